From an optimization exercise on the open Yosys and OpenROAD flow, aimed at a short achievable clock period and few clock cycles per item; shortcuts taken in it are not production practice. The RTL was checked by simulation tests, not by an equivalence proof against the original design. Order is by start time. A run may have started before the one above it ended, and the first run may already hold edits. Some runs may be left out. An edit can pass the tests and still lose a function that they never use. Power is estimated from default activity; no workload was simulated.

File: flow/config.mk
export PLATFORM = sky130hd
export DESIGN_NAME = legv8_pipeline
export DESIGN_NICKNAME = legv8_pipeline
export VERILOG_FILES = /design/flow/design.v
export SDC_FILE = /design/flow/constraint.sdc
export NUM_CORES = 4
export LEC_CHECK = 0
export CAP_MARGIN = 20
export CORE_MARGIN = 2
export CORE_UTILIZATION = 25
export PLACE_DENSITY = 0.3
export SETUP_SLACK_MARGIN = 0.3
export SLEW_MARGIN = 20
File: flow/constraint.sdc
create_clock -name core_clock -period 7.0 [get_ports {CLOCK}]
set_input_delay 1.4000 -clock core_clock [delete_from_list [all_inputs] [get_ports {CLOCK}]]
set_output_delay 1.4000 -clock core_clock [all_outputs]
set_load 0.01 [all_outputs]
File: flow/run.sh
#!/bin/bash
# synth_recipe.tcl (not shown) runs the flow's synth.tcl, then flattens the netlist and writes it again
# the make line also repeats each setting of config.mk as NAME=value (left out here)
make -C /OpenROAD-flow-scripts/flow DESIGN_CONFIG=/design/flow/config.mk WORK_HOME=/design/flow/orfs CLKGATE_MAP_FILE= SYNTH_SCRIPT=/design/flow/synth_recipe.tcl finish
File: flow/design.v
`default_nettype none
package legv8_isa_pkg;
  localparam int NUM_REGS = 32;
  localparam int OFFSET_WIDTH = 9;   
  typedef logic [4:0] reg_index_t;
  localparam reg_index_t ZERO_REG = 5'd31;   
  typedef logic [10:0] opcode_t;
  localparam opcode_t OPCODE_LDUR = 11'b11111000010;
  localparam opcode_t OPCODE_STUR = 11'b11111000000;
  localparam opcode_t OPCODE_ADD  = 11'b10001011000;
  localparam opcode_t OPCODE_SUB  = 11'b11001011000;
  localparam opcode_t OPCODE_AND  = 11'b10001010000;
  localparam opcode_t OPCODE_ORR  = 11'b10101010000;
  typedef enum logic [3:0] {
    ALU_AND = 4'b0000,
    ALU_ORR = 4'b0001,
    ALU_ADD = 4'b0010,
    ALU_SUB = 4'b0110
  } alu_op_t;
endpackage
`default_nettype wire
`default_nettype none
package pipeline_pkg;
  localparam int DATA_WIDTH = 64;
  typedef logic [DATA_WIDTH-1:0] word_t;
  typedef enum logic [1:0] {
    FWD_NONE      = 2'b00,
    FWD_WRITEBACK = 2'b01,
    FWD_MEMORY    = 2'b10
  } forward_sel_t;
  typedef struct packed {
    logic                       reg_write;
    logic                       mem_read;
    logic                       mem_write;
    logic                       mem_to_reg;
    logic                       use_immediate;
    logic [3:0]                alu_op;
    word_t                      rn_data;
    word_t                      rm_data;
    word_t                      immediate;
    logic [4:0]                 rd;
    logic [4:0]                 rn;
    logic [4:0]                 rm;
  } decode_payload_t;
  typedef struct packed {
    logic                       reg_write;
    logic                       mem_read;
    logic                       mem_write;
    logic                       mem_to_reg;
    word_t                      alu_result;
    word_t                      store_data;
    logic [4:0]                 rd;
  } execute_payload_t;
  typedef struct packed {
    logic                       reg_write;
    logic                       mem_to_reg;
    word_t                      alu_result;
    word_t                      load_data;
    logic [4:0]                 rd;
  } memory_payload_t;
endpackage
`default_nettype wire
`timescale 1ns/1ps
`default_nettype none
module stage_register #(
  parameter int WIDTH = 1
) (
  input  wire              CLOCK,
  input  wire              reset,
  input  wire [WIDTH-1:0]  d,
  output logic [WIDTH-1:0] q
);
  always_ff @(posedge CLOCK) begin
    if (reset) begin
      q <= '0;   
    end else begin
      q <= d;
    end
  end
endmodule
`default_nettype wire
`timescale 1ns/1ps
`default_nettype none
import pipeline_pkg::*;
module fetch_unit #(
  parameter logic [63:0] RESET_PC = '0
) (
  input  wire                 CLOCK,
  input  wire                 reset,
  input  wire                 stall,
  input  wire [31:0]          instruction,
  output logic [63:0] instruction_address,
  output logic [63:0] fetched_pc,
  output logic [31:0]         fetched_instruction
);
  localparam logic [31:0] NOP_INSTRUCTION = 32'h0000_0000;   
  always_ff @(posedge CLOCK) begin
    if (reset) begin
      instruction_address <= RESET_PC;
    end else if (!stall) begin
      instruction_address <= instruction_address + 64'd4;
    end
  end
  always_ff @(posedge CLOCK) begin
    if (reset) begin
      fetched_pc          <= RESET_PC;
      fetched_instruction <= NOP_INSTRUCTION;
    end else if (!stall) begin   
      fetched_pc          <= instruction_address;
      fetched_instruction <= instruction;
    end
  end
endmodule
`default_nettype wire
`timescale 1ns/1ps
`default_nettype none
import legv8_isa_pkg::*;
import pipeline_pkg::*;
module instruction_decoder (
  input  wire [31:0]                   fetched_instruction,
  input  wire                          kill,
  input  wire [63:0]     rn_data,
  input  wire [63:0]     rm_data,
  output logic [4:0]    rn,
  output logic [4:0]    rm,
  output pipeline_pkg::decode_payload_t payload
);
  logic [10:0]    opcode;
  logic       reg_write;
  logic       mem_read;
  logic       mem_write;
  logic       mem_to_reg;
  logic       use_immediate;
  logic [3:0]    alu_op;
  logic [63:0]      offset;
  logic [4:0] rd;
  assign opcode = fetched_instruction[31:21];
  always_comb begin
    reg_write     = 1'b0;
    mem_read      = 1'b0;
    mem_write     = 1'b0;
    mem_to_reg    = 1'b0;
    use_immediate = 1'b0;
    alu_op        = ALU_ADD;
    offset        = '0;
    rn            = ZERO_REG;   
    rm            = ZERO_REG;
    rd            = ZERO_REG;
    case (opcode)
      OPCODE_LDUR: begin
        reg_write     = 1'b1;
        mem_read      = 1'b1;
        mem_to_reg    = 1'b1;
        use_immediate = 1'b1;
        offset        = {{(DATA_WIDTH-OFFSET_WIDTH){fetched_instruction[20]}},
                         fetched_instruction[20:12]};
        rn            = fetched_instruction[9:5];
        rd            = fetched_instruction[4:0];
      end
      OPCODE_STUR: begin
        mem_write     = 1'b1;
        use_immediate = 1'b1;
        offset        = {{(DATA_WIDTH-OFFSET_WIDTH){fetched_instruction[20]}},
                         fetched_instruction[20:12]};
        rn            = fetched_instruction[9:5];
        rm            = fetched_instruction[4:0];   
      end
      OPCODE_ADD, OPCODE_SUB, OPCODE_AND, OPCODE_ORR: begin
        reg_write = 1'b1;
        rn        = fetched_instruction[9:5];
        rm        = fetched_instruction[20:16];
        rd        = fetched_instruction[4:0];
        case (opcode)
          OPCODE_SUB: alu_op = ALU_SUB;
          OPCODE_AND: alu_op = ALU_AND;
          OPCODE_ORR: alu_op = ALU_ORR;
          default:    alu_op = ALU_ADD;
        endcase
      end
      default: ;   
    endcase
  end
  always_comb begin
    payload.reg_write     = reg_write && !kill;   
    payload.mem_read      = mem_read && !kill;
    payload.mem_write     = mem_write && !kill;
    payload.mem_to_reg    = mem_to_reg;
    payload.use_immediate = use_immediate;
    payload.alu_op        = alu_op;
    payload.rn_data       = rn_data;
    payload.rm_data       = rm_data;
    payload.immediate     = offset;
    payload.rd            = rd;
    payload.rn            = rn;
    payload.rm            = rm;
  end
endmodule
`default_nettype wire
`timescale 1ns/1ps
`default_nettype none
import legv8_isa_pkg::*;
import pipeline_pkg::*;
module register_file (
  input  wire                             CLOCK,
  input  wire                             reset,
  input  wire [4:0]  rn,
  input  wire [4:0]  rm,
  input  wire                             write_enable,
  input  wire [4:0]  write_index,
  input  wire [63:0]        write_data,
  output logic [63:0]             rn_data,
  output logic [63:0]             rm_data
);
  logic [63:0] regs [NUM_REGS];
  always_ff @(posedge CLOCK) begin
    if (reset) begin
      for (int i = 0; i < NUM_REGS; i++) begin
        regs[i] <= 64'(i);   
      end
    end else if (write_enable && write_index != ZERO_REG) begin
      regs[write_index] <= write_data;
    end
  end
  function automatic [63:0] read_port(input logic [4:0] index);
    if (index == ZERO_REG) begin
      read_port = 64'd0;
    end else if (write_enable && write_index == index) begin
      read_port = write_data;   
    end else begin
      read_port = regs[index];
    end
  endfunction
  always_comb begin
    rn_data = read_port(rn);
    rm_data = read_port(rm);
  end
endmodule
`default_nettype wire
`timescale 1ns/1ps
`default_nettype none
import legv8_isa_pkg::*;
import pipeline_pkg::*;
module hazard_unit (
  input  wire                             CLOCK,
  input  wire                             reset,
  input  wire [4:0]  rn,
  input  wire [4:0]  rm,
  input  wire                             execute_mem_read,
  input  wire [4:0]  execute_rd,
  input  wire [4:0]  ex_rn,
  input  wire [4:0]  ex_rm,
  input  wire                             memory_reg_write,
  input  wire [4:0]  memory_rd,
  input  wire                             writeback_reg_write,
  input  wire [4:0]  writeback_rd,
  output logic                            stall,
  output logic [1:0]      forward_rn,
  output logic [1:0]      forward_rm
);
  function automatic [1:0] select_source(input logic [4:0] source);
    if (memory_reg_write && memory_rd != ZERO_REG && memory_rd == source) begin
      select_source = FWD_MEMORY;
    end else if (writeback_reg_write && writeback_rd != ZERO_REG && writeback_rd == source) begin
      select_source = FWD_WRITEBACK;
    end else begin
      select_source = FWD_NONE;
    end
  endfunction
  always_comb begin
    forward_rn = select_source(ex_rn);
    forward_rm = select_source(ex_rm);
  end
  assign stall = execute_mem_read && execute_rd != ZERO_REG &&
                 (execute_rd == rn || execute_rd == rm);
endmodule
`default_nettype wire
`timescale 1ns/1ps
`default_nettype none
import legv8_isa_pkg::*;
import pipeline_pkg::*;
module execute_stage (
  input  wire pipeline_pkg::decode_payload_t  payload,
  input  wire [1:0]     forward_rn,
  input  wire [1:0]     forward_rm,
  input  wire [63:0]            memory_result,
  input  wire [63:0]            writeback_result,
  output pipeline_pkg::execute_payload_t      result
);
  logic [63:0] operand_a;
  logic [63:0] rm_value;
  logic [63:0] operand_b;
  logic [63:0] alu_result;
  function automatic [63:0] forward_mux(input logic [1:0] sel, input logic [63:0] own);
    case (sel)
      FWD_MEMORY:    forward_mux = memory_result;
      FWD_WRITEBACK: forward_mux = writeback_result;
      default:       forward_mux = own;
    endcase
  endfunction
  always_comb begin
    operand_a = forward_mux(forward_rn, payload.rn_data);
    rm_value  = forward_mux(forward_rm, payload.rm_data);
    operand_b = payload.use_immediate ? payload.immediate : rm_value;   
  end
  always_comb begin
    case (payload.alu_op)
      ALU_AND: alu_result = operand_a & operand_b;
      ALU_ORR: alu_result = operand_a | operand_b;
      ALU_ADD: alu_result = operand_a + operand_b;
      ALU_SUB: alu_result = operand_a - operand_b;
      default: alu_result = '0;
    endcase
  end
  always_comb begin
    result.reg_write  = payload.reg_write;
    result.mem_read   = payload.mem_read;
    result.mem_write  = payload.mem_write;
    result.mem_to_reg = payload.mem_to_reg;
    result.alu_result = alu_result;
    result.store_data = rm_value;   
    result.rd         = payload.rd;
  end
endmodule
`default_nettype wire
`timescale 1ns/1ps
`default_nettype none
import legv8_isa_pkg::*;
import pipeline_pkg::*;
module legv8_pipeline #(
  parameter logic [63:0] RESET_PC = '0
) (
  input  wire                      CLOCK,
  input  wire                      reset,
  input  wire [31:0]               instruction,
  input  wire [63:0] mem_read_data,
  output logic [63:0]      instruction_address,
  output logic [63:0]      mem_address,
  output logic [63:0]      mem_write_data,
  output logic                     mem_read,
  output logic                     mem_write
);
  logic [63:0]            fetched_pc;
  logic [31:0]      fetched_instruction;
  logic             stall;
  logic [4:0]       rn;
  logic [4:0]       rm;
  logic [63:0]            rn_data;
  logic [63:0]            rm_data;
  pipeline_pkg::decode_payload_t  decoded;
  pipeline_pkg::decode_payload_t  id_ex;
  logic [1:0]     forward_rn;
  logic [1:0]     forward_rm;
  pipeline_pkg::execute_payload_t executed;
  pipeline_pkg::execute_payload_t ex_mem;
  pipeline_pkg::memory_payload_t  memory_out;
  pipeline_pkg::memory_payload_t  mem_wb;
  logic [63:0]            writeback_value;
  fetch_unit #(
    .RESET_PC (RESET_PC)
  ) i_fetch_unit (
    .CLOCK               (CLOCK),
    .reset               (reset),
    .stall               (stall),
    .instruction         (instruction),
    .instruction_address (instruction_address),
    .fetched_pc          (fetched_pc),
    .fetched_instruction (fetched_instruction)
  );
  instruction_decoder i_instruction_decoder (
    .fetched_instruction (fetched_instruction),
    .kill                (stall),
    .rn_data             (rn_data),
    .rm_data             (rm_data),
    .rn                  (rn),
    .rm                  (rm),
    .payload             (decoded)
  );
  register_file i_register_file (
    .CLOCK        (CLOCK),
    .reset        (reset),
    .rn           (rn),
    .rm           (rm),
    .write_enable (mem_wb.reg_write),
    .write_index  (mem_wb.rd),
    .write_data   (writeback_value),
    .rn_data      (rn_data),
    .rm_data      (rm_data)
  );
  hazard_unit i_hazard_unit (
    .CLOCK               (CLOCK),
    .reset               (reset),
    .rn                  (rn),
    .rm                  (rm),
    .execute_mem_read    (id_ex.mem_read),
    .execute_rd          (id_ex.rd),
    .ex_rn               (id_ex.rn),
    .ex_rm               (id_ex.rm),
    .memory_reg_write    (ex_mem.reg_write),
    .memory_rd           (ex_mem.rd),
    .writeback_reg_write (mem_wb.reg_write),
    .writeback_rd        (mem_wb.rd),
    .stall               (stall),
    .forward_rn          (forward_rn),
    .forward_rm          (forward_rm)
  );
  stage_register #(.WIDTH($bits(decoded))) i_id_ex (
    .CLOCK (CLOCK),
    .reset (reset),
    .d     (decoded),
    .q     (id_ex)
  );
  execute_stage i_execute_stage (
    .payload          (id_ex),
    .forward_rn       (forward_rn),
    .forward_rm       (forward_rm),
    .memory_result    (ex_mem.alu_result),
    .writeback_result (writeback_value),
    .result           (executed)
  );
  stage_register #(.WIDTH($bits(executed))) i_ex_mem (
    .CLOCK (CLOCK),
    .reset (reset),
    .d     (executed),
    .q     (ex_mem)
  );
  assign mem_address    = ex_mem.alu_result;
  assign mem_write_data = ex_mem.store_data;
  assign mem_read       = ex_mem.mem_read;
  assign mem_write      = ex_mem.mem_write;
  always_comb begin
    memory_out.reg_write  = ex_mem.reg_write;
    memory_out.mem_to_reg = ex_mem.mem_to_reg;
    memory_out.alu_result = ex_mem.alu_result;
    memory_out.load_data  = ex_mem.mem_read ? mem_read_data : '0;   
    memory_out.rd         = ex_mem.rd;
  end
  stage_register #(.WIDTH($bits(memory_out))) i_mem_wb (
    .CLOCK (CLOCK),
    .reset (reset),
    .d     (memory_out),
    .q     (mem_wb)
  );
  assign writeback_value = mem_wb.mem_to_reg ? mem_wb.load_data : mem_wb.alu_result;
endmodule
`default_nettype wire
==> results of run 1 <==
timing repair:
item	in CTS	in global routing
pin swaps	7	28
setup buffers	5	22
endpoints found under the setup margin	13	11
resized for setup	25	44
gates cloned	0	2
final timing paths:
| check | startpoint | endpoint | slack [ns] | cells after the start |
|---|---|---|---|---|
| max | i_id_ex.q[1] | i_ex_mem.q[125] | 0.43 | 27 |
| min | i_id_ex.q[213] | i_ex_mem.q[134] | 0.45 | 1 |
| max reg2reg | i_id_ex.q[1] | i_ex_mem.q[125] | 0.43 | 27 |
| min reg2reg | i_id_ex.q[213] | i_ex_mem.q[134] | 0.45 | 1 |
where the power goes:
part	switching [mW]	total [mW]	internal (mW)
logic	2.68	3.96	1.28
registers	0.405	17.4	17.0
clock network	7.56	17.5	9.93
cells by family (layout without fill, tap and decap cells):
family,count (synthesis),count (layout)
flip-flops,2572,2572
XOR/XNOR,203,203
AO/OA/AOI/OAI,2279,2279
buffers and inverters,1545,1773
adder cells (fa/ha/maj),143,143
other,2,90
AND/OR/NAND/NOR,6653,6653
multiplexers,767,767
flip-flops by register name (all words and copies together), names as in the netlist:
register,cells
i_id_ex.q,160
i_fetch_unit.instruction_address,62
i_ex_mem.q,137
i_fetch_unit.fetched_instruction,30
i_register_file.regs,2048
i_mem_wb.q,135
final cells by class:
class | instances | area (sq um) | share of cell area (%)
timing repair buffer | 1096 | 10420 | 6.414
clock buffer | 459 | 9400 | 5.789
antenna | 24 | 60.06 | 0.03698
tap | 7234 | 9051 | 5.574
inverter | 57 | 216.5 | 0.1333
multi-input combinational | 10110 | 59940 | 36.91
clock inverter | 161 | 1286 | 0.7921
sequential | 2572 | 72020 | 44.35
per-stage QoR:
step                      setup WS, ns  power (mW)  util (%)  std cells
after floorplan                 0.3056       19.44         -      14230
after global placement         -0.5790       21.61     27.75      21040
after detailed placement       -0.3363       21.58     27.76      21040
after CTS                       0.3021       39.19     29.75      21670
after global routing            0.2181       40.02     29.83      21690
final                           0.4325       38.85     29.84      21710
cells in the mapped netlist, types with 258 or more instances:
cell type,count,area [sq um]
sky130_fd_sc_hd__nor2_1,2442,9166
sky130_fd_sc_hd__nand3_1,588,2943
sky130_fd_sc_hd__clkbuf_1,1051,3945
sky130_fd_sc_hd__mux2i_1,314,3143
sky130_fd_sc_hd__edfxtp_1,2048,61500
sky130_fd_sc_hd__a21oi_1,406,2032
sky130_fd_sc_hd__and3_1,305,1908
sky130_fd_sc_hd__dfxtp_1,524,10490
sky130_fd_sc_hd__nor3_1,258,1291
sky130_fd_sc_hd__o21ai_0,612,3063
sky130_fd_sc_hd__a211oi_1,287,2155
sky130_fd_sc_hd__nand2_1,2680,10060
sky130_fd_sc_hd__a311oi_1,520,4554
routing by layer:
metal	vias to the layer above	wire length, um
met5	-	145
met4	22	22580
met3	1025	64280
met2	5789	345900
met1	60910	349800
li1	50490	-
worst register-to-register path: stages, from the launching register on:
cell and delay, ns:
sky130_fd_sc_hd__dfxtp_1 0.34, sky130_fd_sc_hd__xnor2_2 0.23, sky130_fd_sc_hd__o2111ai_4 0.19, sky130_fd_sc_hd__buf_6 0.17, sky130_fd_sc_hd__nor4_4 0.23, sky130_fd_sc_hd__buf_4 0.18, sky130_fd_sc_hd__nor2_1 0.07, sky130_fd_sc_hd__a221oi_2 0.36
sky130_fd_sc_hd__o211ai_1 0.25, sky130_fd_sc_hd__or3_4 0.50, sky130_fd_sc_hd__or4_4 0.57, sky130_fd_sc_hd__nand2_1 0.10, sky130_fd_sc_hd__xor2_1 0.20, sky130_fd_sc_hd__ha_1 0.30, sky130_fd_sc_hd__o2111ai_1 0.17, sky130_fd_sc_hd__o21ai_0 0.22
sky130_fd_sc_hd__a21o_1 0.24, sky130_fd_sc_hd__a211o_1 0.30, sky130_fd_sc_hd__a31oi_1 0.18, sky130_fd_sc_hd__buf_4 0.17, sky130_fd_sc_hd__o32a_1 0.33, sky130_fd_sc_hd__a41oi_2 0.17, sky130_fd_sc_hd__buf_4 0.18, sky130_fd_sc_hd__a221oi_1 0.26
sky130_fd_sc_hd__buf_4 0.19, sky130_fd_sc_hd__o21bai_1 0.10, sky130_fd_sc_hd__xnor2_1 0.15, sky130_fd_sc_hd__o21ai_0 0.09
==> flow_summary_export.csv, run 1 <==
group,metric,value,unit
worst_setup_path,path_max_fanout,4,
logic_synthesis,synthesis.yosys.warnings,9,
global_route,globalRoute.totalOverflow,0,
global_route,grt_first_pass_wirelength,1045000,um
final_layout,layout_common_cells,"sky130_fd_sc_hd__nand2_1 (2611), sky130_fd_sc_hd__nor2_1 (2435), sky130_fd_sc_hd__edfxtp_1 (2048)",
routing,dr.pass1.iters,6,
floorplanning,core_area,544200,sq um
sta,fin_worst_skew,0.05692,ns
clock_tree,cts_tree,"built",
logic_synthesis,ys_seq_elements,2572,
sta,final.min_clock_period,6.567,ns
final_layout,final_common_cell,"sky130_fd_sc_hd__nand2_1",
place,gpl.final_weighted_congestion,0.8581,
sta,finalHoldViolCount,0,
floorplanning,floorplan.io_pins,292,
sta,achievable-frequency,152.3,MHz
sta,worst_hold_slack,0.4519,ns
logic_synthesis,number_of_flops_mapped_to_enable_cells_by_yosys,2048,
job,maxCapViolations,0,
min_path,worst_hold_path_type,"flop to flop",
clock_tree,cts_root_buffer,"sky130_fd_sc_hd__clkbuf_16",
sta,maxSlewViolCount,0,
global_route,first_global_vias,114500,
worst_setup_path,crit_arrival,7.42,ns
worst_setup_path,worst-path-buf-inv,5,
worst_setup_path,critPathKind,"flop to flop",
floorplanning,dieWidth,742.7,um
logic_synthesis,synthesized_netlist_cell_count,14160,
sta,rsz0062_at_grt,"false",
logic_synthesis,synth_xor_xnor_area_share,1.314,%
global_route,grt_start_max_net_pins,96,
sta,fin_crit_sh,93.82,%
clock_tree,numClockSinks,2572,
final_layout,layout-area-overhead-vs-synth,19.03,%
worst_setup_path,path_common_cell,"sky130_fd_sc_hd__buf_4",
clock_tree,cts_made_buffers,343,
final_layout,fillCellCount,56360,
logic_synthesis,dominant_combinational_cell_family_by_area_after_synthesis,"simple AND/OR/NAND/NOR gates",
clock_tree,clk_pin_slew,0.06,ns
routing,detailroute.via_count,118200,
clock_tree,htree_num_levels,5,
routing,drt_drc_violations_left,0,
logic_synthesis,post_synth_instance_area,136400,sq um
floorplanning,floorplan.die.height,742.7,um
clock_tree,clockBufferDepth,4,
routing,routedWlPerCell,36.05,um
final_layout,postLayoutCellArea,162400,sq um
logic_synthesis,synthArstFlopShare,0,%
logic_synthesis,synth-main-ff-cell,"sky130_fd_sc_hd__edfxtp_1",
place,placedInstanceArea,151100,sq um
logic_synthesis,netlist-cell-type-count,99,
worst_setup_path,cpLargestDelayFamily,"compound AO/OA/AOI/OAI gates",
routing,route.detailed.vias_per_inst,5.445,
logic_synthesis,synth_compound_area_share,11.21,%
global_route,globalRouteMet1Util,38.97,%
worst_setup_path,critPathRequiredTime,7.85,ns
global_route,grt_use_total,27.43,%
place,io_buffers,287,
power_and_ir_drop,static-leakage-power,54.61,nW
global_route,globalRouteMet3Util,5.089,%
final_layout,final_nets,14360,
logic_synthesis,synth.area.mux_share,8.171,%
run_status,result_of_the_run,"timing/DRC/antenna clean",
logic_synthesis,synth-seq-area-share,52.77,%
sta,timing.final.setup_violations,0,
place,dp_hpwl,471600,um
final_layout,fraction_of_final_layout_cells_sized_beyond_drive_strength_1,13.93,%
routing,detail_route_antenna_nets,0,
global_route,gr-max-usage-layer,"met2",
clock_tree,insertion_delay,1.01,ns
routing,route.final.wire_length,782700,um
routing,drtIter0Drc,14450,
worst_setup_path,worst_setup_path_end_kind,"flop",
worst_setup_path,timing.critical_path.slowest_cell_delay,0.56,ns
logic_synthesis,postSynthAreaPerCell,9.632,sq um
global_route,grtUsageMet2,42.78,%
logic_synthesis,yosys.area_share.simple,20.45,%
clock_tree,cts-hold-fix-buffers,0,
sta,tightest_slew,1.255,ns
sta,slew_headroom,16.32,%
floorplanning,floorplan.rows,271,
logic_synthesis,synth-adder-area-share,1.203,%
sta,tns,0,ns
worst_setup_path,critPathSlowestCell,"sky130_fd_sc_hd__or4_4",
power_and_ir_drop,power-per-cell-area,239.2,nW/um^2
power_and_ir_drop,irDropWorstVdd,0.1791,mV
worst_setup_path,critical_path_source_type,"flop",
floorplanning,start_util,25.07,%
floorplanning,floorplan.die_area,551700,sq um
global_route,antenna_violations_before_repair,95,
Testbench counts, summed over its fixed seeds: cycles 29,464, items 27,584.
==> run 2, diff against run 1 <==
==> flow/design.v (replaced) <==
`default_nettype none
package legv8_isa_pkg;
  localparam int NUM_REGS = 32;
  localparam int OFFSET_WIDTH = 9;   
  typedef logic [4:0] reg_index_t;
  localparam reg_index_t ZERO_REG = 5'd31;   
  typedef logic [10:0] opcode_t;
  localparam opcode_t OPCODE_LDUR = 11'b11111000010;
  localparam opcode_t OPCODE_STUR = 11'b11111000000;
  localparam opcode_t OPCODE_ADD  = 11'b10001011000;
  localparam opcode_t OPCODE_SUB  = 11'b11001011000;
  localparam opcode_t OPCODE_AND  = 11'b10001010000;
  localparam opcode_t OPCODE_ORR  = 11'b10101010000;
  typedef enum logic [3:0] {
    ALU_AND = 4'b0000,
    ALU_ORR = 4'b0001,
    ALU_ADD = 4'b0010,
    ALU_SUB = 4'b0110
  } alu_op_t;
endpackage
`default_nettype wire
`default_nettype none
package pipeline_pkg;
  localparam int DATA_WIDTH = 64;
  typedef logic [DATA_WIDTH-1:0] word_t;
  typedef enum logic [1:0] {
    FWD_NONE      = 2'b00,
    FWD_WRITEBACK = 2'b01,
    FWD_MEMORY    = 2'b10
  } forward_sel_t;
  typedef struct packed {
    logic                       reg_write;
    logic                       mem_read;
    logic                       mem_write;
    logic                       mem_to_reg;
    logic                       use_immediate;
    logic [3:0]                alu_op;
    word_t                      rn_data;
    word_t                      rm_data;
    word_t                      immediate;
    logic [4:0]                 rd;
    logic [4:0]                 rn;
    logic [4:0]                 rm;
  } decode_payload_t;
  typedef struct packed {
    logic                       reg_write;
    logic                       mem_read;
    logic                       mem_write;
    logic                       mem_to_reg;
    word_t                      alu_result;
    word_t                      store_data;
    logic [4:0]                 rd;
  } execute_payload_t;
  typedef struct packed {
    logic                       reg_write;
    logic                       mem_to_reg;
    word_t                      alu_result;
    word_t                      load_data;
    logic [4:0]                 rd;
  } memory_payload_t;
endpackage
`default_nettype wire
`timescale 1ns/1ps
`default_nettype none
module c_nand2 (input wire a, input wire b, output wire y);
  assign y = ~(a & b);
endmodule
module c_nor2 (input wire a, input wire b, output wire y);
  assign y = ~(a | b);
endmodule
module c_nand3 (input wire a, input wire b, input wire c, output wire y);
  assign y = ~(a & b & c);
endmodule
module c_nor3 (input wire a, input wire b, input wire c, output wire y);
  assign y = ~(a | b | c);
endmodule
module c_aoi21 (input wire a1, input wire a2, input wire b1, output wire y);
  assign y = ~((a1 & a2) | b1);
endmodule
module c_oai21 (input wire a1, input wire a2, input wire b1, output wire y);
  assign y = ~((a1 | a2) & b1);
endmodule
module c_oai22 (input wire a1, input wire a2, input wire b1, input wire b2, output wire y);
  assign y = ~((a1 | a2) & (b1 | b2));
endmodule
module c_oai211 (input wire a1, input wire a2, input wire b1, input wire c1, output wire y);
  assign y = ~((a1 | a2) & b1 & c1);
endmodule
module c_aoi211 (input wire a1, input wire a2, input wire b1, input wire c1, output wire y);
  assign y = ~((a1 & a2) | b1 | c1);
endmodule
module c_oai21b (input wire a1, input wire a2, input wire b1n, output wire y);
  assign y = ~((a1 | a2) & ~b1n);
endmodule
module c_nor3b (input wire a, input wire b, input wire cn, output wire y);
  assign y = ~(a | b | ~cn);
endmodule
module c_inv (input wire a, output wire y);
  assign y = ~a;
endmodule
module c_or2 (input wire a, input wire b, output wire y);
  assign y = a | b;
endmodule
module c_and2 (input wire a, input wire b, output wire y);
  assign y = a & b;
endmodule
module c_xor2 (input wire a, input wire b, output wire y);
  assign y = a ^ b;
endmodule
module c_xnor2 (input wire a, input wire b, output wire y);
  assign y = ~(a ^ b);
endmodule
module c_a22oi (input wire a1, input wire a2, input wire b1, input wire b2, output wire y);
  assign y = ~((a1 & a2) | (b1 & b2));
endmodule
module c_nand4 (input wire a, input wire b, input wire c, input wire d, output wire y);
  assign y = ~(a & b & c & d);
endmodule
module c_and4 (input wire a, input wire b, input wire c, input wire d, output wire y);
  assign y = a & b & c & d;
endmodule
module ks_tree (
  input  wire [63:0] gn,
  input  wire [63:0] tn,
  input  wire [63:0] x,
  input  wire        cin,
  output wire [63:0] s
);
  wire g1_1;
  wire g1_2;
  wire t1_2;
  wire g1_3;
  wire t1_3;
  wire g1_4;
  wire t1_4;
  wire g1_5;
  wire t1_5;
  wire g1_6;
  wire t1_6;
  wire g1_7;
  wire t1_7;
  wire g1_8;
  wire t1_8;
  wire g1_9;
  wire t1_9;
  wire g1_10;
  wire t1_10;
  wire g1_11;
  wire t1_11;
  wire g1_12;
  wire t1_12;
  wire g1_13;
  wire t1_13;
  wire g1_14;
  wire t1_14;
  wire g1_15;
  wire t1_15;
  wire g1_16;
  wire t1_16;
  wire g1_17;
  wire t1_17;
  wire g1_18;
  wire t1_18;
  wire g1_19;
  wire t1_19;
  wire g1_20;
  wire t1_20;
  wire g1_21;
  wire t1_21;
  wire g1_22;
  wire t1_22;
  wire g1_23;
  wire t1_23;
  wire g1_24;
  wire t1_24;
  wire g1_25;
  wire t1_25;
  wire g1_26;
  wire t1_26;
  wire g1_27;
  wire t1_27;
  wire g1_28;
  wire t1_28;
  wire g1_29;
  wire t1_29;
  wire g1_30;
  wire t1_30;
  wire g1_31;
  wire t1_31;
  wire g1_32;
  wire t1_32;
  wire g1_33;
  wire t1_33;
  wire g1_34;
  wire t1_34;
  wire g1_35;
  wire t1_35;
  wire g1_36;
  wire t1_36;
  wire g1_37;
  wire t1_37;
  wire g1_38;
  wire t1_38;
  wire g1_39;
  wire t1_39;
  wire g1_40;
  wire t1_40;
  wire g1_41;
  wire t1_41;
  wire g1_42;
  wire t1_42;
  wire g1_43;
  wire t1_43;
  wire g1_44;
  wire t1_44;
  wire g1_45;
  wire t1_45;
  wire g1_46;
  wire t1_46;
  wire g1_47;
  wire t1_47;
  wire g1_48;
  wire t1_48;
  wire g1_49;
  wire t1_49;
  wire g1_50;
  wire t1_50;
  wire g1_51;
  wire t1_51;
  wire g1_52;
  wire t1_52;
  wire g1_53;
  wire t1_53;
  wire g1_54;
  wire t1_54;
  wire g1_55;
  wire t1_55;
  wire g1_56;
  wire t1_56;
  wire g1_57;
  wire t1_57;
  wire g1_58;
  wire t1_58;
  wire g1_59;
  wire t1_59;
  wire g1_60;
  wire t1_60;
  wire g1_61;
  wire t1_61;
  wire g1_62;
  wire t1_62;
  wire g1_63;
  wire t1_63;
  wire gn_0_i;
  wire g2_2;
  wire g2_3;
  wire g2_4;
  wire t2_4;
  wire g2_5;
  wire t2_5;
  wire g2_6;
  wire t2_6;
  wire g2_7;
  wire t2_7;
  wire g2_8;
  wire t2_8;
  wire g2_9;
  wire t2_9;
  wire g2_10;
  wire t2_10;
  wire g2_11;
  wire t2_11;
  wire g2_12;
  wire t2_12;
  wire g2_13;
  wire t2_13;
  wire g2_14;
  wire t2_14;
  wire g2_15;
  wire t2_15;
  wire g2_16;
  wire t2_16;
  wire g2_17;
  wire t2_17;
  wire g2_18;
  wire t2_18;
  wire g2_19;
  wire t2_19;
  wire g2_20;
  wire t2_20;
  wire g2_21;
  wire t2_21;
  wire g2_22;
  wire t2_22;
  wire g2_23;
  wire t2_23;
  wire g2_24;
  wire t2_24;
  wire g2_25;
  wire t2_25;
  wire g2_26;
  wire t2_26;
  wire g2_27;
  wire t2_27;
  wire g2_28;
  wire t2_28;
  wire g2_29;
  wire t2_29;
  wire g2_30;
  wire t2_30;
  wire g2_31;
  wire t2_31;
  wire g2_32;
  wire t2_32;
  wire g2_33;
  wire t2_33;
  wire g2_34;
  wire t2_34;
  wire g2_35;
  wire t2_35;
  wire g2_36;
  wire t2_36;
  wire g2_37;
  wire t2_37;
  wire g2_38;
  wire t2_38;
  wire g2_39;
  wire t2_39;
  wire g2_40;
  wire t2_40;
  wire g2_41;
  wire t2_41;
  wire g2_42;
  wire t2_42;
  wire g2_43;
  wire t2_43;
  wire g2_44;
  wire t2_44;
  wire g2_45;
  wire t2_45;
  wire g2_46;
  wire t2_46;
  wire g2_47;
  wire t2_47;
  wire g2_48;
  wire t2_48;
  wire g2_49;
  wire t2_49;
  wire g2_50;
  wire t2_50;
  wire g2_51;
  wire t2_51;
  wire g2_52;
  wire t2_52;
  wire g2_53;
  wire t2_53;
  wire g2_54;
  wire t2_54;
  wire g2_55;
  wire t2_55;
  wire g2_56;
  wire t2_56;
  wire g2_57;
  wire t2_57;
  wire g2_58;
  wire t2_58;
  wire g2_59;
  wire t2_59;
  wire g2_60;
  wire t2_60;
  wire g2_61;
  wire t2_61;
  wire g2_62;
  wire t2_62;
  wire g2_63;
  wire t2_63;
  wire g3_4;
  wire g1_1_i;
  wire g3_5;
  wire g3_6;
  wire g3_7;
  wire g3_8;
  wire t3_8;
  wire g3_9;
  wire t3_9;
  wire g3_10;
  wire t3_10;
  wire g3_11;
  wire t3_11;
  wire g3_12;
  wire t3_12;
  wire g3_13;
  wire t3_13;
  wire g3_14;
  wire t3_14;
  wire g3_15;
  wire t3_15;
  wire g3_16;
  wire t3_16;
  wire g3_17;
  wire t3_17;
  wire g3_18;
  wire t3_18;
  wire g3_19;
  wire t3_19;
  wire g3_20;
  wire t3_20;
  wire g3_21;
  wire t3_21;
  wire g3_22;
  wire t3_22;
  wire g3_23;
  wire t3_23;
  wire g3_24;
  wire t3_24;
  wire g3_25;
  wire t3_25;
  wire g3_26;
  wire t3_26;
  wire g3_27;
  wire t3_27;
  wire g3_28;
  wire t3_28;
  wire g3_29;
  wire t3_29;
  wire g3_30;
  wire t3_30;
  wire g3_31;
  wire t3_31;
  wire g3_32;
  wire t3_32;
  wire g3_33;
  wire t3_33;
  wire g3_34;
  wire t3_34;
  wire g3_35;
  wire t3_35;
  wire g3_36;
  wire t3_36;
  wire g3_37;
  wire t3_37;
  wire g3_38;
  wire t3_38;
  wire g3_39;
  wire t3_39;
  wire g3_40;
  wire t3_40;
  wire g3_41;
  wire t3_41;
  wire g3_42;
  wire t3_42;
  wire g3_43;
  wire t3_43;
  wire g3_44;
  wire t3_44;
  wire g3_45;
  wire t3_45;
  wire g3_46;
  wire t3_46;
  wire g3_47;
  wire t3_47;
  wire g3_48;
  wire t3_48;
  wire g3_49;
  wire t3_49;
  wire g3_50;
  wire t3_50;
  wire g3_51;
  wire t3_51;
  wire g3_52;
  wire t3_52;
  wire g3_53;
  wire t3_53;
  wire g3_54;
  wire t3_54;
  wire g3_55;
  wire t3_55;
  wire g3_56;
  wire t3_56;
  wire g3_57;
  wire t3_57;
  wire g3_58;
  wire t3_58;
  wire g3_59;
  wire t3_59;
  wire g3_60;
  wire t3_60;
  wire g3_61;
  wire t3_61;
  wire g3_62;
  wire t3_62;
  wire g3_63;
  wire t3_63;
  wire g4_8;
  wire g4_9;
  wire g2_2_i;
  wire g4_10;
  wire g2_3_i;
  wire g4_11;
  wire g4_12;
  wire g4_13;
  wire g4_14;
  wire g4_15;
  wire g4_16;
  wire t4_16;
  wire g4_17;
  wire t4_17;
  wire g4_18;
  wire t4_18;
  wire g4_19;
  wire t4_19;
  wire g4_20;
  wire t4_20;
  wire g4_21;
  wire t4_21;
  wire g4_22;
  wire t4_22;
  wire g4_23;
  wire t4_23;
  wire g4_24;
  wire t4_24;
  wire g4_25;
  wire t4_25;
  wire g4_26;
  wire t4_26;
  wire g4_27;
  wire t4_27;
  wire g4_28;
  wire t4_28;
  wire g4_29;
  wire t4_29;
  wire g4_30;
  wire t4_30;
  wire g4_31;
  wire t4_31;
  wire g4_32;
  wire t4_32;
  wire g4_33;
  wire t4_33;
  wire g4_34;
  wire t4_34;
  wire g4_35;
  wire t4_35;
  wire g4_36;
  wire t4_36;
  wire g4_37;
  wire t4_37;
  wire g4_38;
  wire t4_38;
  wire g4_39;
  wire t4_39;
  wire g4_40;
  wire t4_40;
  wire g4_41;
  wire t4_41;
  wire g4_42;
  wire t4_42;
  wire g4_43;
  wire t4_43;
  wire g4_44;
  wire t4_44;
  wire g4_45;
  wire t4_45;
  wire g4_46;
  wire t4_46;
  wire g4_47;
  wire t4_47;
  wire g4_48;
  wire t4_48;
  wire g4_49;
  wire t4_49;
  wire g4_50;
  wire t4_50;
  wire g4_51;
  wire t4_51;
  wire g4_52;
  wire t4_52;
  wire g4_53;
  wire t4_53;
  wire g4_54;
  wire t4_54;
  wire g4_55;
  wire t4_55;
  wire g4_56;
  wire t4_56;
  wire g4_57;
  wire t4_57;
  wire g4_58;
  wire t4_58;
  wire g4_59;
  wire t4_59;
  wire g4_60;
  wire t4_60;
  wire g4_61;
  wire t4_61;
  wire g4_62;
  wire t4_62;
  wire g4_63;
  wire t4_63;
  wire g5_16;
  wire g5_17;
  wire g5_18;
  wire g5_19;
  wire g3_4_i;
  wire g5_20;
  wire g3_5_i;
  wire g5_21;
  wire g3_6_i;
  wire g5_22;
  wire g3_7_i;
  wire g5_23;
  wire g5_24;
  wire g5_25;
  wire g5_26;
  wire g5_27;
  wire g5_28;
  wire g5_29;
  wire g5_30;
  wire g5_31;
  wire g5_32;
  wire t5_32;
  wire g5_33;
  wire t5_33;
  wire g5_34;
  wire t5_34;
  wire g5_35;
  wire t5_35;
  wire g5_36;
  wire t5_36;
  wire g5_37;
  wire t5_37;
  wire g5_38;
  wire t5_38;
  wire g5_39;
  wire t5_39;
  wire g5_40;
  wire t5_40;
  wire g5_41;
  wire t5_41;
  wire g5_42;
  wire t5_42;
  wire g5_43;
  wire t5_43;
  wire g5_44;
  wire t5_44;
  wire g5_45;
  wire t5_45;
  wire g5_46;
  wire t5_46;
  wire g5_47;
  wire t5_47;
  wire g5_48;
  wire t5_48;
  wire g5_49;
  wire t5_49;
  wire g5_50;
  wire t5_50;
  wire g5_51;
  wire t5_51;
  wire g5_52;
  wire t5_52;
  wire g5_53;
  wire t5_53;
  wire g5_54;
  wire t5_54;
  wire g5_55;
  wire t5_55;
  wire g5_56;
  wire t5_56;
  wire g5_57;
  wire t5_57;
  wire g5_58;
  wire t5_58;
  wire g5_59;
  wire t5_59;
  wire g5_60;
  wire t5_60;
  wire g5_61;
  wire t5_61;
  wire g5_62;
  wire t5_62;
  wire g5_63;
  wire t5_63;
  wire g6_32;
  wire g6_33;
  wire g6_34;
  wire g6_35;
  wire g6_36;
  wire g6_37;
  wire g6_38;
  wire g6_39;
  wire g4_8_i;
  wire g6_40;
  wire g4_9_i;
  wire g6_41;
  wire g4_10_i;
  wire g6_42;
  wire g4_11_i;
  wire g6_43;
  wire g4_12_i;
  wire g6_44;
  wire g4_13_i;
  wire g6_45;
  wire g4_14_i;
  wire g6_46;
  wire g4_15_i;
  wire g6_47;
  wire g6_48;
  wire g6_49;
  wire g6_50;
  wire g6_51;
  wire g6_52;
  wire g6_53;
  wire g6_54;
  wire g6_55;
  wire g6_56;
  wire g6_57;
  wire g6_58;
  wire g6_59;
  wire g6_60;
  wire g6_61;
  wire g6_62;
  wire g6_63;
  c_oai21 u1 (.a1(tn[1]), .a2(gn[0]), .b1(gn[1]), .y(g1_1));
  c_oai21 u2 (.a1(tn[2]), .a2(gn[1]), .b1(gn[2]), .y(g1_2));
  c_nor2 u3 (.a(tn[2]), .b(tn[1]), .y(t1_2));
  c_oai21 u4 (.a1(tn[3]), .a2(gn[2]), .b1(gn[3]), .y(g1_3));
  c_nor2 u5 (.a(tn[3]), .b(tn[2]), .y(t1_3));
  c_oai21 u6 (.a1(tn[4]), .a2(gn[3]), .b1(gn[4]), .y(g1_4));
  c_nor2 u7 (.a(tn[4]), .b(tn[3]), .y(t1_4));
  c_oai21 u8 (.a1(tn[5]), .a2(gn[4]), .b1(gn[5]), .y(g1_5));
  c_nor2 u9 (.a(tn[5]), .b(tn[4]), .y(t1_5));
  c_oai21 u10 (.a1(tn[6]), .a2(gn[5]), .b1(gn[6]), .y(g1_6));
  c_nor2 u11 (.a(tn[6]), .b(tn[5]), .y(t1_6));
  c_oai21 u12 (.a1(tn[7]), .a2(gn[6]), .b1(gn[7]), .y(g1_7));
  c_nor2 u13 (.a(tn[7]), .b(tn[6]), .y(t1_7));
  c_oai21 u14 (.a1(tn[8]), .a2(gn[7]), .b1(gn[8]), .y(g1_8));
  c_nor2 u15 (.a(tn[8]), .b(tn[7]), .y(t1_8));
  c_oai21 u16 (.a1(tn[9]), .a2(gn[8]), .b1(gn[9]), .y(g1_9));
  c_nor2 u17 (.a(tn[9]), .b(tn[8]), .y(t1_9));
  c_oai21 u18 (.a1(tn[10]), .a2(gn[9]), .b1(gn[10]), .y(g1_10));
  c_nor2 u19 (.a(tn[10]), .b(tn[9]), .y(t1_10));
  c_oai21 u20 (.a1(tn[11]), .a2(gn[10]), .b1(gn[11]), .y(g1_11));
  c_nor2 u21 (.a(tn[11]), .b(tn[10]), .y(t1_11));
  c_oai21 u22 (.a1(tn[12]), .a2(gn[11]), .b1(gn[12]), .y(g1_12));
  c_nor2 u23 (.a(tn[12]), .b(tn[11]), .y(t1_12));
  c_oai21 u24 (.a1(tn[13]), .a2(gn[12]), .b1(gn[13]), .y(g1_13));
  c_nor2 u25 (.a(tn[13]), .b(tn[12]), .y(t1_13));
  c_oai21 u26 (.a1(tn[14]), .a2(gn[13]), .b1(gn[14]), .y(g1_14));
  c_nor2 u27 (.a(tn[14]), .b(tn[13]), .y(t1_14));
  c_oai21 u28 (.a1(tn[15]), .a2(gn[14]), .b1(gn[15]), .y(g1_15));
  c_nor2 u29 (.a(tn[15]), .b(tn[14]), .y(t1_15));
  c_oai21 u30 (.a1(tn[16]), .a2(gn[15]), .b1(gn[16]), .y(g1_16));
  c_nor2 u31 (.a(tn[16]), .b(tn[15]), .y(t1_16));
  c_oai21 u32 (.a1(tn[17]), .a2(gn[16]), .b1(gn[17]), .y(g1_17));
  c_nor2 u33 (.a(tn[17]), .b(tn[16]), .y(t1_17));
  c_oai21 u34 (.a1(tn[18]), .a2(gn[17]), .b1(gn[18]), .y(g1_18));
  c_nor2 u35 (.a(tn[18]), .b(tn[17]), .y(t1_18));
  c_oai21 u36 (.a1(tn[19]), .a2(gn[18]), .b1(gn[19]), .y(g1_19));
  c_nor2 u37 (.a(tn[19]), .b(tn[18]), .y(t1_19));
  c_oai21 u38 (.a1(tn[20]), .a2(gn[19]), .b1(gn[20]), .y(g1_20));
  c_nor2 u39 (.a(tn[20]), .b(tn[19]), .y(t1_20));
  c_oai21 u40 (.a1(tn[21]), .a2(gn[20]), .b1(gn[21]), .y(g1_21));
  c_nor2 u41 (.a(tn[21]), .b(tn[20]), .y(t1_21));
  c_oai21 u42 (.a1(tn[22]), .a2(gn[21]), .b1(gn[22]), .y(g1_22));
  c_nor2 u43 (.a(tn[22]), .b(tn[21]), .y(t1_22));
  c_oai21 u44 (.a1(tn[23]), .a2(gn[22]), .b1(gn[23]), .y(g1_23));
  c_nor2 u45 (.a(tn[23]), .b(tn[22]), .y(t1_23));
  c_oai21 u46 (.a1(tn[24]), .a2(gn[23]), .b1(gn[24]), .y(g1_24));
  c_nor2 u47 (.a(tn[24]), .b(tn[23]), .y(t1_24));
  c_oai21 u48 (.a1(tn[25]), .a2(gn[24]), .b1(gn[25]), .y(g1_25));
  c_nor2 u49 (.a(tn[25]), .b(tn[24]), .y(t1_25));
  c_oai21 u50 (.a1(tn[26]), .a2(gn[25]), .b1(gn[26]), .y(g1_26));
  c_nor2 u51 (.a(tn[26]), .b(tn[25]), .y(t1_26));
  c_oai21 u52 (.a1(tn[27]), .a2(gn[26]), .b1(gn[27]), .y(g1_27));
  c_nor2 u53 (.a(tn[27]), .b(tn[26]), .y(t1_27));
  c_oai21 u54 (.a1(tn[28]), .a2(gn[27]), .b1(gn[28]), .y(g1_28));
  c_nor2 u55 (.a(tn[28]), .b(tn[27]), .y(t1_28));
  c_oai21 u56 (.a1(tn[29]), .a2(gn[28]), .b1(gn[29]), .y(g1_29));
  c_nor2 u57 (.a(tn[29]), .b(tn[28]), .y(t1_29));
  c_oai21 u58 (.a1(tn[30]), .a2(gn[29]), .b1(gn[30]), .y(g1_30));
  c_nor2 u59 (.a(tn[30]), .b(tn[29]), .y(t1_30));
  c_oai21 u60 (.a1(tn[31]), .a2(gn[30]), .b1(gn[31]), .y(g1_31));
  c_nor2 u61 (.a(tn[31]), .b(tn[30]), .y(t1_31));
  c_oai21 u62 (.a1(tn[32]), .a2(gn[31]), .b1(gn[32]), .y(g1_32));
  c_nor2 u63 (.a(tn[32]), .b(tn[31]), .y(t1_32));
  c_oai21 u64 (.a1(tn[33]), .a2(gn[32]), .b1(gn[33]), .y(g1_33));
  c_nor2 u65 (.a(tn[33]), .b(tn[32]), .y(t1_33));
  c_oai21 u66 (.a1(tn[34]), .a2(gn[33]), .b1(gn[34]), .y(g1_34));
  c_nor2 u67 (.a(tn[34]), .b(tn[33]), .y(t1_34));
  c_oai21 u68 (.a1(tn[35]), .a2(gn[34]), .b1(gn[35]), .y(g1_35));
  c_nor2 u69 (.a(tn[35]), .b(tn[34]), .y(t1_35));
  c_oai21 u70 (.a1(tn[36]), .a2(gn[35]), .b1(gn[36]), .y(g1_36));
  c_nor2 u71 (.a(tn[36]), .b(tn[35]), .y(t1_36));
  c_oai21 u72 (.a1(tn[37]), .a2(gn[36]), .b1(gn[37]), .y(g1_37));
  c_nor2 u73 (.a(tn[37]), .b(tn[36]), .y(t1_37));
  c_oai21 u74 (.a1(tn[38]), .a2(gn[37]), .b1(gn[38]), .y(g1_38));
  c_nor2 u75 (.a(tn[38]), .b(tn[37]), .y(t1_38));
  c_oai21 u76 (.a1(tn[39]), .a2(gn[38]), .b1(gn[39]), .y(g1_39));
  c_nor2 u77 (.a(tn[39]), .b(tn[38]), .y(t1_39));
  c_oai21 u78 (.a1(tn[40]), .a2(gn[39]), .b1(gn[40]), .y(g1_40));
  c_nor2 u79 (.a(tn[40]), .b(tn[39]), .y(t1_40));
  c_oai21 u80 (.a1(tn[41]), .a2(gn[40]), .b1(gn[41]), .y(g1_41));
  c_nor2 u81 (.a(tn[41]), .b(tn[40]), .y(t1_41));
  c_oai21 u82 (.a1(tn[42]), .a2(gn[41]), .b1(gn[42]), .y(g1_42));
  c_nor2 u83 (.a(tn[42]), .b(tn[41]), .y(t1_42));
  c_oai21 u84 (.a1(tn[43]), .a2(gn[42]), .b1(gn[43]), .y(g1_43));
  c_nor2 u85 (.a(tn[43]), .b(tn[42]), .y(t1_43));
  c_oai21 u86 (.a1(tn[44]), .a2(gn[43]), .b1(gn[44]), .y(g1_44));
  c_nor2 u87 (.a(tn[44]), .b(tn[43]), .y(t1_44));
  c_oai21 u88 (.a1(tn[45]), .a2(gn[44]), .b1(gn[45]), .y(g1_45));
  c_nor2 u89 (.a(tn[45]), .b(tn[44]), .y(t1_45));
  c_oai21 u90 (.a1(tn[46]), .a2(gn[45]), .b1(gn[46]), .y(g1_46));
  c_nor2 u91 (.a(tn[46]), .b(tn[45]), .y(t1_46));
  c_oai21 u92 (.a1(tn[47]), .a2(gn[46]), .b1(gn[47]), .y(g1_47));
  c_nor2 u93 (.a(tn[47]), .b(tn[46]), .y(t1_47));
  c_oai21 u94 (.a1(tn[48]), .a2(gn[47]), .b1(gn[48]), .y(g1_48));
  c_nor2 u95 (.a(tn[48]), .b(tn[47]), .y(t1_48));
  c_oai21 u96 (.a1(tn[49]), .a2(gn[48]), .b1(gn[49]), .y(g1_49));
  c_nor2 u97 (.a(tn[49]), .b(tn[48]), .y(t1_49));
  c_oai21 u98 (.a1(tn[50]), .a2(gn[49]), .b1(gn[50]), .y(g1_50));
  c_nor2 u99 (.a(tn[50]), .b(tn[49]), .y(t1_50));
  c_oai21 u100 (.a1(tn[51]), .a2(gn[50]), .b1(gn[51]), .y(g1_51));
  c_nor2 u101 (.a(tn[51]), .b(tn[50]), .y(t1_51));
  c_oai21 u102 (.a1(tn[52]), .a2(gn[51]), .b1(gn[52]), .y(g1_52));
  c_nor2 u103 (.a(tn[52]), .b(tn[51]), .y(t1_52));
  c_oai21 u104 (.a1(tn[53]), .a2(gn[52]), .b1(gn[53]), .y(g1_53));
  c_nor2 u105 (.a(tn[53]), .b(tn[52]), .y(t1_53));
  c_oai21 u106 (.a1(tn[54]), .a2(gn[53]), .b1(gn[54]), .y(g1_54));
  c_nor2 u107 (.a(tn[54]), .b(tn[53]), .y(t1_54));
  c_oai21 u108 (.a1(tn[55]), .a2(gn[54]), .b1(gn[55]), .y(g1_55));
  c_nor2 u109 (.a(tn[55]), .b(tn[54]), .y(t1_55));
  c_oai21 u110 (.a1(tn[56]), .a2(gn[55]), .b1(gn[56]), .y(g1_56));
  c_nor2 u111 (.a(tn[56]), .b(tn[55]), .y(t1_56));
  c_oai21 u112 (.a1(tn[57]), .a2(gn[56]), .b1(gn[57]), .y(g1_57));
  c_nor2 u113 (.a(tn[57]), .b(tn[56]), .y(t1_57));
  c_oai21 u114 (.a1(tn[58]), .a2(gn[57]), .b1(gn[58]), .y(g1_58));
  c_nor2 u115 (.a(tn[58]), .b(tn[57]), .y(t1_58));
  c_oai21 u116 (.a1(tn[59]), .a2(gn[58]), .b1(gn[59]), .y(g1_59));
  c_nor2 u117 (.a(tn[59]), .b(tn[58]), .y(t1_59));
  c_oai21 u118 (.a1(tn[60]), .a2(gn[59]), .b1(gn[60]), .y(g1_60));
  c_nor2 u119 (.a(tn[60]), .b(tn[59]), .y(t1_60));
  c_oai21 u120 (.a1(tn[61]), .a2(gn[60]), .b1(gn[61]), .y(g1_61));
  c_nor2 u121 (.a(tn[61]), .b(tn[60]), .y(t1_61));
  c_oai21 u122 (.a1(tn[62]), .a2(gn[61]), .b1(gn[62]), .y(g1_62));
  c_nor2 u123 (.a(tn[62]), .b(tn[61]), .y(t1_62));
  c_oai21 u124 (.a1(tn[63]), .a2(gn[62]), .b1(gn[63]), .y(g1_63));
  c_nor2 u125 (.a(tn[63]), .b(tn[62]), .y(t1_63));
  c_inv u126 (.a(gn[0]), .y(gn_0_i));
  c_aoi21 u127 (.a1(t1_2), .a2(gn_0_i), .b1(g1_2), .y(g2_2));
  c_aoi21 u128 (.a1(t1_3), .a2(g1_1), .b1(g1_3), .y(g2_3));
  c_aoi21 u129 (.a1(t1_4), .a2(g1_2), .b1(g1_4), .y(g2_4));
  c_nand2 u130 (.a(t1_4), .b(t1_2), .y(t2_4));
  c_aoi21 u131 (.a1(t1_5), .a2(g1_3), .b1(g1_5), .y(g2_5));
  c_nand2 u132 (.a(t1_5), .b(t1_3), .y(t2_5));
  c_aoi21 u133 (.a1(t1_6), .a2(g1_4), .b1(g1_6), .y(g2_6));
  c_nand2 u134 (.a(t1_6), .b(t1_4), .y(t2_6));
  c_aoi21 u135 (.a1(t1_7), .a2(g1_5), .b1(g1_7), .y(g2_7));
  c_nand2 u136 (.a(t1_7), .b(t1_5), .y(t2_7));
  c_aoi21 u137 (.a1(t1_8), .a2(g1_6), .b1(g1_8), .y(g2_8));
  c_nand2 u138 (.a(t1_8), .b(t1_6), .y(t2_8));
  c_aoi21 u139 (.a1(t1_9), .a2(g1_7), .b1(g1_9), .y(g2_9));
  c_nand2 u140 (.a(t1_9), .b(t1_7), .y(t2_9));
  c_aoi21 u141 (.a1(t1_10), .a2(g1_8), .b1(g1_10), .y(g2_10));
  c_nand2 u142 (.a(t1_10), .b(t1_8), .y(t2_10));
  c_aoi21 u143 (.a1(t1_11), .a2(g1_9), .b1(g1_11), .y(g2_11));
  c_nand2 u144 (.a(t1_11), .b(t1_9), .y(t2_11));
  c_aoi21 u145 (.a1(t1_12), .a2(g1_10), .b1(g1_12), .y(g2_12));
  c_nand2 u146 (.a(t1_12), .b(t1_10), .y(t2_12));
  c_aoi21 u147 (.a1(t1_13), .a2(g1_11), .b1(g1_13), .y(g2_13));
  c_nand2 u148 (.a(t1_13), .b(t1_11), .y(t2_13));
  c_aoi21 u149 (.a1(t1_14), .a2(g1_12), .b1(g1_14), .y(g2_14));
  c_nand2 u150 (.a(t1_14), .b(t1_12), .y(t2_14));
  c_aoi21 u151 (.a1(t1_15), .a2(g1_13), .b1(g1_15), .y(g2_15));
  c_nand2 u152 (.a(t1_15), .b(t1_13), .y(t2_15));
  c_aoi21 u153 (.a1(t1_16), .a2(g1_14), .b1(g1_16), .y(g2_16));
  c_nand2 u154 (.a(t1_16), .b(t1_14), .y(t2_16));
  c_aoi21 u155 (.a1(t1_17), .a2(g1_15), .b1(g1_17), .y(g2_17));
  c_nand2 u156 (.a(t1_17), .b(t1_15), .y(t2_17));
  c_aoi21 u157 (.a1(t1_18), .a2(g1_16), .b1(g1_18), .y(g2_18));
  c_nand2 u158 (.a(t1_18), .b(t1_16), .y(t2_18));
  c_aoi21 u159 (.a1(t1_19), .a2(g1_17), .b1(g1_19), .y(g2_19));
  c_nand2 u160 (.a(t1_19), .b(t1_17), .y(t2_19));
  c_aoi21 u161 (.a1(t1_20), .a2(g1_18), .b1(g1_20), .y(g2_20));
  c_nand2 u162 (.a(t1_20), .b(t1_18), .y(t2_20));
  c_aoi21 u163 (.a1(t1_21), .a2(g1_19), .b1(g1_21), .y(g2_21));
  c_nand2 u164 (.a(t1_21), .b(t1_19), .y(t2_21));
  c_aoi21 u165 (.a1(t1_22), .a2(g1_20), .b1(g1_22), .y(g2_22));
  c_nand2 u166 (.a(t1_22), .b(t1_20), .y(t2_22));
  c_aoi21 u167 (.a1(t1_23), .a2(g1_21), .b1(g1_23), .y(g2_23));
  c_nand2 u168 (.a(t1_23), .b(t1_21), .y(t2_23));
  c_aoi21 u169 (.a1(t1_24), .a2(g1_22), .b1(g1_24), .y(g2_24));
  c_nand2 u170 (.a(t1_24), .b(t1_22), .y(t2_24));
  c_aoi21 u171 (.a1(t1_25), .a2(g1_23), .b1(g1_25), .y(g2_25));
  c_nand2 u172 (.a(t1_25), .b(t1_23), .y(t2_25));
  c_aoi21 u173 (.a1(t1_26), .a2(g1_24), .b1(g1_26), .y(g2_26));
  c_nand2 u174 (.a(t1_26), .b(t1_24), .y(t2_26));
  c_aoi21 u175 (.a1(t1_27), .a2(g1_25), .b1(g1_27), .y(g2_27));
  c_nand2 u176 (.a(t1_27), .b(t1_25), .y(t2_27));
  c_aoi21 u177 (.a1(t1_28), .a2(g1_26), .b1(g1_28), .y(g2_28));
  c_nand2 u178 (.a(t1_28), .b(t1_26), .y(t2_28));
  c_aoi21 u179 (.a1(t1_29), .a2(g1_27), .b1(g1_29), .y(g2_29));
  c_nand2 u180 (.a(t1_29), .b(t1_27), .y(t2_29));
  c_aoi21 u181 (.a1(t1_30), .a2(g1_28), .b1(g1_30), .y(g2_30));
  c_nand2 u182 (.a(t1_30), .b(t1_28), .y(t2_30));
  c_aoi21 u183 (.a1(t1_31), .a2(g1_29), .b1(g1_31), .y(g2_31));
  c_nand2 u184 (.a(t1_31), .b(t1_29), .y(t2_31));
  c_aoi21 u185 (.a1(t1_32), .a2(g1_30), .b1(g1_32), .y(g2_32));
  c_nand2 u186 (.a(t1_32), .b(t1_30), .y(t2_32));
  c_aoi21 u187 (.a1(t1_33), .a2(g1_31), .b1(g1_33), .y(g2_33));
  c_nand2 u188 (.a(t1_33), .b(t1_31), .y(t2_33));
  c_aoi21 u189 (.a1(t1_34), .a2(g1_32), .b1(g1_34), .y(g2_34));
  c_nand2 u190 (.a(t1_34), .b(t1_32), .y(t2_34));
  c_aoi21 u191 (.a1(t1_35), .a2(g1_33), .b1(g1_35), .y(g2_35));
  c_nand2 u192 (.a(t1_35), .b(t1_33), .y(t2_35));
  c_aoi21 u193 (.a1(t1_36), .a2(g1_34), .b1(g1_36), .y(g2_36));
  c_nand2 u194 (.a(t1_36), .b(t1_34), .y(t2_36));
  c_aoi21 u195 (.a1(t1_37), .a2(g1_35), .b1(g1_37), .y(g2_37));
  c_nand2 u196 (.a(t1_37), .b(t1_35), .y(t2_37));
  c_aoi21 u197 (.a1(t1_38), .a2(g1_36), .b1(g1_38), .y(g2_38));
  c_nand2 u198 (.a(t1_38), .b(t1_36), .y(t2_38));
  c_aoi21 u199 (.a1(t1_39), .a2(g1_37), .b1(g1_39), .y(g2_39));
  c_nand2 u200 (.a(t1_39), .b(t1_37), .y(t2_39));
  c_aoi21 u201 (.a1(t1_40), .a2(g1_38), .b1(g1_40), .y(g2_40));
  c_nand2 u202 (.a(t1_40), .b(t1_38), .y(t2_40));
  c_aoi21 u203 (.a1(t1_41), .a2(g1_39), .b1(g1_41), .y(g2_41));
  c_nand2 u204 (.a(t1_41), .b(t1_39), .y(t2_41));
  c_aoi21 u205 (.a1(t1_42), .a2(g1_40), .b1(g1_42), .y(g2_42));
  c_nand2 u206 (.a(t1_42), .b(t1_40), .y(t2_42));
  c_aoi21 u207 (.a1(t1_43), .a2(g1_41), .b1(g1_43), .y(g2_43));
  c_nand2 u208 (.a(t1_43), .b(t1_41), .y(t2_43));
  c_aoi21 u209 (.a1(t1_44), .a2(g1_42), .b1(g1_44), .y(g2_44));
  c_nand2 u210 (.a(t1_44), .b(t1_42), .y(t2_44));
  c_aoi21 u211 (.a1(t1_45), .a2(g1_43), .b1(g1_45), .y(g2_45));
  c_nand2 u212 (.a(t1_45), .b(t1_43), .y(t2_45));
  c_aoi21 u213 (.a1(t1_46), .a2(g1_44), .b1(g1_46), .y(g2_46));
  c_nand2 u214 (.a(t1_46), .b(t1_44), .y(t2_46));
  c_aoi21 u215 (.a1(t1_47), .a2(g1_45), .b1(g1_47), .y(g2_47));
  c_nand2 u216 (.a(t1_47), .b(t1_45), .y(t2_47));
  c_aoi21 u217 (.a1(t1_48), .a2(g1_46), .b1(g1_48), .y(g2_48));
  c_nand2 u218 (.a(t1_48), .b(t1_46), .y(t2_48));
  c_aoi21 u219 (.a1(t1_49), .a2(g1_47), .b1(g1_49), .y(g2_49));
  c_nand2 u220 (.a(t1_49), .b(t1_47), .y(t2_49));
  c_aoi21 u221 (.a1(t1_50), .a2(g1_48), .b1(g1_50), .y(g2_50));
  c_nand2 u222 (.a(t1_50), .b(t1_48), .y(t2_50));
  c_aoi21 u223 (.a1(t1_51), .a2(g1_49), .b1(g1_51), .y(g2_51));
  c_nand2 u224 (.a(t1_51), .b(t1_49), .y(t2_51));
  c_aoi21 u225 (.a1(t1_52), .a2(g1_50), .b1(g1_52), .y(g2_52));
  c_nand2 u226 (.a(t1_52), .b(t1_50), .y(t2_52));
  c_aoi21 u227 (.a1(t1_53), .a2(g1_51), .b1(g1_53), .y(g2_53));
  c_nand2 u228 (.a(t1_53), .b(t1_51), .y(t2_53));
  c_aoi21 u229 (.a1(t1_54), .a2(g1_52), .b1(g1_54), .y(g2_54));
  c_nand2 u230 (.a(t1_54), .b(t1_52), .y(t2_54));
  c_aoi21 u231 (.a1(t1_55), .a2(g1_53), .b1(g1_55), .y(g2_55));
  c_nand2 u232 (.a(t1_55), .b(t1_53), .y(t2_55));
  c_aoi21 u233 (.a1(t1_56), .a2(g1_54), .b1(g1_56), .y(g2_56));
  c_nand2 u234 (.a(t1_56), .b(t1_54), .y(t2_56));
  c_aoi21 u235 (.a1(t1_57), .a2(g1_55), .b1(g1_57), .y(g2_57));
  c_nand2 u236 (.a(t1_57), .b(t1_55), .y(t2_57));
  c_aoi21 u237 (.a1(t1_58), .a2(g1_56), .b1(g1_58), .y(g2_58));
  c_nand2 u238 (.a(t1_58), .b(t1_56), .y(t2_58));
  c_aoi21 u239 (.a1(t1_59), .a2(g1_57), .b1(g1_59), .y(g2_59));
  c_nand2 u240 (.a(t1_59), .b(t1_57), .y(t2_59));
  c_aoi21 u241 (.a1(t1_60), .a2(g1_58), .b1(g1_60), .y(g2_60));
  c_nand2 u242 (.a(t1_60), .b(t1_58), .y(t2_60));
  c_aoi21 u243 (.a1(t1_61), .a2(g1_59), .b1(g1_61), .y(g2_61));
  c_nand2 u244 (.a(t1_61), .b(t1_59), .y(t2_61));
  c_aoi21 u245 (.a1(t1_62), .a2(g1_60), .b1(g1_62), .y(g2_62));
  c_nand2 u246 (.a(t1_62), .b(t1_60), .y(t2_62));
  c_aoi21 u247 (.a1(t1_63), .a2(g1_61), .b1(g1_63), .y(g2_63));
  c_nand2 u248 (.a(t1_63), .b(t1_61), .y(t2_63));
  c_oai21 u249 (.a1(t2_4), .a2(gn[0]), .b1(g2_4), .y(g3_4));
  c_inv u250 (.a(g1_1), .y(g1_1_i));
  c_oai21 u251 (.a1(t2_5), .a2(g1_1_i), .b1(g2_5), .y(g3_5));
  c_oai21 u252 (.a1(t2_6), .a2(g2_2), .b1(g2_6), .y(g3_6));
  c_oai21 u253 (.a1(t2_7), .a2(g2_3), .b1(g2_7), .y(g3_7));
  c_oai21 u254 (.a1(t2_8), .a2(g2_4), .b1(g2_8), .y(g3_8));
  c_nor2 u255 (.a(t2_8), .b(t2_4), .y(t3_8));
  c_oai21 u256 (.a1(t2_9), .a2(g2_5), .b1(g2_9), .y(g3_9));
  c_nor2 u257 (.a(t2_9), .b(t2_5), .y(t3_9));
  c_oai21 u258 (.a1(t2_10), .a2(g2_6), .b1(g2_10), .y(g3_10));
  c_nor2 u259 (.a(t2_10), .b(t2_6), .y(t3_10));
  c_oai21 u260 (.a1(t2_11), .a2(g2_7), .b1(g2_11), .y(g3_11));
  c_nor2 u261 (.a(t2_11), .b(t2_7), .y(t3_11));
  c_oai21 u262 (.a1(t2_12), .a2(g2_8), .b1(g2_12), .y(g3_12));
  c_nor2 u263 (.a(t2_12), .b(t2_8), .y(t3_12));
  c_oai21 u264 (.a1(t2_13), .a2(g2_9), .b1(g2_13), .y(g3_13));
  c_nor2 u265 (.a(t2_13), .b(t2_9), .y(t3_13));
  c_oai21 u266 (.a1(t2_14), .a2(g2_10), .b1(g2_14), .y(g3_14));
  c_nor2 u267 (.a(t2_14), .b(t2_10), .y(t3_14));
  c_oai21 u268 (.a1(t2_15), .a2(g2_11), .b1(g2_15), .y(g3_15));
  c_nor2 u269 (.a(t2_15), .b(t2_11), .y(t3_15));
  c_oai21 u270 (.a1(t2_16), .a2(g2_12), .b1(g2_16), .y(g3_16));
  c_nor2 u271 (.a(t2_16), .b(t2_12), .y(t3_16));
  c_oai21 u272 (.a1(t2_17), .a2(g2_13), .b1(g2_17), .y(g3_17));
  c_nor2 u273 (.a(t2_17), .b(t2_13), .y(t3_17));
  c_oai21 u274 (.a1(t2_18), .a2(g2_14), .b1(g2_18), .y(g3_18));
  c_nor2 u275 (.a(t2_18), .b(t2_14), .y(t3_18));
  c_oai21 u276 (.a1(t2_19), .a2(g2_15), .b1(g2_19), .y(g3_19));
  c_nor2 u277 (.a(t2_19), .b(t2_15), .y(t3_19));
  c_oai21 u278 (.a1(t2_20), .a2(g2_16), .b1(g2_20), .y(g3_20));
  c_nor2 u279 (.a(t2_20), .b(t2_16), .y(t3_20));
  c_oai21 u280 (.a1(t2_21), .a2(g2_17), .b1(g2_21), .y(g3_21));
  c_nor2 u281 (.a(t2_21), .b(t2_17), .y(t3_21));
  c_oai21 u282 (.a1(t2_22), .a2(g2_18), .b1(g2_22), .y(g3_22));
  c_nor2 u283 (.a(t2_22), .b(t2_18), .y(t3_22));
  c_oai21 u284 (.a1(t2_23), .a2(g2_19), .b1(g2_23), .y(g3_23));
  c_nor2 u285 (.a(t2_23), .b(t2_19), .y(t3_23));
  c_oai21 u286 (.a1(t2_24), .a2(g2_20), .b1(g2_24), .y(g3_24));
  c_nor2 u287 (.a(t2_24), .b(t2_20), .y(t3_24));
  c_oai21 u288 (.a1(t2_25), .a2(g2_21), .b1(g2_25), .y(g3_25));
  c_nor2 u289 (.a(t2_25), .b(t2_21), .y(t3_25));
  c_oai21 u290 (.a1(t2_26), .a2(g2_22), .b1(g2_26), .y(g3_26));
  c_nor2 u291 (.a(t2_26), .b(t2_22), .y(t3_26));
  c_oai21 u292 (.a1(t2_27), .a2(g2_23), .b1(g2_27), .y(g3_27));
  c_nor2 u293 (.a(t2_27), .b(t2_23), .y(t3_27));
  c_oai21 u294 (.a1(t2_28), .a2(g2_24), .b1(g2_28), .y(g3_28));
  c_nor2 u295 (.a(t2_28), .b(t2_24), .y(t3_28));
  c_oai21 u296 (.a1(t2_29), .a2(g2_25), .b1(g2_29), .y(g3_29));
  c_nor2 u297 (.a(t2_29), .b(t2_25), .y(t3_29));
  c_oai21 u298 (.a1(t2_30), .a2(g2_26), .b1(g2_30), .y(g3_30));
  c_nor2 u299 (.a(t2_30), .b(t2_26), .y(t3_30));
  c_oai21 u300 (.a1(t2_31), .a2(g2_27), .b1(g2_31), .y(g3_31));
  c_nor2 u301 (.a(t2_31), .b(t2_27), .y(t3_31));
  c_oai21 u302 (.a1(t2_32), .a2(g2_28), .b1(g2_32), .y(g3_32));
  c_nor2 u303 (.a(t2_32), .b(t2_28), .y(t3_32));
  c_oai21 u304 (.a1(t2_33), .a2(g2_29), .b1(g2_33), .y(g3_33));
  c_nor2 u305 (.a(t2_33), .b(t2_29), .y(t3_33));
  c_oai21 u306 (.a1(t2_34), .a2(g2_30), .b1(g2_34), .y(g3_34));
  c_nor2 u307 (.a(t2_34), .b(t2_30), .y(t3_34));
  c_oai21 u308 (.a1(t2_35), .a2(g2_31), .b1(g2_35), .y(g3_35));
  c_nor2 u309 (.a(t2_35), .b(t2_31), .y(t3_35));
  c_oai21 u310 (.a1(t2_36), .a2(g2_32), .b1(g2_36), .y(g3_36));
  c_nor2 u311 (.a(t2_36), .b(t2_32), .y(t3_36));
  c_oai21 u312 (.a1(t2_37), .a2(g2_33), .b1(g2_37), .y(g3_37));
  c_nor2 u313 (.a(t2_37), .b(t2_33), .y(t3_37));
  c_oai21 u314 (.a1(t2_38), .a2(g2_34), .b1(g2_38), .y(g3_38));
  c_nor2 u315 (.a(t2_38), .b(t2_34), .y(t3_38));
  c_oai21 u316 (.a1(t2_39), .a2(g2_35), .b1(g2_39), .y(g3_39));
  c_nor2 u317 (.a(t2_39), .b(t2_35), .y(t3_39));
  c_oai21 u318 (.a1(t2_40), .a2(g2_36), .b1(g2_40), .y(g3_40));
  c_nor2 u319 (.a(t2_40), .b(t2_36), .y(t3_40));
  c_oai21 u320 (.a1(t2_41), .a2(g2_37), .b1(g2_41), .y(g3_41));
  c_nor2 u321 (.a(t2_41), .b(t2_37), .y(t3_41));
  c_oai21 u322 (.a1(t2_42), .a2(g2_38), .b1(g2_42), .y(g3_42));
  c_nor2 u323 (.a(t2_42), .b(t2_38), .y(t3_42));
  c_oai21 u324 (.a1(t2_43), .a2(g2_39), .b1(g2_43), .y(g3_43));
  c_nor2 u325 (.a(t2_43), .b(t2_39), .y(t3_43));
  c_oai21 u326 (.a1(t2_44), .a2(g2_40), .b1(g2_44), .y(g3_44));
  c_nor2 u327 (.a(t2_44), .b(t2_40), .y(t3_44));
  c_oai21 u328 (.a1(t2_45), .a2(g2_41), .b1(g2_45), .y(g3_45));
  c_nor2 u329 (.a(t2_45), .b(t2_41), .y(t3_45));
  c_oai21 u330 (.a1(t2_46), .a2(g2_42), .b1(g2_46), .y(g3_46));
  c_nor2 u331 (.a(t2_46), .b(t2_42), .y(t3_46));
  c_oai21 u332 (.a1(t2_47), .a2(g2_43), .b1(g2_47), .y(g3_47));
  c_nor2 u333 (.a(t2_47), .b(t2_43), .y(t3_47));
  c_oai21 u334 (.a1(t2_48), .a2(g2_44), .b1(g2_48), .y(g3_48));
  c_nor2 u335 (.a(t2_48), .b(t2_44), .y(t3_48));
  c_oai21 u336 (.a1(t2_49), .a2(g2_45), .b1(g2_49), .y(g3_49));
  c_nor2 u337 (.a(t2_49), .b(t2_45), .y(t3_49));
  c_oai21 u338 (.a1(t2_50), .a2(g2_46), .b1(g2_50), .y(g3_50));
  c_nor2 u339 (.a(t2_50), .b(t2_46), .y(t3_50));
  c_oai21 u340 (.a1(t2_51), .a2(g2_47), .b1(g2_51), .y(g3_51));
  c_nor2 u341 (.a(t2_51), .b(t2_47), .y(t3_51));
  c_oai21 u342 (.a1(t2_52), .a2(g2_48), .b1(g2_52), .y(g3_52));
  c_nor2 u343 (.a(t2_52), .b(t2_48), .y(t3_52));
  c_oai21 u344 (.a1(t2_53), .a2(g2_49), .b1(g2_53), .y(g3_53));
  c_nor2 u345 (.a(t2_53), .b(t2_49), .y(t3_53));
  c_oai21 u346 (.a1(t2_54), .a2(g2_50), .b1(g2_54), .y(g3_54));
  c_nor2 u347 (.a(t2_54), .b(t2_50), .y(t3_54));
  c_oai21 u348 (.a1(t2_55), .a2(g2_51), .b1(g2_55), .y(g3_55));
  c_nor2 u349 (.a(t2_55), .b(t2_51), .y(t3_55));
  c_oai21 u350 (.a1(t2_56), .a2(g2_52), .b1(g2_56), .y(g3_56));
  c_nor2 u351 (.a(t2_56), .b(t2_52), .y(t3_56));
  c_oai21 u352 (.a1(t2_57), .a2(g2_53), .b1(g2_57), .y(g3_57));
  c_nor2 u353 (.a(t2_57), .b(t2_53), .y(t3_57));
  c_oai21 u354 (.a1(t2_58), .a2(g2_54), .b1(g2_58), .y(g3_58));
  c_nor2 u355 (.a(t2_58), .b(t2_54), .y(t3_58));
  c_oai21 u356 (.a1(t2_59), .a2(g2_55), .b1(g2_59), .y(g3_59));
  c_nor2 u357 (.a(t2_59), .b(t2_55), .y(t3_59));
  c_oai21 u358 (.a1(t2_60), .a2(g2_56), .b1(g2_60), .y(g3_60));
  c_nor2 u359 (.a(t2_60), .b(t2_56), .y(t3_60));
  c_oai21 u360 (.a1(t2_61), .a2(g2_57), .b1(g2_61), .y(g3_61));
  c_nor2 u361 (.a(t2_61), .b(t2_57), .y(t3_61));
  c_oai21 u362 (.a1(t2_62), .a2(g2_58), .b1(g2_62), .y(g3_62));
  c_nor2 u363 (.a(t2_62), .b(t2_58), .y(t3_62));
  c_oai21 u364 (.a1(t2_63), .a2(g2_59), .b1(g2_63), .y(g3_63));
  c_nor2 u365 (.a(t2_63), .b(t2_59), .y(t3_63));
  c_aoi21 u366 (.a1(t3_8), .a2(gn_0_i), .b1(g3_8), .y(g4_8));
  c_aoi21 u367 (.a1(t3_9), .a2(g1_1), .b1(g3_9), .y(g4_9));
  c_inv u368 (.a(g2_2), .y(g2_2_i));
  c_aoi21 u369 (.a1(t3_10), .a2(g2_2_i), .b1(g3_10), .y(g4_10));
  c_inv u370 (.a(g2_3), .y(g2_3_i));
  c_aoi21 u371 (.a1(t3_11), .a2(g2_3_i), .b1(g3_11), .y(g4_11));
  c_aoi21 u372 (.a1(t3_12), .a2(g3_4), .b1(g3_12), .y(g4_12));
  c_aoi21 u373 (.a1(t3_13), .a2(g3_5), .b1(g3_13), .y(g4_13));
  c_aoi21 u374 (.a1(t3_14), .a2(g3_6), .b1(g3_14), .y(g4_14));
  c_aoi21 u375 (.a1(t3_15), .a2(g3_7), .b1(g3_15), .y(g4_15));
  c_aoi21 u376 (.a1(t3_16), .a2(g3_8), .b1(g3_16), .y(g4_16));
  c_nand2 u377 (.a(t3_16), .b(t3_8), .y(t4_16));
  c_aoi21 u378 (.a1(t3_17), .a2(g3_9), .b1(g3_17), .y(g4_17));
  c_nand2 u379 (.a(t3_17), .b(t3_9), .y(t4_17));
  c_aoi21 u380 (.a1(t3_18), .a2(g3_10), .b1(g3_18), .y(g4_18));
  c_nand2 u381 (.a(t3_18), .b(t3_10), .y(t4_18));
  c_aoi21 u382 (.a1(t3_19), .a2(g3_11), .b1(g3_19), .y(g4_19));
  c_nand2 u383 (.a(t3_19), .b(t3_11), .y(t4_19));
  c_aoi21 u384 (.a1(t3_20), .a2(g3_12), .b1(g3_20), .y(g4_20));
  c_nand2 u385 (.a(t3_20), .b(t3_12), .y(t4_20));
  c_aoi21 u386 (.a1(t3_21), .a2(g3_13), .b1(g3_21), .y(g4_21));
  c_nand2 u387 (.a(t3_21), .b(t3_13), .y(t4_21));
  c_aoi21 u388 (.a1(t3_22), .a2(g3_14), .b1(g3_22), .y(g4_22));
  c_nand2 u389 (.a(t3_22), .b(t3_14), .y(t4_22));
  c_aoi21 u390 (.a1(t3_23), .a2(g3_15), .b1(g3_23), .y(g4_23));
  c_nand2 u391 (.a(t3_23), .b(t3_15), .y(t4_23));
  c_aoi21 u392 (.a1(t3_24), .a2(g3_16), .b1(g3_24), .y(g4_24));
  c_nand2 u393 (.a(t3_24), .b(t3_16), .y(t4_24));
  c_aoi21 u394 (.a1(t3_25), .a2(g3_17), .b1(g3_25), .y(g4_25));
  c_nand2 u395 (.a(t3_25), .b(t3_17), .y(t4_25));
  c_aoi21 u396 (.a1(t3_26), .a2(g3_18), .b1(g3_26), .y(g4_26));
  c_nand2 u397 (.a(t3_26), .b(t3_18), .y(t4_26));
  c_aoi21 u398 (.a1(t3_27), .a2(g3_19), .b1(g3_27), .y(g4_27));
  c_nand2 u399 (.a(t3_27), .b(t3_19), .y(t4_27));
  c_aoi21 u400 (.a1(t3_28), .a2(g3_20), .b1(g3_28), .y(g4_28));
  c_nand2 u401 (.a(t3_28), .b(t3_20), .y(t4_28));
  c_aoi21 u402 (.a1(t3_29), .a2(g3_21), .b1(g3_29), .y(g4_29));
  c_nand2 u403 (.a(t3_29), .b(t3_21), .y(t4_29));
  c_aoi21 u404 (.a1(t3_30), .a2(g3_22), .b1(g3_30), .y(g4_30));
  c_nand2 u405 (.a(t3_30), .b(t3_22), .y(t4_30));
  c_aoi21 u406 (.a1(t3_31), .a2(g3_23), .b1(g3_31), .y(g4_31));
  c_nand2 u407 (.a(t3_31), .b(t3_23), .y(t4_31));
  c_aoi21 u408 (.a1(t3_32), .a2(g3_24), .b1(g3_32), .y(g4_32));
  c_nand2 u409 (.a(t3_32), .b(t3_24), .y(t4_32));
  c_aoi21 u410 (.a1(t3_33), .a2(g3_25), .b1(g3_33), .y(g4_33));
  c_nand2 u411 (.a(t3_33), .b(t3_25), .y(t4_33));
  c_aoi21 u412 (.a1(t3_34), .a2(g3_26), .b1(g3_34), .y(g4_34));
  c_nand2 u413 (.a(t3_34), .b(t3_26), .y(t4_34));
  c_aoi21 u414 (.a1(t3_35), .a2(g3_27), .b1(g3_35), .y(g4_35));
  c_nand2 u415 (.a(t3_35), .b(t3_27), .y(t4_35));
  c_aoi21 u416 (.a1(t3_36), .a2(g3_28), .b1(g3_36), .y(g4_36));
  c_nand2 u417 (.a(t3_36), .b(t3_28), .y(t4_36));
  c_aoi21 u418 (.a1(t3_37), .a2(g3_29), .b1(g3_37), .y(g4_37));
  c_nand2 u419 (.a(t3_37), .b(t3_29), .y(t4_37));
  c_aoi21 u420 (.a1(t3_38), .a2(g3_30), .b1(g3_38), .y(g4_38));
  c_nand2 u421 (.a(t3_38), .b(t3_30), .y(t4_38));
  c_aoi21 u422 (.a1(t3_39), .a2(g3_31), .b1(g3_39), .y(g4_39));
  c_nand2 u423 (.a(t3_39), .b(t3_31), .y(t4_39));
  c_aoi21 u424 (.a1(t3_40), .a2(g3_32), .b1(g3_40), .y(g4_40));
  c_nand2 u425 (.a(t3_40), .b(t3_32), .y(t4_40));
  c_aoi21 u426 (.a1(t3_41), .a2(g3_33), .b1(g3_41), .y(g4_41));
  c_nand2 u427 (.a(t3_41), .b(t3_33), .y(t4_41));
  c_aoi21 u428 (.a1(t3_42), .a2(g3_34), .b1(g3_42), .y(g4_42));
  c_nand2 u429 (.a(t3_42), .b(t3_34), .y(t4_42));
  c_aoi21 u430 (.a1(t3_43), .a2(g3_35), .b1(g3_43), .y(g4_43));
  c_nand2 u431 (.a(t3_43), .b(t3_35), .y(t4_43));
  c_aoi21 u432 (.a1(t3_44), .a2(g3_36), .b1(g3_44), .y(g4_44));
  c_nand2 u433 (.a(t3_44), .b(t3_36), .y(t4_44));
  c_aoi21 u434 (.a1(t3_45), .a2(g3_37), .b1(g3_45), .y(g4_45));
  c_nand2 u435 (.a(t3_45), .b(t3_37), .y(t4_45));
  c_aoi21 u436 (.a1(t3_46), .a2(g3_38), .b1(g3_46), .y(g4_46));
  c_nand2 u437 (.a(t3_46), .b(t3_38), .y(t4_46));
  c_aoi21 u438 (.a1(t3_47), .a2(g3_39), .b1(g3_47), .y(g4_47));
  c_nand2 u439 (.a(t3_47), .b(t3_39), .y(t4_47));
  c_aoi21 u440 (.a1(t3_48), .a2(g3_40), .b1(g3_48), .y(g4_48));
  c_nand2 u441 (.a(t3_48), .b(t3_40), .y(t4_48));
  c_aoi21 u442 (.a1(t3_49), .a2(g3_41), .b1(g3_49), .y(g4_49));
  c_nand2 u443 (.a(t3_49), .b(t3_41), .y(t4_49));
  c_aoi21 u444 (.a1(t3_50), .a2(g3_42), .b1(g3_50), .y(g4_50));
  c_nand2 u445 (.a(t3_50), .b(t3_42), .y(t4_50));
  c_aoi21 u446 (.a1(t3_51), .a2(g3_43), .b1(g3_51), .y(g4_51));
  c_nand2 u447 (.a(t3_51), .b(t3_43), .y(t4_51));
  c_aoi21 u448 (.a1(t3_52), .a2(g3_44), .b1(g3_52), .y(g4_52));
  c_nand2 u449 (.a(t3_52), .b(t3_44), .y(t4_52));
  c_aoi21 u450 (.a1(t3_53), .a2(g3_45), .b1(g3_53), .y(g4_53));
  c_nand2 u451 (.a(t3_53), .b(t3_45), .y(t4_53));
  c_aoi21 u452 (.a1(t3_54), .a2(g3_46), .b1(g3_54), .y(g4_54));
  c_nand2 u453 (.a(t3_54), .b(t3_46), .y(t4_54));
  c_aoi21 u454 (.a1(t3_55), .a2(g3_47), .b1(g3_55), .y(g4_55));
  c_nand2 u455 (.a(t3_55), .b(t3_47), .y(t4_55));
  c_aoi21 u456 (.a1(t3_56), .a2(g3_48), .b1(g3_56), .y(g4_56));
  c_nand2 u457 (.a(t3_56), .b(t3_48), .y(t4_56));
  c_aoi21 u458 (.a1(t3_57), .a2(g3_49), .b1(g3_57), .y(g4_57));
  c_nand2 u459 (.a(t3_57), .b(t3_49), .y(t4_57));
  c_aoi21 u460 (.a1(t3_58), .a2(g3_50), .b1(g3_58), .y(g4_58));
  c_nand2 u461 (.a(t3_58), .b(t3_50), .y(t4_58));
  c_aoi21 u462 (.a1(t3_59), .a2(g3_51), .b1(g3_59), .y(g4_59));
  c_nand2 u463 (.a(t3_59), .b(t3_51), .y(t4_59));
  c_aoi21 u464 (.a1(t3_60), .a2(g3_52), .b1(g3_60), .y(g4_60));
  c_nand2 u465 (.a(t3_60), .b(t3_52), .y(t4_60));
  c_aoi21 u466 (.a1(t3_61), .a2(g3_53), .b1(g3_61), .y(g4_61));
  c_nand2 u467 (.a(t3_61), .b(t3_53), .y(t4_61));
  c_aoi21 u468 (.a1(t3_62), .a2(g3_54), .b1(g3_62), .y(g4_62));
  c_nand2 u469 (.a(t3_62), .b(t3_54), .y(t4_62));
  c_aoi21 u470 (.a1(t3_63), .a2(g3_55), .b1(g3_63), .y(g4_63));
  c_nand2 u471 (.a(t3_63), .b(t3_55), .y(t4_63));
  c_oai21 u472 (.a1(t4_16), .a2(gn[0]), .b1(g4_16), .y(g5_16));
  c_oai21 u473 (.a1(t4_17), .a2(g1_1_i), .b1(g4_17), .y(g5_17));
  c_oai21 u474 (.a1(t4_18), .a2(g2_2), .b1(g4_18), .y(g5_18));
  c_oai21 u475 (.a1(t4_19), .a2(g2_3), .b1(g4_19), .y(g5_19));
  c_inv u476 (.a(g3_4), .y(g3_4_i));
  c_oai21 u477 (.a1(t4_20), .a2(g3_4_i), .b1(g4_20), .y(g5_20));
  c_inv u478 (.a(g3_5), .y(g3_5_i));
  c_oai21 u479 (.a1(t4_21), .a2(g3_5_i), .b1(g4_21), .y(g5_21));
  c_inv u480 (.a(g3_6), .y(g3_6_i));
  c_oai21 u481 (.a1(t4_22), .a2(g3_6_i), .b1(g4_22), .y(g5_22));
  c_inv u482 (.a(g3_7), .y(g3_7_i));
  c_oai21 u483 (.a1(t4_23), .a2(g3_7_i), .b1(g4_23), .y(g5_23));
  c_oai21 u484 (.a1(t4_24), .a2(g4_8), .b1(g4_24), .y(g5_24));
  c_oai21 u485 (.a1(t4_25), .a2(g4_9), .b1(g4_25), .y(g5_25));
  c_oai21 u486 (.a1(t4_26), .a2(g4_10), .b1(g4_26), .y(g5_26));
  c_oai21 u487 (.a1(t4_27), .a2(g4_11), .b1(g4_27), .y(g5_27));
  c_oai21 u488 (.a1(t4_28), .a2(g4_12), .b1(g4_28), .y(g5_28));
  c_oai21 u489 (.a1(t4_29), .a2(g4_13), .b1(g4_29), .y(g5_29));
  c_oai21 u490 (.a1(t4_30), .a2(g4_14), .b1(g4_30), .y(g5_30));
  c_oai21 u491 (.a1(t4_31), .a2(g4_15), .b1(g4_31), .y(g5_31));
  c_oai21 u492 (.a1(t4_32), .a2(g4_16), .b1(g4_32), .y(g5_32));
  c_nor2 u493 (.a(t4_32), .b(t4_16), .y(t5_32));
  c_oai21 u494 (.a1(t4_33), .a2(g4_17), .b1(g4_33), .y(g5_33));
  c_nor2 u495 (.a(t4_33), .b(t4_17), .y(t5_33));
  c_oai21 u496 (.a1(t4_34), .a2(g4_18), .b1(g4_34), .y(g5_34));
  c_nor2 u497 (.a(t4_34), .b(t4_18), .y(t5_34));
  c_oai21 u498 (.a1(t4_35), .a2(g4_19), .b1(g4_35), .y(g5_35));
  c_nor2 u499 (.a(t4_35), .b(t4_19), .y(t5_35));
  c_oai21 u500 (.a1(t4_36), .a2(g4_20), .b1(g4_36), .y(g5_36));
  c_nor2 u501 (.a(t4_36), .b(t4_20), .y(t5_36));
  c_oai21 u502 (.a1(t4_37), .a2(g4_21), .b1(g4_37), .y(g5_37));
  c_nor2 u503 (.a(t4_37), .b(t4_21), .y(t5_37));
  c_oai21 u504 (.a1(t4_38), .a2(g4_22), .b1(g4_38), .y(g5_38));
  c_nor2 u505 (.a(t4_38), .b(t4_22), .y(t5_38));
  c_oai21 u506 (.a1(t4_39), .a2(g4_23), .b1(g4_39), .y(g5_39));
  c_nor2 u507 (.a(t4_39), .b(t4_23), .y(t5_39));
  c_oai21 u508 (.a1(t4_40), .a2(g4_24), .b1(g4_40), .y(g5_40));
  c_nor2 u509 (.a(t4_40), .b(t4_24), .y(t5_40));
  c_oai21 u510 (.a1(t4_41), .a2(g4_25), .b1(g4_41), .y(g5_41));
  c_nor2 u511 (.a(t4_41), .b(t4_25), .y(t5_41));
  c_oai21 u512 (.a1(t4_42), .a2(g4_26), .b1(g4_42), .y(g5_42));
  c_nor2 u513 (.a(t4_42), .b(t4_26), .y(t5_42));
  c_oai21 u514 (.a1(t4_43), .a2(g4_27), .b1(g4_43), .y(g5_43));
  c_nor2 u515 (.a(t4_43), .b(t4_27), .y(t5_43));
  c_oai21 u516 (.a1(t4_44), .a2(g4_28), .b1(g4_44), .y(g5_44));
  c_nor2 u517 (.a(t4_44), .b(t4_28), .y(t5_44));
  c_oai21 u518 (.a1(t4_45), .a2(g4_29), .b1(g4_45), .y(g5_45));
  c_nor2 u519 (.a(t4_45), .b(t4_29), .y(t5_45));
  c_oai21 u520 (.a1(t4_46), .a2(g4_30), .b1(g4_46), .y(g5_46));
  c_nor2 u521 (.a(t4_46), .b(t4_30), .y(t5_46));
  c_oai21 u522 (.a1(t4_47), .a2(g4_31), .b1(g4_47), .y(g5_47));
  c_nor2 u523 (.a(t4_47), .b(t4_31), .y(t5_47));
  c_oai21 u524 (.a1(t4_48), .a2(g4_32), .b1(g4_48), .y(g5_48));
  c_nor2 u525 (.a(t4_48), .b(t4_32), .y(t5_48));
  c_oai21 u526 (.a1(t4_49), .a2(g4_33), .b1(g4_49), .y(g5_49));
  c_nor2 u527 (.a(t4_49), .b(t4_33), .y(t5_49));
  c_oai21 u528 (.a1(t4_50), .a2(g4_34), .b1(g4_50), .y(g5_50));
  c_nor2 u529 (.a(t4_50), .b(t4_34), .y(t5_50));
  c_oai21 u530 (.a1(t4_51), .a2(g4_35), .b1(g4_51), .y(g5_51));
  c_nor2 u531 (.a(t4_51), .b(t4_35), .y(t5_51));
  c_oai21 u532 (.a1(t4_52), .a2(g4_36), .b1(g4_52), .y(g5_52));
  c_nor2 u533 (.a(t4_52), .b(t4_36), .y(t5_52));
  c_oai21 u534 (.a1(t4_53), .a2(g4_37), .b1(g4_53), .y(g5_53));
  c_nor2 u535 (.a(t4_53), .b(t4_37), .y(t5_53));
  c_oai21 u536 (.a1(t4_54), .a2(g4_38), .b1(g4_54), .y(g5_54));
  c_nor2 u537 (.a(t4_54), .b(t4_38), .y(t5_54));
  c_oai21 u538 (.a1(t4_55), .a2(g4_39), .b1(g4_55), .y(g5_55));
  c_nor2 u539 (.a(t4_55), .b(t4_39), .y(t5_55));
  c_oai21 u540 (.a1(t4_56), .a2(g4_40), .b1(g4_56), .y(g5_56));
  c_nor2 u541 (.a(t4_56), .b(t4_40), .y(t5_56));
  c_oai21 u542 (.a1(t4_57), .a2(g4_41), .b1(g4_57), .y(g5_57));
  c_nor2 u543 (.a(t4_57), .b(t4_41), .y(t5_57));
  c_oai21 u544 (.a1(t4_58), .a2(g4_42), .b1(g4_58), .y(g5_58));
  c_nor2 u545 (.a(t4_58), .b(t4_42), .y(t5_58));
  c_oai21 u546 (.a1(t4_59), .a2(g4_43), .b1(g4_59), .y(g5_59));
  c_nor2 u547 (.a(t4_59), .b(t4_43), .y(t5_59));
  c_oai21 u548 (.a1(t4_60), .a2(g4_44), .b1(g4_60), .y(g5_60));
  c_nor2 u549 (.a(t4_60), .b(t4_44), .y(t5_60));
  c_oai21 u550 (.a1(t4_61), .a2(g4_45), .b1(g4_61), .y(g5_61));
  c_nor2 u551 (.a(t4_61), .b(t4_45), .y(t5_61));
  c_oai21 u552 (.a1(t4_62), .a2(g4_46), .b1(g4_62), .y(g5_62));
  c_nor2 u553 (.a(t4_62), .b(t4_46), .y(t5_62));
  c_oai21 u554 (.a1(t4_63), .a2(g4_47), .b1(g4_63), .y(g5_63));
  c_nor2 u555 (.a(t4_63), .b(t4_47), .y(t5_63));
  c_aoi21 u556 (.a1(t5_32), .a2(gn_0_i), .b1(g5_32), .y(g6_32));
  c_aoi21 u557 (.a1(t5_33), .a2(g1_1), .b1(g5_33), .y(g6_33));
  c_aoi21 u558 (.a1(t5_34), .a2(g2_2_i), .b1(g5_34), .y(g6_34));
  c_aoi21 u559 (.a1(t5_35), .a2(g2_3_i), .b1(g5_35), .y(g6_35));
  c_aoi21 u560 (.a1(t5_36), .a2(g3_4), .b1(g5_36), .y(g6_36));
  c_aoi21 u561 (.a1(t5_37), .a2(g3_5), .b1(g5_37), .y(g6_37));
  c_aoi21 u562 (.a1(t5_38), .a2(g3_6), .b1(g5_38), .y(g6_38));
  c_aoi21 u563 (.a1(t5_39), .a2(g3_7), .b1(g5_39), .y(g6_39));
  c_inv u564 (.a(g4_8), .y(g4_8_i));
  c_aoi21 u565 (.a1(t5_40), .a2(g4_8_i), .b1(g5_40), .y(g6_40));
  c_inv u566 (.a(g4_9), .y(g4_9_i));
  c_aoi21 u567 (.a1(t5_41), .a2(g4_9_i), .b1(g5_41), .y(g6_41));
  c_inv u568 (.a(g4_10), .y(g4_10_i));
  c_aoi21 u569 (.a1(t5_42), .a2(g4_10_i), .b1(g5_42), .y(g6_42));
  c_inv u570 (.a(g4_11), .y(g4_11_i));
  c_aoi21 u571 (.a1(t5_43), .a2(g4_11_i), .b1(g5_43), .y(g6_43));
  c_inv u572 (.a(g4_12), .y(g4_12_i));
  c_aoi21 u573 (.a1(t5_44), .a2(g4_12_i), .b1(g5_44), .y(g6_44));
  c_inv u574 (.a(g4_13), .y(g4_13_i));
  c_aoi21 u575 (.a1(t5_45), .a2(g4_13_i), .b1(g5_45), .y(g6_45));
  c_inv u576 (.a(g4_14), .y(g4_14_i));
  c_aoi21 u577 (.a1(t5_46), .a2(g4_14_i), .b1(g5_46), .y(g6_46));
  c_inv u578 (.a(g4_15), .y(g4_15_i));
  c_aoi21 u579 (.a1(t5_47), .a2(g4_15_i), .b1(g5_47), .y(g6_47));
  c_aoi21 u580 (.a1(t5_48), .a2(g5_16), .b1(g5_48), .y(g6_48));
  c_aoi21 u581 (.a1(t5_49), .a2(g5_17), .b1(g5_49), .y(g6_49));
  c_aoi21 u582 (.a1(t5_50), .a2(g5_18), .b1(g5_50), .y(g6_50));
  c_aoi21 u583 (.a1(t5_51), .a2(g5_19), .b1(g5_51), .y(g6_51));
  c_aoi21 u584 (.a1(t5_52), .a2(g5_20), .b1(g5_52), .y(g6_52));
  c_aoi21 u585 (.a1(t5_53), .a2(g5_21), .b1(g5_53), .y(g6_53));
  c_aoi21 u586 (.a1(t5_54), .a2(g5_22), .b1(g5_54), .y(g6_54));
  c_aoi21 u587 (.a1(t5_55), .a2(g5_23), .b1(g5_55), .y(g6_55));
  c_aoi21 u588 (.a1(t5_56), .a2(g5_24), .b1(g5_56), .y(g6_56));
  c_aoi21 u589 (.a1(t5_57), .a2(g5_25), .b1(g5_57), .y(g6_57));
  c_aoi21 u590 (.a1(t5_58), .a2(g5_26), .b1(g5_58), .y(g6_58));
  c_aoi21 u591 (.a1(t5_59), .a2(g5_27), .b1(g5_59), .y(g6_59));
  c_aoi21 u592 (.a1(t5_60), .a2(g5_28), .b1(g5_60), .y(g6_60));
  c_aoi21 u593 (.a1(t5_61), .a2(g5_29), .b1(g5_61), .y(g6_61));
  c_aoi21 u594 (.a1(t5_62), .a2(g5_30), .b1(g5_62), .y(g6_62));
  c_aoi21 u595 (.a1(t5_63), .a2(g5_31), .b1(g5_63), .y(g6_63));
  c_xor2 u596 (.a(x[0]), .b(cin), .y(s[0]));
  c_xnor2 u597 (.a(x[1]), .b(gn[0]), .y(s[1]));
  c_xor2 u598 (.a(x[2]), .b(g1_1), .y(s[2]));
  c_xnor2 u599 (.a(x[3]), .b(g2_2), .y(s[3]));
  c_xnor2 u600 (.a(x[4]), .b(g2_3), .y(s[4]));
  c_xor2 u601 (.a(x[5]), .b(g3_4), .y(s[5]));
  c_xor2 u602 (.a(x[6]), .b(g3_5), .y(s[6]));
  c_xor2 u603 (.a(x[7]), .b(g3_6), .y(s[7]));
  c_xor2 u604 (.a(x[8]), .b(g3_7), .y(s[8]));
  c_xnor2 u605 (.a(x[9]), .b(g4_8), .y(s[9]));
  c_xnor2 u606 (.a(x[10]), .b(g4_9), .y(s[10]));
  c_xnor2 u607 (.a(x[11]), .b(g4_10), .y(s[11]));
  c_xnor2 u608 (.a(x[12]), .b(g4_11), .y(s[12]));
  c_xnor2 u609 (.a(x[13]), .b(g4_12), .y(s[13]));
  c_xnor2 u610 (.a(x[14]), .b(g4_13), .y(s[14]));
  c_xnor2 u611 (.a(x[15]), .b(g4_14), .y(s[15]));
  c_xnor2 u612 (.a(x[16]), .b(g4_15), .y(s[16]));
  c_xor2 u613 (.a(x[17]), .b(g5_16), .y(s[17]));
  c_xor2 u614 (.a(x[18]), .b(g5_17), .y(s[18]));
  c_xor2 u615 (.a(x[19]), .b(g5_18), .y(s[19]));
  c_xor2 u616 (.a(x[20]), .b(g5_19), .y(s[20]));
  c_xor2 u617 (.a(x[21]), .b(g5_20), .y(s[21]));
  c_xor2 u618 (.a(x[22]), .b(g5_21), .y(s[22]));
  c_xor2 u619 (.a(x[23]), .b(g5_22), .y(s[23]));
  c_xor2 u620 (.a(x[24]), .b(g5_23), .y(s[24]));
  c_xor2 u621 (.a(x[25]), .b(g5_24), .y(s[25]));
  c_xor2 u622 (.a(x[26]), .b(g5_25), .y(s[26]));
  c_xor2 u623 (.a(x[27]), .b(g5_26), .y(s[27]));
  c_xor2 u624 (.a(x[28]), .b(g5_27), .y(s[28]));
  c_xor2 u625 (.a(x[29]), .b(g5_28), .y(s[29]));
  c_xor2 u626 (.a(x[30]), .b(g5_29), .y(s[30]));
  c_xor2 u627 (.a(x[31]), .b(g5_30), .y(s[31]));
  c_xor2 u628 (.a(x[32]), .b(g5_31), .y(s[32]));
  c_xnor2 u629 (.a(x[33]), .b(g6_32), .y(s[33]));
  c_xnor2 u630 (.a(x[34]), .b(g6_33), .y(s[34]));
  c_xnor2 u631 (.a(x[35]), .b(g6_34), .y(s[35]));
  c_xnor2 u632 (.a(x[36]), .b(g6_35), .y(s[36]));
  c_xnor2 u633 (.a(x[37]), .b(g6_36), .y(s[37]));
  c_xnor2 u634 (.a(x[38]), .b(g6_37), .y(s[38]));
  c_xnor2 u635 (.a(x[39]), .b(g6_38), .y(s[39]));
  c_xnor2 u636 (.a(x[40]), .b(g6_39), .y(s[40]));
  c_xnor2 u637 (.a(x[41]), .b(g6_40), .y(s[41]));
  c_xnor2 u638 (.a(x[42]), .b(g6_41), .y(s[42]));
  c_xnor2 u639 (.a(x[43]), .b(g6_42), .y(s[43]));
  c_xnor2 u640 (.a(x[44]), .b(g6_43), .y(s[44]));
  c_xnor2 u641 (.a(x[45]), .b(g6_44), .y(s[45]));
  c_xnor2 u642 (.a(x[46]), .b(g6_45), .y(s[46]));
  c_xnor2 u643 (.a(x[47]), .b(g6_46), .y(s[47]));
  c_xnor2 u644 (.a(x[48]), .b(g6_47), .y(s[48]));
  c_xnor2 u645 (.a(x[49]), .b(g6_48), .y(s[49]));
  c_xnor2 u646 (.a(x[50]), .b(g6_49), .y(s[50]));
  c_xnor2 u647 (.a(x[51]), .b(g6_50), .y(s[51]));
  c_xnor2 u648 (.a(x[52]), .b(g6_51), .y(s[52]));
  c_xnor2 u649 (.a(x[53]), .b(g6_52), .y(s[53]));
  c_xnor2 u650 (.a(x[54]), .b(g6_53), .y(s[54]));
  c_xnor2 u651 (.a(x[55]), .b(g6_54), .y(s[55]));
  c_xnor2 u652 (.a(x[56]), .b(g6_55), .y(s[56]));
  c_xnor2 u653 (.a(x[57]), .b(g6_56), .y(s[57]));
  c_xnor2 u654 (.a(x[58]), .b(g6_57), .y(s[58]));
  c_xnor2 u655 (.a(x[59]), .b(g6_58), .y(s[59]));
  c_xnor2 u656 (.a(x[60]), .b(g6_59), .y(s[60]));
  c_xnor2 u657 (.a(x[61]), .b(g6_60), .y(s[61]));
  c_xnor2 u658 (.a(x[62]), .b(g6_61), .y(s[62]));
  c_xnor2 u659 (.a(x[63]), .b(g6_62), .y(s[63]));
endmodule
module c_nor4x (input wire a, input wire b, input wire c, input wire d, output wire y);
  assign y = ~(a | b | c | d);
endmodule
module pg_n_add #(parameter bit BIT0 = 1'b0) (input wire ea, input wire xa, input wire eb, input wire xb, output wire gn, output wire tn, output wire x);
  wire g_nand;
  c_oai22 u_nand (.a1(ea), .a2(xa), .b1(eb), .b2(xb), .y(g_nand));
  c_nor4x u_nor (.a(ea), .b(xa), .c(eb), .d(xb), .y(tn));
  assign gn = g_nand;
  assign x = (ea | xa) ^ (eb | xb);
endmodule
module pg_n_sub #(parameter bit BIT0 = 1'b0) (input wire ea, input wire xa, input wire ebn, input wire xbn, output wire gn, output wire tn, output wire x);
  wire g_nand;
  c_oai211 u_nand (.a1(ea), .a2(xa), .b1(ebn), .c1(xbn), .y(g_nand));
  c_aoi211 u_nor (.a1(ebn), .a2(xbn), .b1(ea), .c1(xa), .y(tn));
  assign gn = BIT0 ? tn : g_nand;
  assign x = (ea | xa) ^ (ebn & xbn);
endmodule
module pg_a_add #(parameter bit BIT0 = 1'b0) (input wire ld, input wire eb, input wire xb, output wire gn, output wire tn, output wire x);
  wire g_nand;
  c_oai21 u_nand (.a1(eb), .a2(xb), .b1(ld), .y(g_nand));
  c_nor3 u_nor (.a(ld), .b(eb), .c(xb), .y(tn));
  assign gn = g_nand;
  assign x = ld ^ (eb | xb);
endmodule
module pg_a_sub #(parameter bit BIT0 = 1'b0) (input wire ld, input wire ebn, input wire xbn, output wire gn, output wire tn, output wire x);
  wire g_nand;
  c_nand3 u_nand (.a(ld), .b(ebn), .c(xbn), .y(g_nand));
  c_aoi21 u_nor (.a1(ebn), .a2(xbn), .b1(ld), .y(tn));
  assign gn = BIT0 ? tn : g_nand;
  assign x = ld ^ (ebn & xbn);
endmodule
module pg_b_add #(parameter bit BIT0 = 1'b0) (input wire ea, input wire xa, input wire ld, output wire gn, output wire tn, output wire x);
  wire g_nand;
  c_oai21 u_nand (.a1(ea), .a2(xa), .b1(ld), .y(g_nand));
  c_nor3 u_nor (.a(ea), .b(xa), .c(ld), .y(tn));
  assign gn = g_nand;
  assign x = (ea | xa) ^ ld;
endmodule
module pg_b_sub #(parameter bit BIT0 = 1'b0) (input wire ea, input wire xa, input wire ld, output wire gn, output wire tn, output wire x);
  wire g_nand;
  c_oai21b u_nand (.a1(ea), .a2(xa), .b1n(ld), .y(g_nand));
  c_nor3b u_nor (.a(ea), .b(xa), .cn(ld), .y(tn));
  assign gn = BIT0 ? tn : g_nand;
  assign x = (ea | xa) ^ ~ld;
endmodule
module add_case #(parameter int CASE = 0) (
  input  wire [63:0] ea, xa, eb, xb, ebn, xbn, ld,
  output wire [63:0] s
);
  wire [63:0] gn, tn, x;
  genvar i;
  generate
    for (i = 0; i < 64; i++) begin : g_bit
      if (CASE == 0) begin : g_c
        pg_n_add #(.BIT0(i == 0)) u (.ea(ea[i]), .xa(xa[i]), .eb(eb[i]), .xb(xb[i]), .gn(gn[i]), .tn(tn[i]), .x(x[i]));
      end else if (CASE == 1) begin : g_c
        pg_n_sub #(.BIT0(i == 0)) u (.ea(ea[i]), .xa(xa[i]), .ebn(ebn[i]), .xbn(xbn[i]), .gn(gn[i]), .tn(tn[i]), .x(x[i]));
      end else if (CASE == 2) begin : g_c
        pg_a_add #(.BIT0(i == 0)) u (.ld(ld[i]), .eb(eb[i]), .xb(xb[i]), .gn(gn[i]), .tn(tn[i]), .x(x[i]));
      end else if (CASE == 3) begin : g_c
        pg_a_sub #(.BIT0(i == 0)) u (.ld(ld[i]), .ebn(ebn[i]), .xbn(xbn[i]), .gn(gn[i]), .tn(tn[i]), .x(x[i]));
      end else if (CASE == 4) begin : g_c
        pg_b_add #(.BIT0(i == 0)) u (.ea(ea[i]), .xa(xa[i]), .ld(ld[i]), .gn(gn[i]), .tn(tn[i]), .x(x[i]));
      end else begin : g_c
        pg_b_sub #(.BIT0(i == 0)) u (.ea(ea[i]), .xa(xa[i]), .ld(ld[i]), .gn(gn[i]), .tn(tn[i]), .x(x[i]));
      end
    end
  endgenerate
  ks_tree u_tree (.gn(gn), .tn(tn), .x(x), .cin(CASE % 2 == 1), .s(s));
endmodule
module sel7 (
  input  wire [63:0] v0, v1, v2, v3, v4, v5, v6,
  input  wire [6:0]  s,
  input  wire [63:0] e,
  output wire [63:0] y,
  output wire [63:0] yn
);
  genvar i;
  generate
    for (i = 0; i < 64; i++) begin : g_bit
      wire n1, n2, n3, n4;
      c_a22oi u1 (.a1(s[0]), .a2(v0[i]), .b1(s[1]), .b2(v1[i]), .y(n1));
      c_a22oi u2 (.a1(s[2]), .a2(v2[i]), .b1(s[3]), .b2(v3[i]), .y(n2));
      c_a22oi u3 (.a1(s[4]), .a2(v4[i]), .b1(s[5]), .b2(v5[i]), .y(n3));
      c_aoi21 u4 (.a1(s[6]), .a2(v6[i]), .b1(e[i]), .y(n4));
      c_nand4 u5 (.a(n1), .b(n2), .c(n3), .d(n4), .y(y[i]));
      c_and4  u6 (.a(n1), .b(n2), .c(n3), .d(n4), .y(yn[i]));
    end
  endgenerate
endmodule
`default_nettype wire
`timescale 1ns/1ps
`default_nettype none
module legv8_pipeline #(
  parameter logic [63:0] RESET_PC = '0
) (
  input  wire         CLOCK,
  input  wire         reset,
  input  wire  [31:0] instruction,
  input  wire  [63:0] mem_read_data,
  output logic [63:0] instruction_address,
  output logic [63:0] mem_address,
  output logic [63:0] mem_write_data,
  output logic        mem_read,
  output logic        mem_write
);
  localparam logic [10:0] OP_LDUR = 11'b11111000010;
  localparam logic [10:0] OP_STUR = 11'b11111000000;
  localparam logic [10:0] OP_ADD  = 11'b10001011000;
  localparam logic [10:0] OP_SUB  = 11'b11001011000;
  localparam logic [10:0] OP_AND  = 11'b10001010000;
  localparam logic [10:0] OP_ORR  = 11'b10101010000;
  logic [63:0] pc;
  always_ff @(posedge CLOCK) begin
    if (reset) pc <= RESET_PC;
    else       pc <= pc + 64'd4;
  end
  assign instruction_address = pc;
  logic [10:0] f_op;
  logic        f_ld, f_st, f_add, f_sub, f_and, f_orr, f_alu;
  logic [4:0]  f_rn, f_rm;
  logic        f_wr;
  logic [30:0] f_rn1h, f_rm1h;
  always_comb begin
    f_op  = instruction[31:21];
    f_ld  = f_op == OP_LDUR;
    f_st  = f_op == OP_STUR;
    f_add = f_op == OP_ADD;
    f_sub = f_op == OP_SUB;
    f_and = f_op == OP_AND;
    f_orr = f_op == OP_ORR;
    f_alu = f_add | f_sub | f_and | f_orr;
    f_rn  = (f_ld | f_st | f_alu) ? instruction[9:5] : 5'd31;   
    f_rm  = f_st ? instruction[4:0] : (f_alu ? instruction[20:16] : 5'd31);
    f_wr  = (f_ld | f_alu) && instruction[4:0] != 5'd31;
    for (int i = 0; i < 31; i++) begin
      f_rn1h[i] = f_rn == 5'(i);
      f_rm1h[i] = f_rm == 5'(i);
    end
  end
  logic        f_a1, f_a2, f_a3, f_b1, f_b2, f_b3;
  logic        d_a1, d_a2, d_a3, d_b1, d_b2, d_b3;
  logic        d_ld, d_st, d_add, d_sub, d_and, d_orr, d_wr;
  logic [4:0]  d_rn, d_rm, d_rd;
  logic [30:0] d_rn1h, d_rm1h;
  logic [8:0]  d_imm;
  always_ff @(posedge CLOCK) begin
    if (reset) begin
      d_ld   <= 1'b0;
      d_st   <= 1'b0;
      d_add  <= 1'b0;
      d_sub  <= 1'b0;
      d_and  <= 1'b0;
      d_orr  <= 1'b0;
      d_wr   <= 1'b0;
      d_rn   <= 5'd31;
      d_rm   <= 5'd31;
      d_rn1h <= '0;
      d_rm1h <= '0;
      d_a1   <= 1'b0;
      d_a2   <= 1'b0;
      d_a3   <= 1'b0;
      d_b1   <= 1'b0;
      d_b2   <= 1'b0;
      d_b3   <= 1'b0;
    end else begin
      d_ld   <= f_ld;
      d_st   <= f_st;
      d_add  <= f_add;
      d_sub  <= f_sub;
      d_and  <= f_and;
      d_orr  <= f_orr;
      d_wr   <= f_wr;
      d_rn   <= f_rn;
      d_rm   <= f_rm;
      d_rn1h <= f_rn1h;
      d_rm1h <= f_rm1h;
      d_a1   <= f_a1;
      d_a2   <= f_a2;
      d_a3   <= f_a3;
      d_b1   <= f_b1;
      d_b2   <= f_b2;
      d_b3   <= f_b3;
    end
  end
  always_ff @(posedge CLOCK) begin
    d_rd  <= instruction[4:0];
    d_imm <= instruction[20:12];
  end
  logic        e_ld, e_st, e_wr;
  logic [4:0]  e_rd;
  logic [63:0] x_a, x_b, x_bn;                
  logic        e_fsd;                         
  logic [63:0] e_a, e_b, e_bn, e_sd;          
  logic        m_ld, m_st, m_wr;
  logic [4:0]  m_rd;
  logic [63:0] m_res, m_sd;
  logic [63:0] m_res_n;          
  logic        w_wr;
  logic [4:0]  w_rd;
  logic [30:0] w_we1h;
  logic [63:0] w_val;
  always_comb begin
    f_a1 = d_wr && f_rn == d_rd;
    f_a2 = e_wr && f_rn == e_rd;
    f_a3 = m_wr && f_rn == m_rd;
    f_b1 = d_wr && f_rm == d_rd;
    f_b2 = e_wr && f_rm == e_rd;
    f_b3 = m_wr && f_rm == m_rd;
  end
  logic [63:0] regs [31];
  always_ff @(posedge CLOCK) begin
    for (int i = 0; i < 31; i++) begin
      if (reset)          regs[i] <= 64'(i);
      else if (w_we1h[i]) regs[i] <= w_val;
    end
  end
  logic [63:0] ld, op_a, op_b, op_bn;
  logic [63:0] add_n, sub_n, add_a, sub_a, add_b, sub_b;
  logic [63:0] res, res_xa, res_xb, res_xbn, res_n, res_xan;
  logic [63:0] early, early_xa, early_xb;    
  logic [63:0] sd;
  logic [13:0] k;
  logic [13:0] k_next, ka, kb;
  logic [63:0] v [14];
  always_comb begin
    ld    = mem_read_data;
    op_a  = e_a  | x_a;
    op_b  = e_b  | x_b;
    op_bn = e_bn & x_bn;
  end
  add_case #(.CASE(0)) i_add_n (.ea(e_a), .xa(x_a), .eb(e_b), .xb(x_b), .ebn(e_bn), .xbn(x_bn), .ld(ld), .s(add_n));
  add_case #(.CASE(1)) i_sub_n (.ea(e_a), .xa(x_a), .eb(e_b), .xb(x_b), .ebn(e_bn), .xbn(x_bn), .ld(ld), .s(sub_n));
  add_case #(.CASE(2)) i_add_a (.ea(e_a), .xa(x_a), .eb(e_b), .xb(x_b), .ebn(e_bn), .xbn(x_bn), .ld(ld), .s(add_a));
  add_case #(.CASE(3)) i_sub_a (.ea(e_a), .xa(x_a), .eb(e_b), .xb(x_b), .ebn(e_bn), .xbn(x_bn), .ld(ld), .s(sub_a));
  add_case #(.CASE(4)) i_add_b (.ea(e_a), .xa(x_a), .eb(e_b), .xb(x_b), .ebn(e_bn), .xbn(x_bn), .ld(ld), .s(add_b));
  add_case #(.CASE(5)) i_sub_b (.ea(e_a), .xa(x_a), .eb(e_b), .xb(x_b), .ebn(e_bn), .xbn(x_bn), .ld(ld), .s(sub_b));
  always_comb begin
    v[0]  = add_n;
    v[1]  = sub_n;
    v[2]  = add_a;
    v[3]  = sub_a;
    v[4]  = add_b;
    v[5]  = sub_b;
    v[6]  = {ld[62:0], 1'b0};    
    v[7]  = op_a & op_b;
    v[8]  = op_a | op_b;
    v[9]  = ld & op_b;
    v[10] = ld | op_b;
    v[11] = op_a & ld;
    v[12] = op_a | ld;
    v[13] = ld;                  
    early    = '0;
    early_xa = '0;
    early_xb = '0;
    for (int i = 7; i < 14; i++) begin
      early    = early    | ({64{k[i]}}  & v[i]);
      early_xa = early_xa | ({64{ka[i]}} & v[i]);
      early_xb = early_xb | ({64{kb[i]}} & v[i]);
    end
    sd  = e_fsd ? (m_ld ? mem_read_data : m_res) : e_sd;
  end
  sel7 i_sel_m  (.v0(v[0]), .v1(v[1]), .v2(v[2]), .v3(v[3]), .v4(v[4]), .v5(v[5]), .v6(v[6]),
                 .s(k[6:0]),  .e(early),    .y(res),    .yn(res_n));
  sel7 i_sel_xa (.v0(v[0]), .v1(v[1]), .v2(v[2]), .v3(v[3]), .v4(v[4]), .v5(v[5]), .v6(v[6]),
                 .s(ka[6:0]), .e(early_xa), .y(res_xa), .yn(res_xan));
  sel7 i_sel_xb (.v0(v[0]), .v1(v[1]), .v2(v[2]), .v3(v[3]), .v4(v[4]), .v5(v[5]), .v6(v[6]),
                 .s(kb[6:0]), .e(early_xb), .y(res_xb), .yn(res_xbn));
  logic [63:0] rf_a, rf_b;
  logic [63:0] m_fwd;            
  logic        a_d1, a_d2, a_d3, b_d1, b_d2, b_d3, d_mem, b_use;
  logic        la_n, lb_n, op_add;
  logic [63:0] a_val, rm_val, b_val;
  logic [63:0] a_next, b_next;
  always_comb begin
    rf_a = '0;
    rf_b = '0;
    for (int i = 0; i < 31; i++) begin
      rf_a = rf_a | ({64{d_rn1h[i]}} & regs[i]);
      rf_b = rf_b | ({64{d_rm1h[i]}} & regs[i]);
    end
    m_fwd  = m_ld ? mem_read_data : m_res;
    d_mem  = d_ld | d_st;
    b_use  = !d_mem;             
    a_d1   = d_a1;
    a_d2   = d_a2;
    a_d3   = d_a3;
    b_d1   = d_b1;
    b_d2   = d_b2;
    b_d3   = d_b3;
    a_val  = a_d2 ? m_fwd : (a_d3 ? w_val : rf_a);
    rm_val = b_d2 ? m_fwd : (b_d3 ? w_val : rf_b);
    b_val  = d_mem ? {{55{d_imm[8]}}, d_imm} : rm_val;
    la_n   = a_d1 && e_ld;
    lb_n   = b_d1 && b_use && e_ld;
    op_add = d_add || d_mem;
    k_next[0]  = !la_n && !lb_n && op_add;
    k_next[1]  = !la_n && !lb_n && d_sub;
    k_next[2]  =  la_n && !lb_n && op_add;
    k_next[3]  =  la_n && !lb_n && d_sub;
    k_next[4]  = !la_n &&  lb_n && op_add;
    k_next[5]  = !la_n &&  lb_n && d_sub;
    k_next[6]  =  la_n &&  lb_n && op_add;
    k_next[7]  = !la_n && !lb_n && d_and;
    k_next[8]  = !la_n && !lb_n && d_orr;
    k_next[9]  =  la_n && !lb_n && d_and;
    k_next[10] =  la_n && !lb_n && d_orr;
    k_next[11] = !la_n &&  lb_n && d_and;
    k_next[12] = !la_n &&  lb_n && d_orr;
    k_next[13] =  la_n &&  lb_n && (d_and || d_orr);
    ka = k & {14{a_d1 && !e_ld}};
    kb = k & {14{b_d1 && b_use && !e_ld}};
    a_next = a_d1 ? 64'd0 : a_val;
    b_next = (b_d1 && b_use) ? 64'd0 : b_val;
  end
  always_ff @(posedge CLOCK) begin
    if (reset) begin
      e_ld <= 1'b0;
      e_st <= 1'b0;
      e_wr <= 1'b0;
    end else begin
      e_ld <= d_ld;
      e_st <= d_st;
      e_wr <= d_wr;
    end
  end
  always_ff @(posedge CLOCK) begin
    e_rd  <= d_rd;
    x_a   <= res_xa;
    x_b   <= res_xb;
    x_bn  <= res_xbn;
    k     <= k_next;
    e_fsd <= b_d1 && d_st;
    e_a   <= a_next;
    e_b   <= b_next;
    e_bn  <= ~b_next;
    e_sd  <= rm_val;
  end
  always_ff @(posedge CLOCK) begin
    if (reset) begin
      m_ld <= 1'b0;
      m_st <= 1'b0;
      m_wr <= 1'b0;
    end else begin
      m_ld <= e_ld;
      m_st <= e_st;
      m_wr <= e_wr;
    end
  end
  always_ff @(posedge CLOCK) begin
    m_rd  <= e_rd;
    m_res   <= res;
    m_res_n <= res_n;
    m_sd  <= sd;
  end
  assign mem_address    = ~m_res_n;
  assign mem_write_data = m_sd;
  assign mem_read       = m_ld;
  assign mem_write      = m_st;
  always_ff @(posedge CLOCK) begin
    if (reset) begin
      w_wr   <= 1'b0;
      w_we1h <= '0;
    end else begin
      w_wr   <= m_wr;
      for (int i = 0; i < 31; i++) w_we1h[i] <= m_wr && m_rd == 5'(i);
    end
  end
  always_ff @(posedge CLOCK) begin
    w_rd  <= m_rd;
    w_val <= m_fwd;
  end
endmodule
`default_nettype wire
--- a/flow/config.mk
+++ b/flow/config.mk
@@ -10,4 +10,6 @@
 export CORE_UTILIZATION = 25
-export PLACE_DENSITY = 0.3
-export SETUP_SLACK_MARGIN = 0.3
+export PLACE_DENSITY = 0.35
+export SETUP_SLACK_MARGIN = 4.2
 export SLEW_MARGIN = 20
+export SYNTH_HIERARCHICAL = 1
+export TNS_END_PERCENT = 10
==> run 2 against run 1 <==
  * Sequential share of layout area decreased by 18 points
  * Sequential power fell by 5%
  * Critical path depth down 15
  * Die area is 23% higher
  * First-iteration DRC count is 44% higher
  * Highest routed layer unchanged
==> flow_summary_export.csv, run 2 <==
group,metric,value,unit
run_status,result_of_the_run,"timing/DRC/antenna clean",
clock_tree,cts_tree,"built",
sta,maxSlewViolCount,0,
worst_setup_path,path_max_fanout,7,
global_route,grt_use_total,35.33,%
sta,rsz0062_at_grt,"true",
global_route,grt_first_pass_wirelength,1635000,um
worst_setup_path,ff2ff_path_depth,12,
routing,detailroute.via_count,176500,
floorplanning,start_util,25.06,%
routing,drtIter0Drc,20840,
routing,route.layer.met1.wl,500300,um
place,io_buffers,287,
worst_setup_path,crit_arrival,4.08,ns
clock_tree,clockBufferDepth,4,
min_path,worst_hold_path_type,"flop to flop",
global_route,first_global_vias,167300,
sta,tns,0,ns
sta,finalWorstSetupSlack,3.648,ns
floorplanning,floorplan.die.height,824.0,um
place,dp_hpwl,849600,um
floorplanning,core_area,670700,sq um
worst_setup_path,critPathRequiredTime,7.73,ns
final_layout,fraction_of_final_layout_cells_sized_beyond_drive_strength_1,33.84,%
final_layout,layout_common_cells,"sky130_fd_sc_hd__nor2_1 (2895), sky130_fd_sc_hd__dfxtp_1 (2532), sky130_fd_sc_hd__mux2i_1 (1984)",
routing,met3_length,93040,um
final_layout,final_nets,20360,
clock_tree,cts-hold-fix-buffers,0,
floorplanning,floorplan.die_area,678900,sq um
worst_setup_path,worst_setup_path_end_kind,"flop",
routing,routedWlPerCell,42.69,um
sta,achievable-frequency,298.3,MHz
worst_setup_path,critical_path_source_type,"input pin",
sta,slew_headroom,17.91,%
sta,finalHoldViolCount,0,
floorplanning,dieWidth,824.0,um
final_layout,ff_latch_area,58960,sq um
sta,timing.final.setup_violations,0,
power_and_ir_drop,power-per-cell-area,173.3,nW/um^2
routing,drt_drc_violations_left,0,
sta,fin_crit_sh,47.89,%
global_route,globalRoute.totalOverflow,0,
place,pre_cts_ws,1.179,ns
global_route,antenna_violations_before_repair,99,
routing,detail_route_antenna_nets,0,
min_path,hold_path_depth,0,
final_layout,multi_input_comb_area,120300,sq um
sta,worst_hold_slack,0.3559,ns
clock_tree,cts_root_buffer,"sky130_fd_sc_hd__clkbuf_16",
final_layout,postLayoutCellArea,223000,sq um
logic_synthesis,synthesis.yosys.warnings,11,
final_layout,layout-area-overhead-vs-synth,32.69,%
worst_setup_path,critPathKind,"input pin to flop",
power_and_ir_drop,irDropWorstVdd,0.1974,mV
floorplanning,floorplan.rows,301,
routing,routed-wl-met2,556700,um
clock_tree,numClockSinks,2901,
final_layout,top_register,"regs",
sta,fin_worst_skew,0.06854,ns
clock_tree,htree_num_levels,5,
logic_synthesis,synthesized_netlist_cell_count,19420,
clock_tree,cts_made_buffers,368,
clock_tree,insertion_delay,1.06,ns
floorplanning,floorplan.io_pins,292,
sta,tightest_slew,1.212,ns
clock_tree,clk_pin_slew,0.07,ns
final_layout,final_common_cell,"sky130_fd_sc_hd__nor2_1",
routing,top_signal_layer_used,"met5",
power_and_ir_drop,static-leakage-power,73.92,nW
routing,route.final.wire_length,1265000,um
global_route,grt_start_max_net_pins,183,
routing,dr.pass1.iters,8,
place,placedInstanceArea,186400,sq um
final_layout,final_util,33.25,%
job,maxCapViolations,0,
place,gpl.final_weighted_congestion,1.054,
sta,final.min_clock_period,3.352,ns
routing,route.detailed.vias_per_inst,5.958,
final_layout,largest_register_ffs,1984,
final_layout,fillCellCount,69710,
logic_synthesis,postSynthAreaPerCell,8.657,sq um
logic_synthesis,post_synth_instance_area,168100,sq um
run 2: critical path, cell delays in order:
cell and delay (ns):
sky130_fd_sc_hd__clkbuf_4 0.18, sky130_fd_sc_hd__buf_12 0.18, sky130_fd_sc_hd__a21oi_4 0.18, sky130_fd_sc_hd__o21ai_2 0.14, sky130_fd_sc_hd__a21oi_4 0.27, sky130_fd_sc_hd__o21ai_2 0.16
sky130_fd_sc_hd__a21oi_4 0.29, sky130_fd_sc_hd__o21ai_2 0.12, sky130_fd_sc_hd__a21oi_4 0.29, sky130_fd_sc_hd__xnor2_4 0.18, sky130_fd_sc_hd__a22oi_2 0.20, sky130_fd_sc_hd__nand4_1 0.46
run 2: final timing paths:
kind	startpoint	end	slack, ns
min	d_rd[2]	e_rd[2]	0.36
max	mem_read_data[23]	m_res[38]	3.65
min reg2reg	d_rd[2]	e_rd[2]	0.36
max reg2reg	e_a[31]	m_res[38]	3.68
run 2: power breakdown:
group          switching (mW)  internal, mW
clock network            8.79          11.6
registers              0.0156          16.5
logic                    1.22         0.599
total                    10.0          28.6
run 2: layout make-up:
type | instances | share of cell area, %
flip-flops and latches | 2901 | 26.43
diodes | 125 | 0.1403
multi-input cells | 14930 | 53.93
inverters | 286 | 0.4920
clock buffers | 524 | 4.811
well taps | 8938 | 5.014
clock inverters | 156 | 0.7910
repair buffers | 1773 | 8.386
run 2: metal layers:
metal | vias up | GRT usage, %
li1 | 73470 | -
met1 | 90160 | 43.09
met2 | 9813 | 55.68
met3 | 3058 | 6.778
met4 | 18 | 25.51
met5 | - | 0
run 2: metrics by stage:
step,power [mW],instances
2_1_floorplan,17.61,19420
4_1_cts,38.83,29330
6_report,38.66,29630
5_1_grt,39.57,29600
3_5_place_dp,18.21,28010
3_3_place_gp,18.21,28010
run 2: repair_timing:
action / CTS / global route
endpoints found under the hold margin: 0 / 0
setup buffers: 612 / 174
pin swaps: 524 / 247
endpoints found under the setup margin: 770 / 798
gates resized for setup: 3400 / 559
cloned: 20 / 5
Testbench counts for the RTL of run 2, summed over its fixed seeds: cycles 27,776, items 27,584.

==> separate check: timing with driven ports <==
In the flow no input, the clock included, has a driving cell. The finished layouts below were timed again as built, in two steps.
Step 1 sets driving cells, clkbuf_16 on the clock port and buf_2 on the other inputs (assumed; they add their load-dependent delay and slew).
Step 2 adds t to the input delays and takes it off the output delays; t is the mean of the earliest and latest rising clock arrival at the registers after step 1. Input paths then give back, and output paths get back, about the clock's delay inside the block.
Three values: ideal ports, drivers, drivers and shift; two values: the first two.
run	t (ns)	slack for setup (ns)	worst hold slack (ns)	cell pins on the clock port's net
run 1	1.143	0.433 / 0.433 / 0.433	0.452 / 0.452 / 0.452	1
run 2	1.171	3.648 / 3.684 / 2.576	0.356 / 0.356 / 0.356	1
After both steps every run listed still meets setup and hold. The setup slack of run 2, which loses most, moves by +0.036 ns with the drivers and by -1.072 ns with both steps.
